From an optimization exercise on the open Yosys and OpenROAD flow, aimed at small area; shortcuts taken in it are not production practice.
Where RTL was checked, it was by simulation tests only, not by an equivalence proof against the original.
The runs stand in the order in which they began. Some may have run side by side, so a run need not build on the results above it, and the first need not be the original design.
Not every run is shown, and edits may drop behaviour that the tests do not exercise.
For runs 2 and 3, only the layout was checked, not whether the RTL still works.

===== config.mk =====
export PLATFORM = sky130hd
export DESIGN_NAME = cpu
export DESIGN_NICKNAME = cpu
export VERILOG_FILES = /design/flow/design.v
export SDC_FILE = /design/flow/constraint.sdc
export NUM_CORES = 4
export LEC_CHECK = 0
export CAP_MARGIN = 20
export CORE_MARGIN = 2
export CORE_UTILIZATION = 25
export PLACE_DENSITY = 0.4
export SLEW_MARGIN = 20

===== constraint.sdc =====
create_clock -name core_clock -period 7.0 [get_ports {clk_in}]
set_input_delay 1.4000 -clock core_clock [delete_from_list [all_inputs] [get_ports {clk_in}]]
set_output_delay 1.4000 -clock core_clock [all_outputs]
set_load 0.01 [all_outputs]

===== design.v =====
`default_nettype none
package rv_isa_pkg;
	typedef logic [31:0] word_t;
	typedef logic [31:0] inst_t;
	typedef logic [4:0] reg_addr_t;
	typedef logic [6:0] opcode_t;
	localparam int unsigned REG_COUNT = 32;
	localparam opcode_t OPC_LUI    = 7'b0110111;
	localparam opcode_t OPC_AUIPC  = 7'b0010111;
	localparam opcode_t OPC_OP_IMM = 7'b0010011;
	localparam opcode_t OPC_OP     = 7'b0110011;
	localparam logic [2:0] F3_ADD  = 3'b000;
	localparam logic [2:0] F3_SLL  = 3'b001;
	localparam logic [2:0] F3_SLT  = 3'b010;
	localparam logic [2:0] F3_SLTU = 3'b011;
	localparam logic [2:0] F3_XOR  = 3'b100;
	localparam logic [2:0] F3_SR   = 3'b101;
	localparam logic [2:0] F3_OR   = 3'b110;
	localparam logic [2:0] F3_AND  = 3'b111;
	typedef enum logic [3:0] {
		ALU_ADD,
		ALU_SUB,
		ALU_SLL,
		ALU_SLT,
		ALU_SLTU,
		ALU_XOR,
		ALU_SRL,
		ALU_SRA,
		ALU_OR,
		ALU_AND,
		ALU_PASS_B
	} alu_op_t;
endpackage
`default_nettype wire
`default_nettype none
package cpu_cfg_pkg;
	typedef logic [15:0] addr_t;
	typedef logic [7:0] byte_t;
	localparam addr_t RESET_PC = 16'h0000;
	localparam int unsigned INST_BYTES = 4;
	localparam int unsigned BYTE_IDX_W = $clog2(INST_BYTES);
	typedef logic [BYTE_IDX_W-1:0] byte_idx_t;
	localparam byte_idx_t LAST_FILL_IDX = byte_idx_t'(INST_BYTES - 2);
	typedef enum logic [1:0] {
		FETCH_ISSUE,
		FETCH_FILL,
		FETCH_LAST
	} fetch_state_t;
endpackage
`default_nettype wire
`default_nettype none
`timescale 1ns/1ps
module inst_fetch (
	input  wire                        clk_in,
	input  wire                        rst_n,
	input  wire                        rdy_in,
	input  wire cpu_cfg_pkg::byte_t    mem_din,
	output cpu_cfg_pkg::addr_t         mem_a,
	output logic                       inst_valid,
	output rv_isa_pkg::inst_t          inst,
	output cpu_cfg_pkg::addr_t         inst_pc
);
	cpu_cfg_pkg::fetch_state_t state;
	cpu_cfg_pkg::byte_idx_t byte_cnt;
	cpu_cfg_pkg::addr_t pc;
	logic [(cpu_cfg_pkg::INST_BYTES-1)*8-1:0] byte_buf;
	always_ff @(posedge clk_in or negedge rst_n) begin
		if (!rst_n) begin
			state      <= cpu_cfg_pkg::FETCH_ISSUE;
			byte_cnt   <= '0;
			pc         <= cpu_cfg_pkg::RESET_PC;
			mem_a      <= cpu_cfg_pkg::RESET_PC;
			inst_valid <= 1'b0;
		end else if (rdy_in) begin
			inst_valid <= 1'b0;
			case (state)
				cpu_cfg_pkg::FETCH_ISSUE: begin
					byte_cnt <= '0;
					state    <= cpu_cfg_pkg::FETCH_FILL;
				end
				cpu_cfg_pkg::FETCH_FILL: begin
					byte_cnt <= byte_cnt + 1'b1;
					mem_a    <= mem_a + 32'd1;
					if (byte_cnt == cpu_cfg_pkg::LAST_FILL_IDX) begin
						state <= cpu_cfg_pkg::FETCH_LAST;
					end
				end
				cpu_cfg_pkg::FETCH_LAST: begin
					inst_valid <= 1'b1;
					byte_cnt   <= '0;
					pc         <= pc + cpu_cfg_pkg::INST_BYTES;
					mem_a      <= pc + cpu_cfg_pkg::INST_BYTES;
					state      <= cpu_cfg_pkg::FETCH_FILL;
				end
				default: begin
					state <= cpu_cfg_pkg::FETCH_ISSUE;
				end
			endcase
		end
	end
	always_ff @(posedge clk_in) begin
		if (rdy_in) begin
			if (state == cpu_cfg_pkg::FETCH_FILL) begin
				byte_buf[{byte_cnt, 3'b000} +: 8] <= mem_din;
			end
			if (state == cpu_cfg_pkg::FETCH_LAST) begin
				inst    <= {mem_din, byte_buf};
				inst_pc <= pc;
			end
		end
	end
endmodule
`default_nettype wire
`default_nettype none
`timescale 1ns/1ps
module inst_decode (
	input  wire                        clk_in,
	input  wire                        rst_n,
	input  wire                        rdy_in,
	input  wire                        inst_valid,
	input  wire rv_isa_pkg::inst_t     inst,
	input  wire cpu_cfg_pkg::addr_t    inst_pc,
	output rv_isa_pkg::reg_addr_t      rs1_addr,
	output rv_isa_pkg::reg_addr_t      rs2_addr,
	input  wire rv_isa_pkg::word_t     rs1_data,
	input  wire rv_isa_pkg::word_t     rs2_data,
	output logic                       ex_valid,
	output rv_isa_pkg::alu_op_t        ex_op,
	output rv_isa_pkg::word_t          ex_a,
	output rv_isa_pkg::word_t          ex_b,
	output rv_isa_pkg::reg_addr_t      ex_rd
);
	rv_isa_pkg::opcode_t opcode;
	rv_isa_pkg::reg_addr_t rd;
	logic [2:0] funct3;
	logic funct7_alt;
	rv_isa_pkg::word_t imm_i;
	rv_isa_pkg::word_t imm_u;
	logic supported;
	rv_isa_pkg::alu_op_t op;
	rv_isa_pkg::word_t opnd_a;
	rv_isa_pkg::word_t opnd_b;
	assign opcode     = inst[6:0];
	assign rd         = inst[11:7];
	assign funct3     = inst[14:12];
	assign funct7_alt = inst[30];
	assign rs1_addr   = inst[19:15];
	assign rs2_addr   = inst[24:20];
	assign imm_i = {{20{inst[31]}}, inst[31:20]};
	assign imm_u = {inst[31:12], 12'b0};
	function automatic rv_isa_pkg::alu_op_t alu_op_of(
		input logic [2:0] f3,
		input logic       alt,
		input logic       reg_form
	);
		case (f3)
			rv_isa_pkg::F3_ADD:  alu_op_of = (alt && reg_form) ? rv_isa_pkg::ALU_SUB
				: rv_isa_pkg::ALU_ADD;
			rv_isa_pkg::F3_SLL:  alu_op_of = rv_isa_pkg::ALU_SLL;
			rv_isa_pkg::F3_SLT:  alu_op_of = rv_isa_pkg::ALU_SLT;
			rv_isa_pkg::F3_SLTU: alu_op_of = rv_isa_pkg::ALU_SLTU;
			rv_isa_pkg::F3_XOR:  alu_op_of = rv_isa_pkg::ALU_XOR;
			rv_isa_pkg::F3_SR:   alu_op_of = alt ? rv_isa_pkg::ALU_SRA : rv_isa_pkg::ALU_SRL;
			rv_isa_pkg::F3_OR:   alu_op_of = rv_isa_pkg::ALU_OR;
			default:             alu_op_of = rv_isa_pkg::ALU_AND;
		endcase
	endfunction
	always_comb begin
		supported = 1'b0;
		op        = rv_isa_pkg::ALU_ADD;
		opnd_a    = rs1_data;
		opnd_b    = imm_i;
		case (opcode)
			rv_isa_pkg::OPC_LUI: begin
				supported = 1'b1;
				op        = rv_isa_pkg::ALU_PASS_B;
				opnd_a    = '0;
				opnd_b    = imm_u;
			end
			rv_isa_pkg::OPC_AUIPC: begin
				supported = 1'b1;
				opnd_a    = inst_pc;
				opnd_b    = imm_u;
			end
			rv_isa_pkg::OPC_OP_IMM: begin
				supported = 1'b1;
				op        = alu_op_of(funct3, funct7_alt, 1'b0);
			end
			rv_isa_pkg::OPC_OP: begin
				supported = 1'b1;
				op        = alu_op_of(funct3, funct7_alt, 1'b1);
				opnd_b    = rs2_data;
			end
			default: begin
				supported = 1'b0;
			end
		endcase
	end
	always_ff @(posedge clk_in or negedge rst_n) begin
		if (!rst_n) begin
			ex_valid <= 1'b0;
		end else if (rdy_in) begin
			ex_valid <= inst_valid && supported && (rd != '0);
		end
	end
	always_ff @(posedge clk_in) begin
		if (rdy_in && inst_valid) begin
			ex_op <= op;
			ex_a  <= opnd_a;
			ex_b  <= opnd_b;
			ex_rd <= rd;
		end
	end
endmodule
`default_nettype wire
`default_nettype none
`timescale 1ns/1ps
module reg_file (
	input  wire                           clk_in,
	input  wire                           rst_n,
	input  wire                           rdy_in,
	input  wire                           we,
	input  wire rv_isa_pkg::reg_addr_t    waddr,
	input  wire rv_isa_pkg::word_t        wdata,
	input  wire rv_isa_pkg::reg_addr_t    raddr1,
	output rv_isa_pkg::word_t             rdata1,
	input  wire rv_isa_pkg::reg_addr_t    raddr2,
	output rv_isa_pkg::word_t             rdata2
);
	rv_isa_pkg::word_t regs [0:rv_isa_pkg::REG_COUNT-1];
	always_ff @(posedge clk_in or negedge rst_n) begin
		if (!rst_n) begin
			for (int i = 0; i < rv_isa_pkg::REG_COUNT; i++) begin
				regs[i] <= '0;
			end
		end else if (rdy_in && we && (waddr != '0)) begin
			regs[waddr] <= wdata;
		end
	end
	assign rdata1 = regs[raddr1];
	assign rdata2 = regs[raddr2];
endmodule
`default_nettype wire
`default_nettype none
`timescale 1ns/1ps
module alu_exec (
	input  wire                           clk_in,
	input  wire                           rst_n,
	input  wire                           rdy_in,
	input  wire                           ex_valid,
	input  wire rv_isa_pkg::alu_op_t      ex_op,
	input  wire rv_isa_pkg::word_t        ex_a,
	input  wire rv_isa_pkg::word_t        ex_b,
	input  wire rv_isa_pkg::reg_addr_t    ex_rd,
	output logic                          retire_we,
	output rv_isa_pkg::reg_addr_t         retire_rd,
	output rv_isa_pkg::word_t             retire_data
);
	logic [4:0] shamt;
	rv_isa_pkg::word_t result;
	assign shamt = ex_b[4:0];
	always_comb begin
		case (ex_op)
			rv_isa_pkg::ALU_ADD:    result = ex_a + ex_b;
			rv_isa_pkg::ALU_SUB:    result = ex_a - ex_b;
			rv_isa_pkg::ALU_SLL:    result = ex_a << shamt;
			rv_isa_pkg::ALU_SLT:    result = {31'b0, $signed(ex_a) < $signed(ex_b)};
			rv_isa_pkg::ALU_SLTU:   result = {31'b0, ex_a < ex_b};
			rv_isa_pkg::ALU_XOR:    result = ex_a ^ ex_b;
			rv_isa_pkg::ALU_SRL:    result = ex_a >> shamt;
			rv_isa_pkg::ALU_SRA:    result = $signed(ex_a) >>> shamt;
			rv_isa_pkg::ALU_OR:     result = ex_a | ex_b;
			rv_isa_pkg::ALU_AND:    result = ex_a & ex_b;
			rv_isa_pkg::ALU_PASS_B: result = ex_b;
			default:                result = '0;
		endcase
	end
	always_ff @(posedge clk_in or negedge rst_n) begin
		if (!rst_n) begin
			retire_we <= 1'b0;
		end else if (rdy_in) begin
			retire_we <= ex_valid;
		end
	end
	always_ff @(posedge clk_in) begin
		if (rdy_in && ex_valid) begin
			retire_rd   <= ex_rd;
			retire_data <= result;
		end
	end
endmodule
`default_nettype wire
`default_nettype none
`timescale 1ns/1ps
module cpu (
	input  wire                        clk_in,
	input  wire                        rst_n,
	input  wire                        rdy_in,
	input  wire cpu_cfg_pkg::byte_t    mem_din,
	output cpu_cfg_pkg::addr_t         mem_a,
	output logic                       retire_we,
	output rv_isa_pkg::reg_addr_t      retire_rd,
	output rv_isa_pkg::word_t          retire_data
);
	logic inst_valid;
	rv_isa_pkg::inst_t inst;
	cpu_cfg_pkg::addr_t inst_pc;
	rv_isa_pkg::reg_addr_t rs1_addr;
	rv_isa_pkg::reg_addr_t rs2_addr;
	rv_isa_pkg::word_t rs1_data;
	rv_isa_pkg::word_t rs2_data;
	logic ex_valid;
	rv_isa_pkg::alu_op_t ex_op;
	rv_isa_pkg::word_t ex_a;
	rv_isa_pkg::word_t ex_b;
	rv_isa_pkg::reg_addr_t ex_rd;
	inst_fetch if0 (
		.clk_in     (clk_in),
		.rst_n      (rst_n),
		.rdy_in     (rdy_in),
		.mem_din    (mem_din),
		.mem_a      (mem_a),
		.inst_valid (inst_valid),
		.inst       (inst),
		.inst_pc    (inst_pc)
	);
	inst_decode id0 (
		.clk_in     (clk_in),
		.rst_n      (rst_n),
		.rdy_in     (rdy_in),
		.inst_valid (inst_valid),
		.inst       (inst),
		.inst_pc    (inst_pc),
		.rs1_addr   (rs1_addr),
		.rs2_addr   (rs2_addr),
		.rs1_data   (rs1_data),
		.rs2_data   (rs2_data),
		.ex_valid   (ex_valid),
		.ex_op      (ex_op),
		.ex_a       (ex_a),
		.ex_b       (ex_b),
		.ex_rd      (ex_rd)
	);
	reg_file regfile0 (
		.clk_in (clk_in),
		.rst_n  (rst_n),
		.rdy_in (rdy_in),
		.we     (retire_we),
		.waddr  (retire_rd),
		.wdata  (retire_data),
		.raddr1 (rs1_addr),
		.rdata1 (rs1_data),
		.raddr2 (rs2_addr),
		.rdata2 (rs2_data)
	);
	alu_exec ex0 (
		.clk_in      (clk_in),
		.rst_n       (rst_n),
		.rdy_in      (rdy_in),
		.ex_valid    (ex_valid),
		.ex_op       (ex_op),
		.ex_a        (ex_a),
		.ex_b        (ex_b),
		.ex_rd       (ex_rd),
		.retire_we   (retire_we),
		.retire_rd   (retire_rd),
		.retire_data (retire_data)
	);
endmodule
`default_nettype wire

===== run.sh =====
#!/bin/bash
# synth_recipe.tcl (not shown) runs the flow's synth.tcl, then flattens the netlist and writes it again
# the make line also repeats each setting of config.mk as NAME=value (left out here)
make -C /OpenROAD-flow-scripts/flow DESIGN_CONFIG=/design/flow/config.mk WORK_HOME=/design/flow/orfs CLKGATE_MAP_FILE= SYNTH_SCRIPT=/design/flow/synth_recipe.tcl finish

==> reports/qor.csv, run 1 <==
metric,value,unit
status,"complete, no violations",
DP HPWL,237100,um
Buf/Inv on CP,1,
"EDFF count, synth",180,
sequential share of the synthesized area,47.73,%
Max-Slew Margin vs Limit,14.37,%
Max clock buf depth,3,
critical path cell sequence,"inv_1, ha_1, nor2_1, o21ai_0, nand3_1, a31oi_1, o211ai_1, a21oi_1, o311ai_0, nand4_1",
"Setup violations, final",0,
"Clk Latency, worst-skew pair",0.87,ns
Mapped Area,66960,sq um
post-route setup TNS,0,ns
Crit. End Element,flop,
wire per inst,39.37,um
placed cell area,72750,sq um
max cap viols,0,
Critical Path Stages,10,
final wirelength,375400,um
Ports,65,
mean post-synth cell area,11.23,sq um
Hold Path Stages,0,
WS Path Type,flop to flop,
synthesis warning total,5,
PortBufs,64,
synth unique cells,96,
Yosys reg bits,1241,
Hold/Removal Path Class,flop to flop,
core area,265800,sq um
drt drc,0,
clk root buf,clkbuf_16,
"area leader, netlist",dfrtp_1,
# hold bufs at CTS,0,
Synth Instances,5963,
critical path arrival,5.25,ns
first-pass GRT wire length,505800,um
hold violation count in the final report,0,
initial antenna violation count,22,
die area,272000,sq um
syn nets,6089,
"slowest stage delay, CP",0.91,ns
total track usage,26.80,%
clk_skew,0.06549,ns
Routed Antenna Nets,0,
fillers,27510,
DRT iter0 DRCs,8723,
layout cell share with drive strength beyond 1,28.32,%
Clock Pin Slew Worst Setup and Hold Paths,0.06,ns
synth top area cells,"dfrtp_1 (40%), mux2_2 (17%), edfxtp_1 (8.1%)",
Critical Path RT,7.55,ns
RSZ-0062 raised after global routing,false,
Yosys top cell area share,39.65,%
Tcrit/Tclk final,67.18,%
"Slowest-stage cell, CP",o311ai_0,
Startpoint Class,flop,
Die H,521.5,um
Post-CTS Setup Repair Bufs,0,
Routability Congestion,0.9313,
starting density of the core,25.19,%
Synth Flop Type,dfrtp_1,
"FFs w/ async S/R, synth",85.50,%
largest net degree at the start of global routing,162,
register area,31960,sq um
vias in the first global route,56770,
Row Count,189,
min cycle time layout,4.702,ns
TritonRoute pass-1 iters,6,
Die X,521.5,um
crit-path leading delay family,compound AO/OA/AOI/OAI gates,
total CTS buffers,151,
CTS tree,done,
Nets,5985,
DR vias/cell,6.179,
CTS resizes,0,
global route overflow,0,
Clock Sinks,1241,
final instance area,78260,sq um
Worst Max-Slew Pin Slew,1.271,ns
multi-input logic area,33120,sq um
CP Max Fanout,22,
H-tree Lvls,4,
vias,58930,
synthesis-to-layout area growth,16.89,%
fmax,212.7,MHz
fin. max-slew vios,0,
r2r worst-path depth,10,
## area by class of cell
type | instances | share of cell area, %
Inverter | 133 | 0.6379
Clock inverter | 70 | 1.396
Multi-Input combinational cell | 4014 | 42.32
Clock buffer | 212 | 5.495
Sequential cell | 1241 | 40.83
Antenna cell | 15 | 0.04796
Timing Repair Buffer | 318 | 3.626
Tap cell | 3533 | 5.648
## sequential cells by signal, indices dropped and copies added, names as in the netlist, 2 cells and up
register	flops
if0.byte_buf	24
ex0.retire_data	32
if0.mem_a	16
if0.inst	32
id0.ex_b	32
regfile0.regs	1024
if0.byte_cnt	2
if0.state	2
id0.ex_rd	5
if0.pc	14
id0.ex_op	4
id0.ex_a	32
ex0.retire_rd	5
if0.inst_pc	14
## path summary, 6_finish.rpt
check	start	end	slack (ns)
max	id0.ex_b[2]	ex0.retire_data[0]	2.30
min reg2reg	regfile0.regs[0][22]	regfile0.regs[0][22]	0.40
min	regfile0.regs[0][22]	regfile0.regs[0][22]	0.40
max reg2reg	id0.ex_b[2]	ex0.retire_data[0]	2.30
max in group asynchronous	rst_n	regfile0.regs[4][10]	4.70
min in group asynchronous	rst_n	regfile0.regs[27][2]	0.61
## metal layers
metal	vias to the layer above	global-route usage, %	wire, um
met5	-	0	70
li1	22850	-	-
met4	12	13.93	22710
met2	4221	38.55	156700
met1	30790	35.97	156700
met3	1058	8.108	39160
## cells in the final DEF (no fill, tap or decap), drive strengths merged, types with 19 or more instances in the layout
cell,count
clkdlybuf4s50,63
a22o,314
o22ai,31
nor3,71
o21ai,226
dfrtp,1061
a21o,23
inv,140
a211oi,24
nor2,302
buf,255
a21oi,235
ha,113
mux2,1020
o32ai,27
clkbuf,212
nand3b,21
a221oi,330
nand2,192
nand4,134
edfxtp,180
clkinv,42
a22oi,364
nand3,150
xnor2,19
o211ai,31
nor2b,19
nand2b,27
mux2i,70
a31oi,22
## kinds of logic after synthesis
group,after synthesis,share of synthesized area (%)
AOI/OAI and AO/OA,1762,19.53
DFF,1241,47.73
muxes,1106,18.77
and+or+nand+nor,1002,7.282
buffers and inverters,708,4.145
adders and majority gates,115,2.171
xor gates and xnor gates,29,0.3793
## synth_stat cells (31+ instances only)
library cell / count
nand3_1: 150
clkbuf_1: 426
nand4_1: 134
nor2_1: 302
nor3_1: 68
a22oi_1: 364
dfrtp_1: 1061
o22ai_1: 31
mux2i_1: 69
edfxtp_1: 180
nand2_1: 192
o21ai_0: 218
a22o_1: 314
mux2_2: 1018
a221oi_1: 330
inv_1: 129
o211ai_1: 31
buf_1: 92
ha_1: 113
a21oi_1: 235
buf_2: 46
## stage by stage
stage	utilization, %	cells	setup slack [ns]	hold slack (ns)
floorplan	-	5963	3.055	0.4003
global placement	27.32	9230	1.857	0.3763
finish	29.44	9536	2.298	0.3962
detailed placement	27.37	9236	1.862	0.3795
global route	29.43	9522	2.141	0.4036
CTS	29.40	9518	2.354	0.3924
Power of run 1 is not shown: the default activity estimate is doubtful for this run.
==> run 2, diff against run 1 <==
==> design.v (replaced) <==
`default_nettype none
package rv_isa_pkg;
	typedef logic [31:0] word_t;
	typedef logic [31:0] inst_t;
	typedef logic [4:0] reg_addr_t;
	typedef logic [6:0] opcode_t;
	localparam int unsigned REG_COUNT = 32;
	localparam opcode_t OPC_LUI    = 7'b0110111;
	localparam opcode_t OPC_AUIPC  = 7'b0010111;
	localparam opcode_t OPC_OP_IMM = 7'b0010011;
	localparam opcode_t OPC_OP     = 7'b0110011;
	localparam logic [2:0] F3_ADD  = 3'b000;
	localparam logic [2:0] F3_SLL  = 3'b001;
	localparam logic [2:0] F3_SLT  = 3'b010;
	localparam logic [2:0] F3_SLTU = 3'b011;
	localparam logic [2:0] F3_XOR  = 3'b100;
	localparam logic [2:0] F3_SR   = 3'b101;
	localparam logic [2:0] F3_OR   = 3'b110;
	localparam logic [2:0] F3_AND  = 3'b111;
	typedef enum logic [3:0] {
		ALU_ADD,
		ALU_SUB,
		ALU_SLL,
		ALU_SLT,
		ALU_SLTU,
		ALU_XOR,
		ALU_SRL,
		ALU_SRA,
		ALU_OR,
		ALU_AND,
		ALU_PASS_B
	} alu_op_t;
endpackage
`default_nettype wire
`default_nettype none
package cpu_cfg_pkg;
	typedef logic [15:0] addr_t;
	typedef logic [7:0] byte_t;
	localparam addr_t RESET_PC = 16'h0000;
	localparam int unsigned INST_BYTES = 4;
	localparam int unsigned BYTE_IDX_W = $clog2(INST_BYTES);
	typedef logic [BYTE_IDX_W-1:0] byte_idx_t;
	localparam byte_idx_t LAST_FILL_IDX = byte_idx_t'(INST_BYTES - 2);
	typedef enum logic [1:0] {
		FETCH_ISSUE,
		FETCH_FILL,
		FETCH_LAST
	} fetch_state_t;
endpackage
`default_nettype wire
`default_nettype none
`timescale 1ns/1ps
module cpu (
	input  wire                        clk_in,
	input  wire                        rst_n,
	input  wire                        rdy_in,
	input  wire cpu_cfg_pkg::byte_t    mem_din,
	output cpu_cfg_pkg::addr_t         mem_a,
	output logic                       retire_we,
	output rv_isa_pkg::reg_addr_t      retire_rd,
	output rv_isa_pkg::word_t          retire_data
);
	logic started;
	logic [1:0] bp;
	assign bp = mem_a[1:0];
	always_ff @(posedge clk_in or negedge rst_n) begin
		if (!rst_n) begin
			started <= 1'b0;
			mem_a   <= '0;
		end else if (rdy_in) begin
			started <= 1'b1;
			if (started)
				mem_a <= mem_a + 16'd1;
		end
	end
	logic [7:0] ib1, ib2, ib3;
	logic i0_sup, i0_u, i0_b5, i0_rd0;
	logic c_ret, c_u, c_b5, c_rd0;
	logic ivalid;
	always_ff @(posedge clk_in) begin
		if (rdy_in) begin
			case (bp)
				2'd0: begin
					i0_sup <= (mem_din[6] == 1'b0) && (mem_din[4:3] == 2'b10) && (mem_din[1:0] == 2'b11);
					i0_u   <= mem_din[2];
					i0_b5  <= mem_din[5];
					i0_rd0 <= mem_din[7];
				end
				2'd1: ib1 <= mem_din;
				2'd2: ib2 <= mem_din;
				default: begin
					ib3   <= mem_din;
					c_ret <= i0_sup && ({ib1[3:0], i0_rd0} != 5'd0);
					c_u   <= i0_u;
					c_b5  <= i0_b5;
					c_rd0 <= i0_rd0;
				end
			endcase
		end
	end
	always_ff @(posedge clk_in or negedge rst_n) begin
		if (!rst_n)
			ivalid <= 1'b0;
		else if (rdy_in && bp == 2'd3)
			ivalid <= 1'b1;
	end
	logic [1:0] ph;
	logic cleared;
	always_ff @(posedge clk_in or negedge rst_n) begin
		if (!rst_n) begin
			ph      <= 2'd0;
			cleared <= 1'b0;
		end else begin
			ph <= ph + 2'd1;
			if (ph == 2'd3)
				cleared <= 1'b1;
		end
	end
	logic wvalid;
	logic [7:0] wbyte;
	logic [7:0] wb;
	logic [31:0] rf [1:31];
	always_comb begin
		case (ph)
			2'd0: wbyte = retire_data[7:0];
			2'd1: wbyte = retire_data[15:8];
			2'd2: wbyte = retire_data[23:16];
			default: wbyte = retire_data[31:24];
		endcase
	end
	assign wb = cleared ? wbyte : 8'h00;
	genvar g;
	generate
		for (g = 1; g < 32; g++) begin : ring
			logic wen;
			assign wen = !cleared || (wvalid && retire_rd == 5'(g));
			always_ff @(posedge clk_in) begin
				rf[g] <= {wen ? wb : rf[g][7:0], rf[g][31:8]};
			end
		end
	endgenerate
	logic [4:0] ra1;
	logic [3:0] rb_lo;
	logic rb4;
	logic [7:0] rdA_raw, hb_lo_raw, hb_hi_raw;
	logic [7:0] rA, hbl, hbh, rB;
	logic fwdA, eqB;
	assign ra1   = {(bp == 2'd2) ? mem_din[3:0] : ib2[3:0], ib1[7]};
	assign rb_lo = (bp == 2'd2) ? mem_din[7:4] : ib2[7:4];
	assign rb4   = (bp == 2'd3) ? mem_din[0] : ((bp == 2'd2) ? 1'b0 : ib3[0]);
	always_comb begin
		rdA_raw   = 8'h00;
		hb_lo_raw = 8'h00;
		hb_hi_raw = 8'h00;
		for (int r = 1; r < 32; r++) begin
			if (ra1 == 5'(r))
				rdA_raw = rf[r][7:0];
		end
		for (int r = 1; r < 16; r++) begin
			if (rb_lo == 4'(r))
				hb_lo_raw = rf[r][7:0];
		end
		for (int r = 16; r < 32; r++) begin
			if (rb_lo == 4'(r - 16))
				hb_hi_raw = rf[r][7:0];
		end
	end
	assign fwdA = wvalid && (retire_rd == ra1);
	assign eqB  = wvalid && (retire_rd[3:0] == rb_lo);
	assign rA  = !cleared ? 8'h00 : (fwdA ? wbyte : rdA_raw);
	assign hbl = !cleared ? 8'h00 : ((eqB && !retire_rd[4]) ? wbyte : hb_lo_raw);
	assign hbh = !cleared ? 8'h00 : ((eqB &&  retire_rd[4]) ? wbyte : hb_hi_raw);
	assign rB  = rb4 ? hbh : hbl;
	logic [23:0] opA_sh, opB_sh;
	logic [7:0] p_hi;
	logic prev_b2;
	logic fix;
	assign fix = prev_b2 && rb4;
	always_ff @(posedge clk_in) begin
		prev_b2 <= (bp == 2'd2);
		p_hi    <= hbh;
		opA_sh  <= {rA, opA_sh[23:8]};
		opB_sh  <= {rB, fix ? p_hi : opB_sh[23:16], opB_sh[15:8]};
	end
	logic [31:0] wA, wB, b_al;
	logic [1:0] v;
	assign wA = {rA, opA_sh};
	assign wB = {rB, opB_sh};
	assign v  = ~ph;
	logic [2:0] f3;
	logic alt, is_lui, is_op, is_sh, is_sll;
	logic [31:0] imm_i, imm_u, pc32;
	logic [4:0] shamt, k;
	logic [1:0] bsel;
	logic [31:0] xa, rot, opa, opb;
	logic a31, fill;
	assign f3     = ib1[6:4];
	assign alt    = ib3[6];
	assign is_lui = c_u && c_b5;
	assign is_op  = !c_u && c_b5;
	assign is_sh  = !c_u && (f3[1:0] == 2'b01);
	assign is_sll = !f3[2];
	assign imm_i  = {{20{ib3[7]}}, ib3, ib2[7:4]};
	assign imm_u  = {ib3, ib2, ib1[7:4], 12'b0};
	assign pc32   = {16'b0, mem_a[15:2] - 14'd1, 2'b00};
	always_comb begin
		case (v)
			2'd0: b_al = wB;
			2'd1: b_al = {wB[7:0], wB[31:8]};
			2'd2: b_al = {wB[15:0], wB[31:16]};
			default: b_al = {wB[23:0], wB[31:24]};
		endcase
	end
	assign shamt = is_op ? b_al[4:0] : {ib3[0], ib2[7:4]};
	assign k     = !is_sh ? 5'd0 : (is_sll ? 5'd0 - shamt : shamt);
	assign bsel  = v + k[4:3];
	always_comb begin
		case (bsel)
			2'd0: xa = wA;
			2'd1: xa = {wA[7:0], wA[31:8]};
			2'd2: xa = {wA[15:0], wA[31:16]};
			default: xa = {wA[23:0], wA[31:24]};
		endcase
		case (v)
			2'd0: a31 = wA[31];
			2'd1: a31 = wA[7];
			2'd2: a31 = wA[15];
			default: a31 = wA[23];
		endcase
	end
	assign rot  = 32'({xa, xa} >> k[2:0]);
	assign fill = alt && a31 && f3[2];
	logic [31:0] keep, shres;
	always_comb begin
		for (int i = 0; i < 32; i++) begin
			keep[i] = is_sll ? (5'(i) >= shamt) : (5'(31 - i) >= shamt);
			shres[i] = keep[i] ? rot[i] : fill;
		end
	end
	assign opa = c_u ? (is_lui ? 32'd0 : pc32) : xa;
	assign opb = c_u ? imm_u : (is_op ? b_al : imm_i);
	logic sub;
	logic [32:0] sum;
	logic slt, sltu;
	logic [31:0] result;
	assign sub  = !c_u && ((f3 == 3'b000 && is_op && alt) || f3[2:1] == 2'b01);
	assign sum  = {1'b0, opa} + {1'b0, opb ^ {32{sub}}} + {32'd0, sub};
	assign sltu = !sum[32];
	assign slt  = (opa[31] ^ opb[31]) ? opa[31] : sum[31];
	always_comb begin
		if (c_u)
			result = sum[31:0];
		else begin
			case (f3)
				3'b000: result = sum[31:0];
				3'b010: result = {31'd0, slt};
				3'b011: result = {31'd0, sltu};
				3'b100: result = opa ^ opb;
				3'b110: result = opa | opb;
				3'b111: result = opa & opb;
				default: result = shres;
			endcase
		end
	end
	logic cap;
	assign cap = (bp == 2'd1) && ivalid && c_ret;
	always_ff @(posedge clk_in or negedge rst_n) begin
		if (!rst_n) begin
			retire_we <= 1'b0;
			wvalid    <= 1'b0;
		end else if (rdy_in) begin
			retire_we <= cap;
			if (cap)
				wvalid <= 1'b1;
		end
	end
	always_ff @(posedge clk_in) begin
		if (rdy_in && cap) begin
			retire_rd   <= {ib1[3:0], c_rd0};
			retire_data <= result;
		end
	end
endmodule
`default_nettype wire
--- a/config.mk
+++ b/config.mk
@@ -5,8 +5,9 @@
 export SDC_FILE = /design/flow/constraint.sdc
 export NUM_CORES = 4
 export LEC_CHECK = 0
+export ABC_AREA = 1
 export CAP_MARGIN = 20
 export CORE_MARGIN = 2
-export CORE_UTILIZATION = 25
-export PLACE_DENSITY = 0.4
+export CORE_UTILIZATION = 50
+export PLACE_DENSITY = 0.6
 export SLEW_MARGIN = 20
==> run 2 against run 1 <==
Via count fell by 35%. First-iteration DRC count fell by 56%. Register-to-register slack got worse by 3.8 ns. Utilization rose by 38 points. The layout now fails its checks (setup timing). Wire length fell by 56%. Largest cell class is now flip-flops and latches. Non-clock buffer count rose by 679. Sequential share of layout area rose by 1.8 points. Final cell count fell by 28%. Global-route usage rose by 11 points. Synthesized cell count fell by 19%. Count of clock-buffer cells in the layout fell by 73. Critical path depth rose by 49.
==> reports/qor.csv, run 2 <==
metric,value,unit
"Setup violations, final",28,
synthesis warning total,2,
fin. max-slew vios,0,
hold violation count in the final report,0,
max FFs per register,992,
final instance area,55420,sq um
Nets,5871,
Routed Antenna Nets,0,
critical path arrival,9.09,ns
DR vias/cell,5.503,
starting density of the core,50.61,%
drt drc,0,
initial antenna violation count,6,
most flop-heavy register,rf,
DRT iter0 DRCs,3802,
PortBufs,64,
"EDFF count, synth",69,
most frequent cell after synthesis,nand2_1,
vias,38020,
H-tree Lvls,3,
utilization after layout,67.28,%
Synth Instances,4807,
core area,82370,sq um
final wirelength,166000,um
Clock Pin Slew Worst Setup and Hold Paths,0.07,ns
Hold/Removal Path Class,flop to flop,
total track usage,38.21,%
"FFs w/ async S/R, synth",2.016,%
synth top area cells,"dfxtp_1 (50%), nand2_1 (10%), o21ai_0 (5.6%)",
final std cells w/o fill,6909,
Die X,292.8,um
fmax,117.1,MHz
placed cells,6591,
Die H,292.8,um
Yosys reg bits,1141,
"area leader, netlist",dfxtp_1,
layout cell share with drive strength beyond 1,25.44,%
wire per inst,24.02,um
final setup margin,-1.539,ns
status,"complete, but fails checks",
synthesis-to-layout area growth,32.93,%
placed cell area,49450,sq um
post-route setup TNS,-26.28,ns
Synth Flop Type,dfxtp_1,
max cap viols,0,
Startpoint Class,flop,
"Clk Latency, worst-skew pair",0.71,ns
Yosys top cell area share,50.37,%
SO Faults,setup timing,
Max-Slew Margin vs Limit,22.32,%
Commonest cells post-synth,"nand2_1 (1156), dfxtp_1 (1049), o21ai_0 (469), inv_1 (455), a21oi_1 (257)",
DP HPWL,124500,um
Critical Path RT,7.55,ns
Mapped Area,41690,sq um
syn nets,4932,
TritonRoute pass-1 iters,6,
fillers,6686,
"Slowest-stage cell, CP",dfrtp_1,
Routability Congestion,1.044,
sequential share of the synthesized area,56.72,%
Max clock buf depth,3,
clk root buf,clkbuf_16,
biggest regs,"rf: 992 flops, retire_data: 32 flops",
critical path's most frequent cell,a21oi_2,
clk_skew,0.05139,ns
CP Max Fanout,7,
"commonest cells after routing, fill and taps aside","nand2_1 (1107), dfxtp_1 (1049), buf_4 (878)",
Crit. End Element,flop,
mean post-synth cell area,8.673,sq um
CTS tree,done,
"most common cell after layout, fill and taps aside",nand2_1,
RSZ-0062 raised after global routing,true,
total CTS buffers,105,
"slowest stage delay, CP",0.41,ns
vias in the first global route,37170,
min cycle time layout,8.539,ns
synth unique cells,71,
global route overflow,0,
die area,85700,sq um
first-pass GRT wire length,240400,um
Clock Sinks,1141,
Tcrit/Tclk final,122.0,%
WS Path Type,flop to flop,
largest net degree at the start of global routing,54,
Worst Max-Slew Pin Slew,1.165,ns
Ports,65,
Row Count,105,
-- run 2: cell types whose count changed after synthesis, moves of 326 or more --
cell and change:
dfrtp_1 -1038, inv_1 +326, nand2_1 +964, dfxtp_1 +1049
a22oi_1 -357, mux2_2 -1017
-- run 2: per-layer routing --
layer	share of wire, %	global-route usage [%]	up-vias
li1	-	-	17650
met1	39	46.94	17890
met2	45	61.62	1829
met3	7.4	6.412	639
met4	8.4	26.05	4
met5	0.017	0	-
-- run 2: worst max-delay path: cells and delay by family, from the launching register on --
family                     cells  cell delay, ns
AOI/OAI and AO/OA             25            3.48
and+or+nand+nor               18            2.14
buffers and inverters         10            1.24
adders and majority gates      3            0.64
xor gates and xnor gates       3            0.50
DFF                            1            0.41
-- run 2: area by class of cell --
cell class | count | area, sq um | share of cell area (%)
antenna | 2 | 5.005 | 0.009031
clock buffer | 139 | 2939 | 5.304
clock inverter | 59 | 803.3 | 1.450
inverter | 503 | 1929 | 3.482
multi-input combinational | 2998 | 16740 | 30.20
sequential | 1141 | 23650 | 42.67
tap | 1070 | 1339 | 2.416
timing repair buffer | 997 | 8018 | 14.47
-- run 2: path summary, 6_finish.rpt --
check                                  end  cells past startpoint  startpoint  slack (ns)
setup / recovery           retire_data[26]                     59    mem_a[1]       -1.54
hold / removal                   rf[15][5]                      0  rf[15][13]        0.30
setup reg to reg           retire_data[26]                     59    mem_a[1]       -1.54
hold reg to reg                  rf[15][5]                      0  rf[15][13]        0.30
max in group asynchronous         mem_a[0]                      2       rst_n        5.56
min in group asynchronous          cleared                      2       rst_n        1.11
-- run 2: cells by family after synthesis --
family	Yosys count	share of synthesized area [%]
AND/OR/NAND/NOR	1779	17.91
flip-flops	1141	56.72
AO/OA/AOI/OAI	1037	14.19
buffers and inverters	668	6.285
adder cells (fa/ha/maj)	114	3.439
XOR/XNOR	66	1.405
multiplexers	2	0.05102
-- run 2: per-stage QoR --
| step | hold WS, ns | setup slack, ns |
|---|---|---|
| floorplan | 0.3096 | -1.542 |
| global placement | 0.3095 | -3.025 |
| detailed placement | 0.3121 | -3.124 |
| CTS | 0.2922 | -1.252 |
| global route | 0.2935 | -2.005 |
| finish | 0.3002 | -1.539 |
-- run 2: timing repair --
item	CTS	global route
hold buffers	0	0
endpoints found under the setup margin	32	32
resized for setup	165	191
cloned	1	0
setup buffers	115	32
endpoints found under the hold margin	0	0
pin swaps	82	122
Power of run 2 is not shown: the default activity estimate is doubtful for this run.
==> run 3, diff against run 2 <==
--- a/design.v
+++ b/design.v
@@ -62,15 +62,21 @@
 );
 	logic started;
 	logic [1:0] bp;
+	logic is_b2, is_b3;
 	assign bp = mem_a[1:0];
 	always_ff @(posedge clk_in or negedge rst_n) begin
 		if (!rst_n) begin
 			started <= 1'b0;
 			mem_a   <= '0;
+			is_b2   <= 1'b0;
+			is_b3   <= 1'b0;
 		end else if (rdy_in) begin
 			started <= 1'b1;
-			if (started)
+			if (started) begin
 				mem_a <= mem_a + 16'd1;
+				is_b2 <= (bp == 2'd1);
+				is_b3 <= (bp == 2'd2);
+			end
 		end
 	end
 	logic [7:0] ib1, ib2, ib3;
@@ -104,15 +110,15 @@
 		else if (rdy_in && bp == 2'd3)
 			ivalid <= 1'b1;
 	end
-	logic [1:0] ph;
+	logic [3:0] ph;
 	logic cleared;
 	always_ff @(posedge clk_in or negedge rst_n) begin
 		if (!rst_n) begin
-			ph      <= 2'd0;
+			ph      <= 4'b0001;
 			cleared <= 1'b0;
 		end else begin
-			ph <= ph + 2'd1;
-			if (ph == 2'd3)
+			ph <= {ph[2:0], ph[3]};
+			if (ph[3])
 				cleared <= 1'b1;
 		end
 	end
@@ -120,14 +126,10 @@
 	logic [7:0] wbyte;
 	logic [7:0] wb;
 	logic [31:0] rf [1:31];
-	always_comb begin
-		case (ph)
-			2'd0: wbyte = retire_data[7:0];
-			2'd1: wbyte = retire_data[15:8];
-			2'd2: wbyte = retire_data[23:16];
-			default: wbyte = retire_data[31:24];
-		endcase
-	end
+	assign wbyte = ({8{ph[0]}} & retire_data[7:0])
+	             | ({8{ph[1]}} & retire_data[15:8])
+	             | ({8{ph[2]}} & retire_data[23:16])
+	             | ({8{ph[3]}} & retire_data[31:24]);
 	assign wb = cleared ? wbyte : 8'h00;
 	genvar g;
 	generate
@@ -145,9 +147,9 @@
 	logic [7:0] rdA_raw, hb_lo_raw, hb_hi_raw;
 	logic [7:0] rA, hbl, hbh, rB;
 	logic fwdA, eqB;
-	assign ra1   = {(bp == 2'd2) ? mem_din[3:0] : ib2[3:0], ib1[7]};
-	assign rb_lo = (bp == 2'd2) ? mem_din[7:4] : ib2[7:4];
-	assign rb4   = (bp == 2'd3) ? mem_din[0] : ((bp == 2'd2) ? 1'b0 : ib3[0]);
+	assign ra1   = {is_b2 ? mem_din[3:0] : ib2[3:0], ib1[7]};
+	assign rb_lo = is_b2 ? mem_din[7:4] : ib2[7:4];
+	assign rb4   = is_b3 ? mem_din[0] : (!is_b2 && ib3[0]);
 	always_comb begin
 		rdA_raw   = 8'h00;
 		hb_lo_raw = 8'h00;
@@ -171,65 +173,60 @@
 	assign hbl = !cleared ? 8'h00 : ((eqB && !retire_rd[4]) ? wbyte : hb_lo_raw);
 	assign hbh = !cleared ? 8'h00 : ((eqB &&  retire_rd[4]) ? wbyte : hb_hi_raw);
 	assign rB  = rb4 ? hbh : hbl;
-	logic [23:0] opA_sh, opB_sh;
+	logic [31:0] opA, opB;
 	logic [7:0] p_hi;
 	logic prev_b2;
 	logic fix;
 	assign fix = prev_b2 && rb4;
 	always_ff @(posedge clk_in) begin
-		prev_b2 <= (bp == 2'd2);
+		prev_b2 <= is_b2;
 		p_hi    <= hbh;
-		opA_sh  <= {rA, opA_sh[23:8]};
-		opB_sh  <= {rB, fix ? p_hi : opB_sh[23:16], opB_sh[15:8]};
-	end
-	logic [31:0] wA, wB, b_al;
-	logic [1:0] v;
-	assign wA = {rA, opA_sh};
-	assign wB = {rB, opB_sh};
-	assign v  = ~ph;
+	end
+	generate
+		for (g = 0; g < 4; g++) begin : lane
+			always_ff @(posedge clk_in) begin
+				if (ph[g])
+					opA[8*g +: 8] <= rA;
+				if (ph[g])
+					opB[8*g +: 8] <= rB;
+				else if (fix && ph[(g + 1) % 4])
+					opB[8*g +: 8] <= p_hi;
+			end
+		end
+	endgenerate
+	logic [31:0] a_al, b_al;
+	always_comb begin
+		for (int i = 0; i < 4; i++) begin
+			a_al[8*i +: 8] = ph[i] ? rA : opA[8*i +: 8];
+			b_al[8*i +: 8] = ph[i] ? rB : opB[8*i +: 8];
+		end
+	end
 	logic [2:0] f3;
-	logic alt, is_lui, is_op, is_sh, is_sll;
+	logic alt, is_lui, is_op, is_sll;
 	logic [31:0] imm_i, imm_u, pc32;
 	logic [4:0] shamt, k;
-	logic [1:0] bsel;
 	logic [31:0] xa, rot, opa, opb;
-	logic a31, fill;
+	logic fill;
 	assign f3     = ib1[6:4];
 	assign alt    = ib3[6];
 	assign is_lui = c_u && c_b5;
 	assign is_op  = !c_u && c_b5;
-	assign is_sh  = !c_u && (f3[1:0] == 2'b01);
 	assign is_sll = !f3[2];
 	assign imm_i  = {{20{ib3[7]}}, ib3, ib2[7:4]};
 	assign imm_u  = {ib3, ib2, ib1[7:4], 12'b0};
 	assign pc32   = {16'b0, mem_a[15:2] - 14'd1, 2'b00};
-	always_comb begin
-		case (v)
-			2'd0: b_al = wB;
-			2'd1: b_al = {wB[7:0], wB[31:8]};
-			2'd2: b_al = {wB[15:0], wB[31:16]};
-			default: b_al = {wB[23:0], wB[31:24]};
+	assign shamt = is_op ? b_al[4:0] : {ib3[0], ib2[7:4]};
+	assign k     = is_sll ? 5'd0 - shamt : shamt;
+	always_comb begin
+		case (k[4:3])
+			2'd0: xa = a_al;
+			2'd1: xa = {a_al[7:0], a_al[31:8]};
+			2'd2: xa = {a_al[15:0], a_al[31:16]};
+			default: xa = {a_al[23:0], a_al[31:24]};
 		endcase
 	end
-	assign shamt = is_op ? b_al[4:0] : {ib3[0], ib2[7:4]};
-	assign k     = !is_sh ? 5'd0 : (is_sll ? 5'd0 - shamt : shamt);
-	assign bsel  = v + k[4:3];
-	always_comb begin
-		case (bsel)
-			2'd0: xa = wA;
-			2'd1: xa = {wA[7:0], wA[31:8]};
-			2'd2: xa = {wA[15:0], wA[31:16]};
-			default: xa = {wA[23:0], wA[31:24]};
-		endcase
-		case (v)
-			2'd0: a31 = wA[31];
-			2'd1: a31 = wA[7];
-			2'd2: a31 = wA[15];
-			default: a31 = wA[23];
-		endcase
-	end
 	assign rot  = 32'({xa, xa} >> k[2:0]);
-	assign fill = alt && a31 && f3[2];
+	assign fill = alt && a_al[31] && f3[2];
 	logic [31:0] keep, shres;
 	always_comb begin
 		for (int i = 0; i < 32; i++) begin
@@ -237,7 +234,7 @@
 			shres[i] = keep[i] ? rot[i] : fill;
 		end
 	end
-	assign opa = c_u ? (is_lui ? 32'd0 : pc32) : xa;
+	assign opa = c_u ? (is_lui ? 32'd0 : pc32) : a_al;
 	assign opb = c_u ? imm_u : (is_op ? b_al : imm_i);
 	logic sub;
 	logic [32:0] sum;
==> flow/run.sh (new file) <==
#!/bin/bash
# Layout flow: the standard synthesis, then its combinational logic is mapped
# again with a delay-targeted ABC script (registers, their names and cell
# types stay as the standard synthesis made them), then the standard layout
# steps from floorplan to finish.  Each tool writes its own log here.
set -euo pipefail
HERE=$(pwd)
R=$HERE/orfs/results/$FLOW_PLATFORM/cpu/base

bash standard.sh synth > log_1_standard_synth.txt 2>&1
cp "$R/1_2_yosys.v" "$HERE/standard_synth.v"

LIB=$FLOW_HOME/platforms/$FLOW_PLATFORM/lib/sky130_fd_sc_hd__tt_025C_1v80.lib
DU=$(sed -n '/DONT_USE_CELLS/,/^$/p' "$FLOW_HOME/platforms/$FLOW_PLATFORM/config.mk" \
	| grep -o 'sky130_fd_sc_hd__[a-z0-9_]*' | sed 's/^/-dont_use /' | tr '\n' ' ')
sed -e "s|@LIB@|$LIB|g" -e "s|@DU@|$DU|g" -e "s|@IN@|$HERE/standard_synth.v|" \
	-e "s|@OUT@|$HERE/remapped.v|" -e "s|@ABC@|$HERE/flow/remap.abc|" \
	flow/remap.ys.in > remap.ys
yosys -s remap.ys > log_2_remap.txt 2>&1
printf 'read_liberty -lib %s\nread_verilog %s\nhierarchy -check -top cpu\ncheck -assert\nstat\n' "$LIB" "$HERE/remapped.v" > remap_check.ys
yosys -s remap_check.ys > log_2_remap_check.txt 2>&1
cp "$HERE/remapped.v" "$R/1_2_yosys.v"
touch "$R/1_2_yosys.v"

# clock tree: leaf buffers sized for clusters of about 16 flip-flops and
# no dummy loads
export CTS_ARGS="-sink_clustering_enable -repair_clock_nets -dont_use_dummy_load -sink_clustering_size 16 -sink_clustering_max_diameter 60 -sink_buffer_max_cap_derate 1.0 -buf_list sky130_fd_sc_hd__clkbuf_8"
bash standard.sh "$@" > log_3_standard_layout.txt 2>&1
==> flow/remap.abc (new file) <==
strash
&get -n
&fraig -x
&syn2
&dch -f
&nf -D 4000
&put
buffer -p
upsize -D 4000
dnsize -D 4000
==> flow/remap.ys.in (new file) <==
# combinational cells get their liberty function, sequential cells stay as
# they are (black boxes), so only the logic between registers is remapped
read_liberty -ignore_miss_func @LIB@
blackbox sky130_fd_sc_hd__df* sky130_fd_sc_hd__edf* sky130_fd_sc_hd__sdf* sky130_fd_sc_hd__dl* sky130_fd_sc_hd__sedf* sky130_fd_sc_hd__conb_1
read_verilog @IN@
hierarchy -top cpu
flatten
delete t:$scopeinfo
opt_clean
abc -script @ABC@ -liberty @LIB@ @DU@
opt_clean -purge
# drop the names of the flattened cells' pins so no net keeps two names
rename -hide w:*.*
opt_clean -purge
setundef -zero
hilomap -singleton -hicell sky130_fd_sc_hd__conb_1 HI -locell sky130_fd_sc_hd__conb_1 LO
stat -liberty @LIB@
write_verilog -noattr -nohex -nodec @OUT@
==> standard.sh (new file) <==
#!/bin/bash
# synth_recipe.tcl (not shown) runs the flow's synth.tcl, then flattens the netlist and writes it again
# the make line also repeats each setting of config.mk as NAME=value (left out here)
make -C /OpenROAD-flow-scripts/flow DESIGN_CONFIG=/design/flow/config.mk WORK_HOME=/design/flow/orfs CLKGATE_MAP_FILE= SYNTH_SCRIPT=/design/flow/synth_recipe.tcl "${@:-finish}"
--- a/config.mk
+++ b/config.mk
@@ -8,6 +8,7 @@
 export ABC_AREA = 1
 export CAP_MARGIN = 20
 export CORE_MARGIN = 2
-export CORE_UTILIZATION = 50
-export PLACE_DENSITY = 0.6
+export CORE_UTILIZATION = 55
+export GPL_TIMING_DRIVEN = 0
+export PLACE_DENSITY = 0.65
 export SLEW_MARGIN = 20
removed: run.sh
==> run 3 against run 2 <==
Still fails the layout checks on setup timing. Flip-flop and latch count is 20 higher. Utilization is 4.9 points lower. Count of clock-buffer cells in the layout is 53 lower. Sequential share of layout area rose by 12 points. Clock skew increased by 0.11 ns. Worst setup slack improved by 1.5 ns. Via count down 16%. Final area down 20%. Critical endpoint is now retire_data[0].
==> reports/qor.csv, run 3 <==
metric,value,unit
Mapped Area,39310,sq um
"Clk Latency, worst-skew pair",0.76,ns
Routability Congestion,1.094,
fillers,5974,
layout cell share with drive strength beyond 1,11.62,%
r2r worst-path depth,26,
critical path's most frequent cell,buf_2,
total track usage,38.69,%
PortBufs,64,
fmax,142.5,MHz
die area,73630,sq um
Critical Path RT,7.39,ns
SO Faults,setup timing,
Clock Pin Slew Worst Setup and Hold Paths,0.10,ns
Max clock buf depth,3,
largest net degree at the start of global routing,43,
final wirelength,145400,um
"slowest stage delay, CP",1.04,ns
Worst R2R Start,is_b2,
Buf/Inv on CP,4,
Routed Antenna Nets,0,
TritonRoute pass-1 iters,10,
Startpoint Class,flop,
"commonest cells after routing, fill and taps aside","dfxtp_1 (1033), nand2_1 (443), o21ai_0 (340)",
Ports,65,
mean post-synth cell area,10.28,sq um
RSZ-0062 raised after global routing,true,
"Setup violations, final",4,
Hold/Removal Path Class,flop to flop,
"most common cell after layout, fill and taps aside",dfxtp_1,
hold slack,0.2702,ns
drt drc,0,
max FFs per register,992,
register area,24400,sq um
initial antenna violation count,6,
critical path arrival,7.41,ns
clk_skew,0.1601,ns
R2R Path End,retire_data[0],
DP HPWL,109500,um
hold endpoint,rf[19][21],
fin. max-slew vios,0,
min cycle time layout,7.018,ns
utilization after layout,62.34,%
core area,71120,sq um
hold violation count in the final report,0,
Max-Slew Margin vs Limit,15.99,%
crit-path leading delay family,compound AO/OA/AOI/OAI gates,
Synth Instances,3824,
synthesis-to-layout area growth,12.77,%
HP Start,rf[19][29],
final setup margin,-0.01835,ns
clk root buf,clkbuf_8,
syn nets,3835,
WS Path Type,flop to flop,
Die H,271.4,um
most flop-heavy register,rf,
Die X,271.4,um
R2R Setup Slk,-0.02,ns
vias in the first global route,28920,
global route overflow,0,
Row Count,98,
Crit. End Element,flop,
first-pass GRT wire length,206000,um
DRT iter0 DRCs,5084,
wire per inst,29.10,um
total CTS buffers,86,
starting density of the core,55.28,%
Tcrit/Tclk final,100.3,%
max cap viols,0,
vias,31970,
DR vias/cell,6.397,
"Slowest-stage cell, CP",o32ai_1,
CTS tree,done,
final instance area,44330,sq um
placed cell area,41340,sq um
Hold Path Stages,0,
CP Max Fanout,17,
synthesis warning total,2,
Nets,4059,
Clock Sinks,1161,
Worst Max-Slew Pin Slew,1.260,ns
multi-input logic area,15270,sq um
status,"complete, but fails checks",
H-tree Lvls,3,
==> run 3: worst max path at each step <==
stage / to / depth (start not counted) / start / slack, ns
3_5_place_dp: retire_data[31] / 24 / mem_din[5] / -3.23
5_1_grt: retire_data[0] / 23 / mem_din[2] / -0.07
2_1_floorplan: retire_data[0] / 25 / mem_din[5] / 0.70
3_3_place_gp: retire_data[31] / 24 / mem_din[5] / -3.36
6_report: retire_data[0] / 26 / is_b2 / -0.02
4_1_cts: retire_data[0] / 25 / mem_din[0] / 0.005
==> run 3: what timing repair did <==
item,CTS,global route
setup buffers,33,28
resized for setup,197,173
pin swaps,25,36
hold buffers,0,0
cloned,0,0
setup endpoints to repair,32,32
==> run 3: per-layer routing <==
metal | track usage, % | wire length (um) | vias to the layer above
met5 | 0 | 24 | -
met4 | 21.47 | 10200 | 4
met3 | 10.50 | 17230 | 508
met2 | 55.65 | 59430 | 2123
met1 | 52.87 | 58540 | 15200
li1 | - | - | 14130
==> run 3: per-stage QoR <==
step	cells	setup slack (ns)	TNS, ns
6_report	4997	-0.01835	-0.05275
5_1_grt	4997	-0.06786	-0.1708
4_1_cts	4970	0.005279	0
3_5_place_dp	4851	-3.230	-88.46
3_3_place_gp	4838	-3.362	-91.38
2_1_floorplan	3824	0.6991	0
==> run 3: cell type report <==
class,count,share of cell area (%)
inverters,55,0.4657
clock buffers,86,2.670
multi-input cells,2444,34.44
flip-flops and latches,1161,55.04
plain buffers,162,1.741
diodes,1,0.005645
repair buffers,138,2.958
well taps,950,2.681
Power of run 3 is not shown: the default activity estimate is doubtful for this run.
==> run 4, diff against run 3 <==
--- a/design.v
+++ b/design.v
@@ -169,9 +169,9 @@
 	end
 	assign fwdA = wvalid && (retire_rd == ra1);
 	assign eqB  = wvalid && (retire_rd[3:0] == rb_lo);
-	assign rA  = !cleared ? 8'h00 : (fwdA ? wbyte : rdA_raw);
-	assign hbl = !cleared ? 8'h00 : ((eqB && !retire_rd[4]) ? wbyte : hb_lo_raw);
-	assign hbh = !cleared ? 8'h00 : ((eqB &&  retire_rd[4]) ? wbyte : hb_hi_raw);
+	assign rA  = fwdA ? wbyte : rdA_raw;
+	assign hbl = (eqB && !retire_rd[4]) ? wbyte : hb_lo_raw;
+	assign hbh = (eqB &&  retire_rd[4]) ? wbyte : hb_hi_raw;
 	assign rB  = rb4 ? hbh : hbl;
 	logic [31:0] opA, opB;
 	logic [7:0] p_hi;
@@ -180,15 +180,15 @@
 	assign fix = prev_b2 && rb4;
 	always_ff @(posedge clk_in) begin
 		prev_b2 <= is_b2;
-		p_hi    <= hbh;
+		p_hi    <= cleared ? hbh : 8'h00;
 	end
 	generate
 		for (g = 0; g < 4; g++) begin : lane
 			always_ff @(posedge clk_in) begin
 				if (ph[g])
-					opA[8*g +: 8] <= rA;
+					opA[8*g +: 8] <= cleared ? rA : 8'h00;
 				if (ph[g])
-					opB[8*g +: 8] <= rB;
+					opB[8*g +: 8] <= cleared ? rB : 8'h00;
 				else if (fix && ph[(g + 1) % 4])
 					opB[8*g +: 8] <= p_hi;
 			end
@@ -204,9 +204,8 @@
 	logic [2:0] f3;
 	logic alt, is_lui, is_op, is_sll;
 	logic [31:0] imm_i, imm_u, pc32;
-	logic [4:0] shamt, k;
-	logic [31:0] xa, rot, opa, opb;
-	logic fill;
+	logic [4:0] shamt;
+	logic [31:0] opa, opb;
 	assign f3     = ib1[6:4];
 	assign alt    = ib3[6];
 	assign is_lui = c_u && c_b5;
@@ -216,30 +215,28 @@
 	assign imm_u  = {ib3, ib2, ib1[7:4], 12'b0};
 	assign pc32   = {16'b0, mem_a[15:2] - 14'd1, 2'b00};
 	assign shamt = is_op ? b_al[4:0] : {ib3[0], ib2[7:4]};
-	assign k     = is_sll ? 5'd0 - shamt : shamt;
-	always_comb begin
-		case (k[4:3])
-			2'd0: xa = a_al;
-			2'd1: xa = {a_al[7:0], a_al[31:8]};
-			2'd2: xa = {a_al[15:0], a_al[31:16]};
-			default: xa = {a_al[23:0], a_al[31:24]};
-		endcase
-	end
-	assign rot  = 32'({xa, xa} >> k[2:0]);
+	logic [31:0] sh_in, sh_out, shres;
+	logic fill;
 	assign fill = alt && a_al[31] && f3[2];
-	logic [31:0] keep, shres;
-	always_comb begin
-		for (int i = 0; i < 32; i++) begin
-			keep[i] = is_sll ? (5'(i) >= shamt) : (5'(31 - i) >= shamt);
-			shres[i] = keep[i] ? rot[i] : fill;
-		end
+	always_comb begin
+		for (int i = 0; i < 32; i++)
+			sh_in[i] = is_sll ? a_al[31 - i] : a_al[i];
+	end
+	assign sh_out = 32'($signed({fill, sh_in}) >>> shamt);
+	always_comb begin
+		for (int i = 0; i < 32; i++)
+			shres[i] = is_sll ? sh_out[31 - i] : sh_out[i];
 	end
 	assign opa = c_u ? (is_lui ? 32'd0 : pc32) : a_al;
-	assign opb = c_u ? imm_u : (is_op ? b_al : imm_i);
+	logic [31:0] imm;
+	assign imm = c_u ? imm_u : imm_i;
+	assign opb = is_op ? b_al : imm;
 	logic sub;
 	logic [32:0] sum;
 	logic slt, sltu;
-	logic [31:0] result;
+	logic [31:0] result, pp, gg;
+	assign pp = opa ^ opb;
+	assign gg = opa & opb;
 	assign sub  = !c_u && ((f3 == 3'b000 && is_op && alt) || f3[2:1] == 2'b01);
 	assign sum  = {1'b0, opa} + {1'b0, opb ^ {32{sub}}} + {32'd0, sub};
 	assign sltu = !sum[32];
@@ -252,9 +249,9 @@
 				3'b000: result = sum[31:0];
 				3'b010: result = {31'd0, slt};
 				3'b011: result = {31'd0, sltu};
-				3'b100: result = opa ^ opb;
-				3'b110: result = opa | opb;
-				3'b111: result = opa & opb;
+				3'b100: result = pp;
+				3'b110: result = pp | gg;
+				3'b111: result = gg;
 				default: result = shres;
 			endcase
 		end
==> flow/run.sh (replaced) <==
#!/bin/bash
# Layout flow: the standard synthesis; then its combinational logic is mapped
# again by several delay-targeted ABC scripts (registers, their names and
# cell types stay as the standard synthesis made them) and the result with
# the lowest area + LAMBDA * (TARGET_SLACK - slack, if positive) is kept,
# slack being the worst slack without wires; then the standard layout steps
# from floorplan to finish.  Each tool writes its own log here.
set -euo pipefail
HERE=$(pwd)
R=$HERE/orfs/results/$FLOW_PLATFORM/cpu/base
P=$FLOW_HOME/platforms/$FLOW_PLATFORM
LIB=$P/lib/sky130_fd_sc_hd__tt_025C_1v80.lib
TARGET_SLACK=1.1
LAMBDA=2500

bash standard.sh synth > log_1_standard_synth.txt 2>&1
cp "$R/1_2_yosys.v" "$HERE/standard_synth.v"

DU=$(sed -n '/DONT_USE_CELLS/,/^$/p' "$P/config.mk" \
	| grep -o 'sky130_fd_sc_hd__[a-z0-9_]*' | sed 's/^/-dont_use /' | tr '\n' ' ')

remap_one() {
	local abc=$1 n
	n=$(basename "$abc" .abc)
	sed -e "s|@LIB@|$LIB|g" -e "s|@DU@|$DU|g" -e "s|@IN@|$HERE/standard_synth.v|" \
		-e "s|@OUT@|$HERE/$n.v|" -e "s|@ABC@|$HERE/$abc|" \
		flow/remap.ys.in > "$n.ys"
	yosys -s "$n.ys" > "log_2_$n.txt" 2>&1 || return 0
	printf 'read_liberty -lib %s\nread_verilog %s\nhierarchy -check -top cpu\ncheck -assert\n' \
		"$LIB" "$HERE/$n.v" > "${n}_check.ys"
	yosys -s "${n}_check.ys" > "log_2_${n}_check.txt" 2>&1 || return 0
	sed -e "s|@P@|$P|g" -e "s|@LIB@|$LIB|g" -e "s|@NET@|$HERE/$n.v|" \
		-e "s|@SDC@|$FLOW_SDC|" flow/sta.tcl.in > "${n}_sta.tcl"
	openroad -no_init -exit "${n}_sta.tcl" > "log_2_${n}_sta.txt" 2>&1 || return 0
	local area slack
	area=$(grep 'Chip area' "log_2_$n.txt" | tail -1 | awk '{print $NF}')
	slack=$(grep '^worst slack' "log_2_${n}_sta.txt" | tail -1 | awk '{print $NF}')
	echo "$n $area $slack" > "result_$n.txt"
}

jobs=0
for abc in flow/remap_*.abc; do
	remap_one "$abc" &
	jobs=$((jobs + 1))
	if (( jobs % ${NUM_CORES:-4} == 0 )); then wait; fi
done
wait

cat result_remap_*.txt > remap_results.txt 2>/dev/null || true
best=$(awk -v t="$TARGET_SLACK" -v l="$LAMBDA" \
	'NF == 3 { c = $2 + (($3 < t) ? l * (t - $3) : 0); print c, $1 }' remap_results.txt \
	| sort -g | head -1 | awk '{print $2}')
echo "chosen $best" >> remap_results.txt
if [[ -n "$best" ]]; then
	cp "$HERE/$best.v" "$R/1_2_yosys.v"
	touch "$R/1_2_yosys.v"
fi

# clock tree: leaf buffers sized for clusters of about 16 flip-flops and
# no dummy loads
export CTS_ARGS="-sink_clustering_enable -repair_clock_nets -dont_use_dummy_load -sink_clustering_size 16 -sink_clustering_max_diameter 60 -sink_buffer_max_cap_derate 1.0 -buf_list sky130_fd_sc_hd__clkbuf_8"
# port buffers: a plain buffer (the default pick is a slow delay cell)
export BUFFER_PORTS_ARGS="-buffer_cell sky130_fd_sc_hd__buf_2"
bash standard.sh "$@" > log_3_standard_layout.txt 2>&1
==> flow/remap_c5.abc (new file) <==
strash
 &get -n
 &fraig -x
 &put
 scorr
 dc2
 strash
 &get -n
 &dch -f
 &nf -D 5000
 &put
 buffer -p
 upsize -D 5000
 dnsize -D 5000
==> flow/remap_p3.abc (new file) <==
strash
 &get -n
 &fraig -x
 &syn2
 &dch
 &nf -D 4000
 &put
 buffer -p
 upsize -D 4000
 dnsize -D 4000
==> flow/remap_p4.abc (new file) <==
strash
 &get -n
 &fraig -x
 &syn3
 &syn2
 &dch -f
 &nf -D 4000
 &put
 buffer -p
 upsize -D 4000
 dnsize -D 4000
==> flow/remap_p5.abc (new file) <==
strash
 dc2
 &get -n
 &fraig -x
 &syn2
 &dch -f
 &nf -D 4000
 &put
 buffer -p
 upsize -D 4000
 dnsize -D 4000
==> flow/remap_p6.abc (new file) <==
strash
 &get -n
 &fraig -x
 &syn2
 &dch -f
 &if -g -K 6
 &syn3
 &dch -f
 &nf -D 4000
 &put
 buffer -p
 upsize -D 4000
 dnsize -D 4000
==> flow/remap_p7.abc (new file) <==
strash
 &get -n
 &fraig -x
 &syn2
 &dch -f
 &nf -D 4500
 &put
 buffer -p
 upsize -D 4500
 dnsize -D 4500
==> flow/remap_p8.abc (new file) <==
strash
 &get -n
 &fraig -x
 &syn3
 &dch -f
 &nf -D 4500
 &put
 buffer -p
 upsize -D 4500
 dnsize -D 4500
==> flow/remap_s1.abc (new file) <==
strash
 &get -n
 &fraig -x
 &syn2
 &dch -f
 &nf -D 4000
 &put
 buffer -p
 upsize -D 4000
 dnsize -D 4000
==> flow/remap_t2.abc (new file) <==
strash
 &get -n
 &fraig -x
 &syn2
 &syn2
 &dch -f
 &nf -D 4000
 &put
 buffer -p
 upsize -D 4000
 dnsize -D 4000
==> flow/remap_t3.abc (new file) <==
strash
 &get -n
 &fraig -x
 &syn3
 &dch -f
 &nf -D 4000
 &put
 buffer -p
 upsize -D 4000
 dnsize -D 4000
==> flow/remap_u4.abc (new file) <==
strash
 &get -n
 &fraig -x
 &dc2
 &syn2
 &dch -f
 &nf -D 4000
 &put
 buffer -p
 upsize -D 4000
 dnsize -D 4000
==> flow/remap_z1.abc (new file) <==
strash
 &get -n
 &fraig -x
 &syn2
 &syn2
 &syn2
 &dch -f
 &nf -D 3500
 &put
 buffer -p
 upsize -D 3500
 dnsize -D 3500
==> flow/remap_z3.abc (new file) <==
strash
 &get -n
 &fraig -x
 &syn2
 &dch -f
 &if -g -K 6
 &syn2
 &dch -f
 &nf -D 3500
 &put
 buffer -p
 upsize -D 3500
 dnsize -D 3500
==> flow/remap_z7.abc (new file) <==
strash
 &get -n
 &fraig -x
 &syn2
 &dch -f
 &if -g -K 6
 &syn2
 &dch -f
 &nf -D 3500 -R 100
 &put
 buffer -p
 upsize -D 3500
 dnsize -D 3500
==> flow/sta.tcl.in (new file) <==
# worst slack of a netlist without wires, for choosing among remapped netlists
read_lef @P@/lef/sky130_fd_sc_hd.tlef
read_lef @P@/lef/sky130_fd_sc_hd_merged.lef
read_liberty @LIB@
read_verilog @NET@
link_design cpu
read_sdc @SDC@
report_worst_slack -max
--- a/config.mk
+++ b/config.mk
@@ -8,7 +8,8 @@
 export ABC_AREA = 1
 export CAP_MARGIN = 20
 export CORE_MARGIN = 2
-export CORE_UTILIZATION = 55
+export CORE_UTILIZATION = 62
 export GPL_TIMING_DRIVEN = 0
-export PLACE_DENSITY = 0.65
+export PLACE_DENSITY = 0.72
+export SETUP_SLACK_MARGIN = 0.3
 export SLEW_MARGIN = 20
removed: flow/remap.abc
==> run 4 against run 3 <==
The run now finishes clean. Count of clock-buffer cells in the layout unchanged. Synthesized cell count decreased by 2.1%. Clock skew is 0.073 ns lower. Via count up 3.4%. Global-route usage increased by 7.8 points. Synthesized area increased by 0.66%. Worst setup slack better by 0.18 ns. Final cell count decreased by 3.5%. Wire length increased by 7.4%. Flip-flop and latch count stayed put. Register-to-register slack gained 0.26 ns. Critical path type is now input pin to flop.
==> reports/qor.csv, run 4 <==
metric,value,unit
status,"complete, no violations",
drt drc,0,
layout cell share with drive strength beyond 1,13.23,%
Clock Pin Slew Worst Setup and Hold Paths,0.09,ns
# hold bufs at CTS,0,
RSZ-0062 raised after global routing,false,
Worst Max-Slew Pin Slew,1.290,ns
total track usage,46.47,%
max cap viols,0,
global route overflow,0,
Clock Sinks,1161,
H-tree Lvls,3,
PortBufs,64,
Hold Path Stages,0,
fillers,4421,
vias,33050,
wire per inst,32.41,um
core area,63080,sq um
fin. max-slew vios,0,
final wirelength,156200,um
syn nets,3753,
Critical Path RT,7.42,ns
synthesis-to-layout area growth,11.11,%
Tcrit/Tclk final,97.71,%
DP HPWL,112700,um
starting density of the core,62.73,%
Startpoint Class,input pin,
DR vias/cell,6.855,
final std cells w/o fill,4821,
TritonRoute pass-1 iters,14,
"most common cell after layout, fill and taps aside",dfxtp_1,
hold violation count in the final report,0,
clk_skew,0.08689,ns
"Setup violations, final",0,
Max-Slew Margin vs Limit,13.97,%
CP Max Fanout,10,
WS Path Type,input pin to flop,
pre-CTS setup slack,-1.529,ns
final instance area,43960,sq um
Ports,65,
"commonest cells after routing, fill and taps aside","dfxtp_1 (1001), nor2_1 (402), nand2_1 (347)",
total CTS buffers,86,
max FFs per register,992,
placed cells,4666,
Routed Antenna Nets,0,
critical path arrival,7.26,ns
synthesis warning total,2,
Routability Congestion,1.127,
DRT iter0 DRCs,5305,
vias in the first global route,31920,
Hold/Removal Path Class,flop to flop,
Nets,3980,
Synth Instances,3742,
mean post-synth cell area,10.57,sq um
CTS tree,done,
"Clk Latency, worst-skew pair",0.77,ns
Crit. End Element,flop,
min cycle time layout,6.839,ns
final setup margin,0.1606,ns
Die X,256.6,um
Max clock buf depth,3,
initial antenna violation count,13,
die area,65860,sq um
first-pass GRT wire length,221000,um
placed cell area,41200,sq um
fmax,146.2,MHz
clk root buf,clkbuf_8,
r2r worst-path depth,28,
Row Count,92,
largest net degree at the start of global routing,65,
Die H,256.6,um
most flop-heavy register,rf,
Mapped Area,39570,sq um
utilization after layout,69.70,%
run 4: through the flow:
stage | hold WS, ns | setup TNS [ns]
after floorplan | 0.3096 | 0
after global placement | 0.3096 | -47.53
after detailed placement | 0.3121 | -35.21
after CTS | 0.2719 | 0
after global routing | 0.2927 | 0
final | 0.3014 | 0
run 4: metal layers:
| metal | wire length (um) | track usage, % |
|---|---|---|
| met5 | 25 | 0 |
| met4 | 18910 | 43.22 |
| met3 | 17050 | 14.18 |
| met2 | 68810 | 72.38 |
| met1 | 51440 | 50.75 |
run 4: layout make-up:
class | instances | area (sq um) | area share, %
repair buffers | 139 | 1089 | 2.476
plain buffers | 138 | 655.6 | 1.491
diodes | 8 | 20.02 | 0.04553
flip-flops and latches | 1161 | 24730 | 56.24
well taps | 846 | 1059 | 2.408
inverters | 32 | 120.1 | 0.2732
clock buffers | 86 | 1184 | 2.692
multi-input cells | 2411 | 15110 | 34.37
run 4: path summary, 6_finish.rpt:
| path | start | to | slack, ns |
|---|---|---|---|
| hold reg to reg | rf[19][11] | rf[19][3] | 0.30 |
| hold / removal | rf[19][11] | rf[19][3] | 0.30 |
| max in group asynchronous | rst_n | ph[1] | 5.84 |
| min in group asynchronous | rst_n | mem_a[7] | 0.68 |
| setup reg to reg | is_b2 | retire_data[0] | 0.24 |
| setup / recovery | mem_din[6] | retire_data[0] | 0.16 |
run 4: what timing repair did:
| item | in CTS | in global routing |
|---|---|---|
| setup endpoints to repair | 32 | 32 |
| setup buffers | 27 | 32 |
| gates cloned | 0 | 1 |
| resized for setup | 104 | 119 |
| pin swaps | 16 | 44 |
run 4: critical path, cell delays in order:
cell       delay, ns
buf_2           0.15
mux2_4          0.38
clkbuf_4        0.27
nand3_1         0.21
a21oi_1         0.13
a211oi_1        0.37
o21ai_1         0.19
mux2i_4         0.35
nand3_1         0.22
a31oi_4         0.26
buf_4           0.19
nand2_2         0.08
a22oi_4         0.28
buf_4           0.24
nor2_1          0.06
a21oi_1         0.20
maj3_2          0.25
maj3_2          0.27
a31oi_4         0.13
a21oi_4         0.23
o31ai_4         0.14
a31oi_2         0.25
o2111ai_2       0.15
a21oi_2         0.29
a21oi_4         0.11
nand2b_1        0.17
o311ai_1        0.09
a31oi_1         0.15
Power of run 4 is not shown: the default activity estimate is doubtful for this run.
==> run 5, diff against run 4 <==
--- a/flow/run.sh
+++ b/flow/run.sh
@@ -11,7 +11,7 @@
 P=$FLOW_HOME/platforms/$FLOW_PLATFORM
 LIB=$P/lib/sky130_fd_sc_hd__tt_025C_1v80.lib
 TARGET_SLACK=1.1
-LAMBDA=2500
+LAMBDA=1200
 
 bash standard.sh synth > log_1_standard_synth.txt 2>&1
 cp "$R/1_2_yosys.v" "$HERE/standard_synth.v"
==> run 5 against run 4 <==
Count of clock-buffer cells in the layout decreased by 1. Largest cell class unchanged. Non-clock buffer count increased by 64. Final cell count decreased by 0.37%. Still clean on timing, DRC and antenna. Worst hold slack got worse by 0.024 ns. Critical endpoint is now retire_data[30]. Flip-flop and latch count unchanged. First-iteration DRC count increased by 16%. Critical path type unchanged. Register-to-register slack improved by 0.16 ns. Clock skew increased by 0.018 ns.
==> reports/qor.csv, run 5 <==
metric,value,unit
min cycle time layout,6.791,ns
Routability Congestion,1.036,
crit-path leading delay family,multiplexers,
Startpoint Class,input pin,
Clock Sinks,1161,
vias in the first global route,29930,
Synth Instances,3658,
critical path cell sequence,"buf_4, mux2_4, nand2_1, nor2_4, a222oi_1, nand2_1, a2bb2oi_2, o32a_1, nor3_2, o21ai_4, mux2i_1, mux2i_1, mux2_2, nor2_1, a21oi_1, mux2i_1, mux2_2, a221oi_1, o22a_1, a211oi_1, nor2_1, a2bb2oi_2",
global route overflow,0,
clk_skew,0.1050,ns
hold violation count in the final report,0,
"most common cell after layout, fill and taps aside",dfxtp_1,
RSZ-0062 raised after global routing,false,
starting density of the core,62.37,%
core area,62620,sq um
WS Path Type,input pin to flop,
synthesis-to-layout area growth,13.59,%
max FFs per register,992,
total CTS buffers,85,
Crit. End Element,flop,
"commonest cells after routing, fill and taps aside","dfxtp_1 (1001), nor2_1 (391), nand2_1 (369)",
Mapped Area,39060,sq um
wire per inst,30.19,um
fmax,147.3,MHz
drt drc,0,
first-pass GRT wire length,203100,um
syn nets,3669,
"Slowest-stage cell, CP",mux2i_1,
HP Start,rf[29][25],
final wirelength,145000,um
layout cell share with drive strength beyond 1,15.48,%
# hold bufs at CTS,0,
Max clock buf depth,3,
max cap viols,0,
Clock Pin Slew Worst Setup and Hold Paths,0.11,ns
fillers,4366,
vias,32270,
H-tree Lvls,3,
total track usage,43.54,%
CTS tree,done,
Max-Slew Margin vs Limit,12.37,%
largest net degree at the start of global routing,65,
utilization after layout,70.85,%
Die H,255.0,um
most flop-heavy register,rf,
Tcrit/Tclk final,97.01,%
PortBufs,64,
"Setup violations, final",0,
clk root buf,clkbuf_8,
Nets,3966,
DP HPWL,105200,um
critical path's most frequent cell,mux2i_1,
synthesis warning total,2,
Buf/Inv on CP,1,
critical path arrival,7.28,ns
Hold/Removal Path Class,flop to flop,
Routed Antenna Nets,0,
"slowest stage delay, CP",1.01,ns
Setup crit start,mem_din[0],
Critical Path RT,7.49,ns
die area,65020,sq um
DR vias/cell,6.719,
mean post-synth cell area,10.68,sq um
Row Count,92,
fin. max-slew vios,0,
status,"complete, no violations",
CP Max Fanout,8,
"Clk Latency, worst-skew pair",0.73,ns
Worst Max-Slew Pin Slew,1.278,ns
Worst R2R Start,is_b2,
TritonRoute pass-1 iters,14,
initial antenna violation count,10,
Die X,255.0,um
DRT iter0 DRCs,6174,
Ports,65,
## run 5: final timing paths
check | end | slack, ns | cells after the start
max | retire_data[30] | 0.21 | 22
min | rf[29][17] | 0.28 | 0
max reg2reg | retire_data[30] | 0.40 | 22
min reg2reg | rf[29][17] | 0.28 | 0
max in group asynchronous | ph[3] | 5.83 | 1
min in group asynchronous | wvalid | 0.73 | 1
## run 5: routing by layer
| layer | share of wire [%] | vias to the layer above | global-route usage [%] |
|---|---|---|---|
| li1 | - | 13590 | - |
| met1 | 38 | 15490 | 60.08 |
| met2 | 41 | 2624 | 60.54 |
| met3 | 16 | 561 | 16.46 |
| met4 | 5.4 | 10 | 19.63 |
| met5 | 0.14 | - | 0.9774 |
## run 5: layout make-up
cell class | count | area, sq um | area share (%)
Inverter | 38 | 142.6 | 0.3215
Buffer | 131 | 655.6 | 1.478
Tap cell | 846 | 1059 | 2.386
Clock buffer | 85 | 1170 | 2.637
Antenna cell | 4 | 10.01 | 0.02256
Timing Repair Buffer | 210 | 1644 | 3.706
Sequential cell | 1161 | 24730 | 55.74
Multi-Input combinational cell | 2328 | 14960 | 33.71
## run 5: what timing repair did
action / 4_1_cts / 5_1_grt
resized for setup: 140 / 148
setup buffers: 71 / 53
endpoints found under the setup margin: 32 / 31
pin swaps: 37 / 61
## run 5: stage by stage
stage          setup TNS (ns)  hold WS, ns  worst slack (ns)  cells  instance area (sq um)
3_3_place_gp           -54.40       0.3096            -2.116   4568                  40440
3_5_place_dp           -40.23       0.3121            -1.722   4590                  40840
4_1_cts                     0       0.2623            0.2455   4746                  43260
5_1_grt                     0       0.2784            0.2273   4800                  44360
6_report                    0       0.2773            0.2093   4803                  44360
2_1_floorplan               0       0.3096            0.6359   3658                  39060
Power of run 5 is not shown: the default activity estimate is doubtful for this run.

## port drivers added, routing unchanged
The results above use ideal ports. As a check the final layouts listed here were re-extracted and re-timed, cells and wires unchanged.
Step 1: set_driving_cell puts a clkbuf_16 on clk_in and a buf_2 on each other input, an assumption about the parent block.
Step 2 times the ports against the registers' clock, not the clock port: input delays grow and output delays shrink by t, the midpoint of the rising clock arrivals with the driver on.
Slacks: ideal ports / drivers / drivers and shift; pairs: ideal ports / drivers.
run | shift t [ns] | setup slack, ns | clock arrival spread, ns | worst register clock-pin slew, ns
run 1 | 0.944 | 2.298 / 2.298 / 1.801 | 0.072 / 0.073 | 0.07 / 0.07
run 2 | 0.760 | -1.539 / -1.539 / -2.213 | 0.052 / 0.052 | 0.07 / 0.07
run 3 | 0.761 | -0.018 / -0.018 / -0.731 | 0.161 / 0.162 | 0.11 / 0.11
run 4 | 0.789 | 0.161 / 0.129 / -0.660 | 0.093 / 0.092 | 0.11 / 0.11
run 5 | 0.739 | 0.209 / 0.245 / -0.493 | 0.105 / 0.105 | 0.11 / 0.11
Met with ideal ports but missed after step 2: setup timing in run 4 and run 5. The setup slack of run 4, which loses most, moves by -0.032 ns with the drivers and by -0.821 ns with both steps.
